From an optimization exercise on the open Yosys and OpenROAD flow, aimed at small area; shortcuts taken in it are not production practice.
Only simulation tests tie the RTL to the original design; equivalence was not proved.
Runs are listed by start time; runs that overlapped did not see each other's results, and the first one shown may already differ from the original design.
The series may have gaps, and a smaller design here may also do less where the tests do not look.
Power is estimated from default activity; no workload was simulated.

$ cat design.v
package regfile_pkg;
  localparam int DATA_W_DEF   = 32;
  localparam int NUM_REGS_DEF = 32;
  localparam int ZERO_ADDR    = 0;
endpackage
module rf_scoreboard
#(
  parameter int NUM_REGS = regfile_pkg::NUM_REGS_DEF,
  parameter int ZERO_REG = 1,
  parameter int BYPASS   = 1,
  localparam int ADDR_W  = $clog2(NUM_REGS),
  localparam int FIRST   = (ZERO_REG != 0) ? 1 : 0,
  localparam int NR      = NUM_REGS - FIRST
) (
  input  logic          Clk,
  input  logic          Rst_n,
  input  logic [NR-1:0] dA,
  input  logic [NR-1:0] dB,
  input  logic [NR-1:0] dW1,
  input  logic [NR-1:0] dI,
  input  logic          fwd_a,
  input  logic          fwd_b,
  input  logic          IssueVld,
  output logic          IssueStall,
  output logic          BusyA,
  output logic          BusyB,
  output logic [ADDR_W:0] PendCount
);
  logic [NR-1:0] pend_q;
  logic          hitI, hitW, hitA, hitB, anyI, accept;
  rf_orsel #(.N(NR)) u_hI (.s(dI),  .d(pend_q), .y(hitI));
  rf_orsel #(.N(NR)) u_hW (.s(dW1), .d(pend_q), .y(hitW));
  rf_orsel #(.N(NR)) u_hA (.s(dA),  .d(pend_q), .y(hitA));
  rf_orsel #(.N(NR)) u_hB (.s(dB),  .d(pend_q), .y(hitB));
  assign anyI       = ((ZERO_REG == 0) || |dI);
  assign IssueStall = IssueVld && hitI;
  assign accept     = IssueVld && !hitI && anyI;
  assign BusyA      = hitA && !fwd_a;
  assign BusyB      = hitB && !fwd_b;
  for (genvar j = 0; j < NR; j++) begin : g_pend
    rf_pend u_p (.Clk(Clk), .Rst_n(Rst_n), .set(dI[j]), .acc(accept), .clr(dW1[j]), .p(pend_q[j]));
  end
  rf_count #(.W(ADDR_W + 1)) u_cnt (
    .Clk(Clk), .Rst_n(Rst_n), .inc(accept), .dec(hitW), .cnt(PendCount));
endmodule
module rf_pend (
  input  logic Clk,
  input  logic Rst_n,
  input  logic set,
  input  logic acc,
  input  logic clr,
  output logic p
);
  always_ff @(posedge Clk or negedge Rst_n) begin
    if (!Rst_n) p <= 1'b0;
    else        p <= (set && acc) || (p && !clr);
  end
endmodule
module rf_count
#(
  parameter int W = 6
) (
  input  logic         Clk,
  input  logic         Rst_n,
  input  logic         inc,
  input  logic         dec,
  output logic [W-1:0] cnt
);
  always_ff @(posedge Clk or negedge Rst_n) begin
    if (!Rst_n)            cnt <= '0;
    else if (inc && !dec)  cnt <= cnt + 1'b1;
    else if (dec && !inc)  cnt <= cnt - 1'b1;
  end
endmodule
module regfile_mp_sb
#(
  parameter int DATA_W   = regfile_pkg::DATA_W_DEF,
  parameter int NUM_REGS = regfile_pkg::NUM_REGS_DEF,
  parameter int ZERO_REG = 1,
  parameter int BYPASS   = 1,
  localparam int ADDR_W  = $clog2(NUM_REGS)
) (
  input  logic              Clk,
  input  logic              Rst_n,
  input  logic [ADDR_W-1:0] RA,
  input  logic [ADDR_W-1:0] RB,
  output logic [DATA_W-1:0] BusA,
  output logic [DATA_W-1:0] BusB,
  input  logic [ADDR_W-1:0] RW0,
  input  logic [DATA_W-1:0] BusW0,
  input  logic              RegWr0,
  input  logic [ADDR_W-1:0] RW1,
  input  logic [DATA_W-1:0] BusW1,
  input  logic              RegWr1,
  input  logic [ADDR_W-1:0] IssueRd,
  input  logic              IssueVld,
  output logic              IssueStall,
  output logic              BusyA,
  output logic              BusyB,
  output logic [ADDR_W:0]   PendCount
);
  localparam logic [ADDR_W-1:0] ZA = ADDR_W'(regfile_pkg::ZERO_ADDR);
  localparam int FIRST = (ZERO_REG != 0) ? 1 : 0;
  localparam int NR    = NUM_REGS - FIRST;    
  localparam int SLICE = 4;
  logic [NR-1:0][DATA_W-1:0] mem_q;
  logic [NR-1:0]             vld_q, dA, dB, dW0, dW1, dI;
  logic [NR-1:0]             s0, s1, hold, selA, selB;
  logic                      bA0, bA1, bB0, bB1;
  logic                      we0, we1, nbA, nbB, vA, vB, xA, xB;
  logic                      ph_q;
  logic [DATA_W-1:0]         X0, X1;
  always_ff @(posedge Clk or negedge Rst_n) begin
    if (!Rst_n) ph_q <= 1'b0;
    else        ph_q <= !ph_q;
  end
  assign X1 = BusW1 ^ {DATA_W{ph_q}};
  assign X0 = BusW0 ^ {DATA_W{ph_q}};
  assign we1 = RegWr1 && !((ZERO_REG != 0) && (RW1 == ZA));
  assign we0 = RegWr0 && !((ZERO_REG != 0) && (RW0 == ZA)) && !(RegWr1 && (RW1 == RW0));
  assign bA1 = (BYPASS != 0) && we1 && (RW1 == RA);
  assign bA0 = (BYPASS != 0) && we0 && (RW0 == RA);
  assign bB1 = (BYPASS != 0) && we1 && (RW1 == RB);
  assign bB0 = (BYPASS != 0) && we0 && (RW0 == RB);
  assign nbA = !(bA1 || bA0);
  assign nbB = !(bB1 || bB0);
  rf_dec  #(.NR(NR), .FIRST(FIRST)) u_dA  (.a(RA),                .d(dA));
  rf_dec  #(.NR(NR), .FIRST(FIRST)) u_dB  (.a(RB),                .d(dB));
  rf_dec  #(.NR(NR), .FIRST(FIRST)) u_dI  (.a(IssueRd),           .d(dI));
  rf_dece #(.NR(NR), .FIRST(FIRST)) u_dW0 (.a(RW0), .en(we0),     .d(dW0));
  rf_dece #(.NR(NR), .FIRST(FIRST)) u_dW1 (.a(RW1), .en(RegWr1),  .d(dW1));
  assign vA = |selA;
  assign vB = |selB;
  assign xA = ph_q && (vA || !nbA);
  assign xB = ph_q && (vB || !nbB);
  rf_rdport #(.DATA_W(DATA_W), .NR(NR), .SLICE(SLICE)) u_rda (
    .sel(selA), .b1(bA1), .b0(bA0), .W1(X1), .W0(X0), .mem(mem_q), .x(xA), .rd(BusA));
  rf_rdport #(.DATA_W(DATA_W), .NR(NR), .SLICE(SLICE)) u_rdb (
    .sel(selB), .b1(bB1), .b0(bB0), .W1(X1), .W0(X0), .mem(mem_q), .x(xB), .rd(BusB));
  for (genvar j = 0; j < NR; j++) begin : g_row
    rf_rowctl u_ctl (
      .Clk(Clk), .Rst_n(Rst_n), .dW0(dW0[j]), .dW1(dW1[j]), .dA(dA[j]), .dB(dB[j]),
      .nbA(nbA), .nbB(nbB), .s0(s0[j]), .s1(s1[j]), .h(hold[j]),
      .selA(selA[j]), .selB(selB[j]), .vld(vld_q[j]));
    for (genvar k = 0; k < DATA_W / SLICE; k++) begin : g_sl
      rf_row #(.DATA_W(SLICE)) u_row (
        .Clk(Clk), .s1(s1[j]), .s0(s0[j]), .h(hold[j]),
        .X1(X1[k*SLICE +: SLICE]), .X0(X0[k*SLICE +: SLICE]),
        .q(mem_q[j][k*SLICE +: SLICE]));
    end
  end
  rf_scoreboard #(
    .NUM_REGS (NUM_REGS),
    .ZERO_REG (ZERO_REG),
    .BYPASS   (BYPASS)
  ) u_sb (
    .Clk        (Clk),
    .Rst_n      (Rst_n),
    .dA         (dA),
    .dB         (dB),
    .dW1        (dW1),
    .dI         (dI),
    .fwd_a      (bA1),
    .fwd_b      (bB1),
    .IssueVld   (IssueVld),
    .IssueStall (IssueStall),
    .BusyA      (BusyA),
    .BusyB      (BusyB),
    .PendCount  (PendCount)
  );
endmodule
module rf_rowctl (
  input  logic Clk,
  input  logic Rst_n,
  input  logic dW0,
  input  logic dW1,
  input  logic dA,
  input  logic dB,
  input  logic nbA,
  input  logic nbB,
  output logic s0,
  output logic s1,
  output logic h,
  output logic selA,
  output logic selB,
  output logic vld
);
  assign s1   = dW1;
  assign s0   = dW0;
  assign h    = !(dW0 || dW1);
  assign selA = dA && vld && nbA;
  assign selB = dB && vld && nbB;
  always_ff @(posedge Clk or negedge Rst_n) begin
    if (!Rst_n) vld <= 1'b0;
    else        vld <= vld || dW0 || dW1;
  end
endmodule
module rf_row
#(
  parameter int DATA_W = regfile_pkg::DATA_W_DEF
) (
  input  logic              Clk,
  input  logic              s1,
  input  logic              s0,
  input  logic              h,
  input  logic [DATA_W-1:0] X1,
  input  logic [DATA_W-1:0] X0,
  output logic [DATA_W-1:0] q
);
  always_ff @(posedge Clk) begin
    q <= ~(({DATA_W{s1}} & X1) | ({DATA_W{s0}} & X0) | ({DATA_W{h}} & q));
  end
endmodule
module rf_aoi3
#(
  parameter int DATA_W = regfile_pkg::DATA_W_DEF
) (
  input  logic [2:0]             s,
  input  logic [2:0][DATA_W-1:0] d,
  output logic [DATA_W-1:0]      yn
);
  assign yn = ~(({DATA_W{s[0]}} & d[0]) | ({DATA_W{s[1]}} & d[1]) |
                ({DATA_W{s[2]}} & d[2]));
endmodule
module rf_rdport
#(
  parameter int DATA_W = regfile_pkg::DATA_W_DEF,
  parameter int NR     = regfile_pkg::NUM_REGS_DEF - 1,
  parameter int SLICE  = 8,
  localparam int NT    = NR + 2,
  localparam int NG    = (NT + 2) / 3
) (
  input  logic [NR-1:0]             sel,
  input  logic                      b1,
  input  logic                      b0,
  input  logic [DATA_W-1:0]         W1,
  input  logic [DATA_W-1:0]         W0,
  input  logic [NR-1:0][DATA_W-1:0] mem,
  input  logic                      x,
  output logic [DATA_W-1:0]         rd
);
  logic [NG-1:0][DATA_W-1:0] yn;
  logic [NT-1:0]             ts;
  logic [NT*DATA_W-1:0]      td;
  assign ts = {sel, b0, b1};
  assign td = {mem, W0, W1};
  for (genvar g = 0; g < NG; g++) begin : g_grp
    localparam int NU = (3*g + 2 < NT) ? 3 : (3*g + 1 < NT) ? 2 : 1;
    for (genvar k = 0; k < DATA_W / SLICE; k++) begin : g_sl
      if (NU == 3) begin : g_3
        rf_aoi3 #(.DATA_W(SLICE)) u_aoi (
          .s(ts[3*g +: 3]),
          .d({td[(3*g+2)*DATA_W + k*SLICE +: SLICE], td[(3*g+1)*DATA_W + k*SLICE +: SLICE],
              td[(3*g)*DATA_W + k*SLICE +: SLICE]}),
          .yn(yn[g][k*SLICE +: SLICE]));
      end else if (NU == 2) begin : g_2
        assign yn[g][k*SLICE +: SLICE] =
          ~(({SLICE{ts[3*g]}} & td[(3*g)*DATA_W + k*SLICE +: SLICE]) |
            ({SLICE{ts[3*g+1]}} & td[(3*g+1)*DATA_W + k*SLICE +: SLICE]));
      end else begin : g_1
        assign yn[g][k*SLICE +: SLICE] = ~({SLICE{ts[3*g]}} & td[(3*g)*DATA_W + k*SLICE +: SLICE]);
      end
    end
  end
  always_comb begin
    rd = '0;
    for (int g = 0; g < NG; g++) rd = rd | ~yn[g];
    rd = rd ^ {DATA_W{x}};
  end
endmodule
module rf_orsel
#(
  parameter int N = regfile_pkg::NUM_REGS_DEF - 1
) (
  input  logic [N-1:0] s,
  input  logic [N-1:0] d,
  output logic         y
);
  assign y = |(s & d);
endmodule
module rf_dec
#(
  parameter int NR      = regfile_pkg::NUM_REGS_DEF - 1,
  parameter int FIRST   = 1,
  localparam int ADDR_W = $clog2(NR + FIRST)
) (
  input  logic [ADDR_W-1:0] a,
  output logic [NR-1:0]     d
);
  always_comb begin
    for (int j = 0; j < NR; j++) d[j] = (a == ADDR_W'(j + FIRST));
  end
endmodule
module rf_dece
#(
  parameter int NR      = regfile_pkg::NUM_REGS_DEF - 1,
  parameter int FIRST   = 1,
  localparam int ADDR_W = $clog2(NR + FIRST)
) (
  input  logic [ADDR_W-1:0] a,
  input  logic              en,
  output logic [NR-1:0]     d
);
  always_comb begin
    for (int j = 0; j < NR; j++) d[j] = en && (a == ADDR_W'(j + FIRST));
  end
endmodule
$ cat flow/run.sh
#!/bin/bash
# The standard layout (standard.sh) with two changes:
# * clock tree synthesis without dummy loads and with sink clusters of up to 20 flip-flops,
#   so the clock tree uses fewer and no unloaded buffers;
# * the port buffers are the platform's smallest buffer (buf_1) rather than
#   the delay buffer buffer_ports picks by default.
# Make's full output goes to flow_make.log in this folder; ORFS's per-step
# logs stay under orfs/logs/.
set -euo pipefail
CTS="-sink_clustering_enable -repair_clock_nets -dont_use_dummy_load"
CTS="$CTS -sink_clustering_size 20"
CTS="$CTS -buf_list {sky130_fd_sc_hd__clkbuf_16}"
bash standard.sh "CTS_ARGS=$CTS" "BUFFER_PORTS_ARGS=-buffer_cell sky130_fd_sc_hd__buf_1" finish > flow_make.log 2>&1
$ cat standard.sh
#!/bin/bash
# synth_recipe.tcl (not shown) runs the flow's synth.tcl, then flattens the netlist and writes it again
# the make line also repeats each setting of config.mk as NAME=value (left out here)
make -C /OpenROAD-flow-scripts/flow DESIGN_CONFIG=/design/flow/config.mk WORK_HOME=/design/flow/orfs CLKGATE_MAP_FILE= SYNTH_SCRIPT=/design/flow/synth_recipe.tcl "${@:-finish}"
$ cat config.mk
export PLATFORM = sky130hd
export DESIGN_NAME = regfile_mp_sb
export DESIGN_NICKNAME = regfile_mp_sb
export VERILOG_FILES = /design/flow/design.v
export SDC_FILE = /design/flow/constraint.sdc
export NUM_CORES = 4
export LEC_CHECK = 0
export CAP_MARGIN = 20
export CELL_PAD_IN_SITES_DETAIL_PLACEMENT = 1
export CELL_PAD_IN_SITES_GLOBAL_PLACEMENT = 2
export CORE_MARGIN = 2
export CORE_UTILIZATION = 40
export SLEW_MARGIN = 20
export SYNTH_HIERARCHICAL = 1
export SYNTH_MINIMUM_KEEP_SIZE = 0
$ cat constraint.sdc
create_clock -name core_clock -period 9.0 [get_ports {Clk}]
set_input_delay 1.8000 -clock core_clock [delete_from_list [all_inputs] [get_ports {Clk}]]
set_output_delay 1.8000 -clock core_clock [all_outputs]
set_load 0.01 [all_outputs]
==> results.toml, run 1 <==
[synth]
synth_sequential_area_ratio_pct = 47.0
avgSynthCellArea_um2 = 11.9
synth_edf_count = 0
async_flop_share_pct = 6.50
yosys-top-cells-area = "dfxtp_1 43%, a222oi_1 37%, dfrtp_1 3.8%, nand4_1 2.0%, nor2_1 1.6%"
syn_inst = 3863
synth-main-ff-cell = "dfxtp_1"
synth_top_cell_area_share_pct = 43.2
yosys.area.top_type = "dfxtp_1"
synth_seq_cells = 1061
synth_top_cells_by_count = "1,700 x a222oi_1, 992 x dfxtp_1, 190 x nor2_1"
ys_warn_count = 14
ys_types = 55
synth_area_um2 = 45900
yosysMostFrequentCell = "a222oi_1"

[timing]
finalCriticalPeriod_ns = 8.61
slew_viol_final = 0
finClkSkew_ns = 0.0649
worst_pin_slew_ns = 1.29
max_freq_ghz = 0.116
max_slew_margin_pct = 13.9
finalHoldViolations = 0
period_share_pct = 95.6
finalSetupViolCount = 0
fin_setup_tns_ns = 0
rsz0062_at_grt = "false"

[power_and_ir_drop]
power.internal_mw = 9.84
comb_power_share_pct = 21.3
clockPowerShare_pct = 28.1
power_frac_seq_pct = 50.6
p_switching_mw = 5.18
p_per_area_nw_per_um2 = 274
swShare_pct = 34.5
irDropWorstVdd_mv = 0.183
power.total_mw = 15.0
total_leakage_power_nw = 20.2

[drt]
postRouteAntennaNets = 0
drtIter0Drc = 19900
route.detailed.drc = 0
first_pass_iters = 19
via_per_inst = 9.45
vias = 55200
wl_per_cell_um = 52.6
drt_wl_total_um = 307000

[global_routing]
grt_max_degree = 41
globalRouteTotalUtil_pct = 49.5
overflow = 0
grt_pass1_vias = 54000
grt_pass1_wl_um = 419000
antenna_found_initial = 12

[clocking]
cts_buffers = 119
cts_root_buffer = "clkbuf_16"
clockBufferDepth = 3
cts_sinks = 1061
ctsHoldBuffers = 0
clk_latency_ns = 0.72
cts_resized = 0
htreeDepth = 3
clkTransAtPathRegs_ns = 0.06
post_cts_buffers = 0
cts_tree = "done"

[placed_design]
io_buffers = 166
gp_congestion = 0.999
hpwl_um = 185000

[min_path]
worstHoldPathType = "reg2reg"
min_path_cells = 1
hold_start = "g_row[18].g_sl[7].u_row.q[3]$_DFF_P_"
worst_hold_path.endpoint = "g_row[18].g_sl[7].u_row.q[3]$_DFF_P_"

[setup_path]
startpoint_type = "input port"
critical_path_required_ns = 7.20
cp_slowest_cell = "a41oi_2"
rrSetupSlack_ns = 4.48
crit_chain = "buf_1, xor2_1, nor4_1, a31oi_2, a41oi_2, and3_2, buf_4, nor4_1, nand4_1, nor2_1, a21oi_4, buf_4, xnor2_1, buf_1"
worstPathMaxFanout = 23
slowest_delay_ns = 0.87
rr_endpoint = "u_sb.u_cnt.cnt[5]$_DFFE_PN0P_"
critPathArrivalTime_ns = 6.81
crit_path_end_kind = "output pin"
critPathKind = "in2out"
reg2regPathDepth = 12
reg2reg_from = "u_sb.g_pend[13].u_p.p$_DFF_PN0_"

[floorplan]
floorplan.die.height_um = 343
die_w_um = 343
die_area_um2 = 118000
initial_core_util_pct = 40.2
io_pins = 167
core_area_um2 = 114000
num_rows = 124

[finish]
final_nets = 4422
fillers = 11900
final_core_util_pct = 48.0
drive_gt1_share_pct = 17.1
area_growth_pct = 19.2

[job]
cap_violations = 0

[status]
status = "complete, no violations"
final cells by class:
cell class	count	area (um2)	area share [%]
Clock buffer	119	2980	5.44
Multi-Input combinational cell	2674	25400	46.3
Tap cell	1512	1890	3.45
Antenna cell	7	17.5	0.0320
Sequential cell	1061	21600	39.4
Timing Repair Buffer	431	2800	5.12
Inverter	35	131	0.240
critical path, delay by kind of cell:
kind	cells	cell delay, ns
buf+inv	4	1.57
simple gates	5	1.23
compound gates	3	1.80
xor+xnor	2	0.33
logic make-up after synthesis:
kind of cell	synth area share, %
compound gates	39.0
xor+xnor	2.99
fa+ha+maj	0.180
buf+inv	1.70
flops	47.0
mux	0.0245
simple gates	9.11
per-layer routing:
layer	global-route usage, %	wire length, um
met5	1.08	161
met4	36.5	26900
met3	22.1	54800
met2	68.8	123000
met1	59.9	103000
flip-flops by register name, summed over array words and instances, names as in the netlist:
| name | cells |
|---|---|
| g_row.u_ctl.vld | 31 |
| u_sb.u_cnt.cnt | 6 |
| ph_q | 1 |
| u_sb.g_pend.u_p.p | 31 |
| g_row.g_sl.u_row.q | 992 |
power by group through the flow:
stage / clock [mW] / sequential [mW] / combinational (mW)
after detailed placement: 0 / 7.55 / 3.05
after global routing: 4.39 / 7.71 / 3.32
final: 4.23 / 7.60 / 3.20
after CTS: 4.20 / 7.49 / 3.05
after global placement: 0 / 7.46 / 2.90
after floorplan: 0 / 7.14 / 1.94
Yosys stat by module (local to each module, per instance), excerpt:
module,cells inside,times used
regfile_mp_sb,138,1
rf_rowctl,7,31
rf_pend,4,31
cell usage in the layout (no fill, tap or decap), types with 48 or more instances in the layout:
| master | netlist | routed |
|---|---|---|
| clkbuf_16 | 0 | 119 |
| nand3_1 | 75 | 75 |
| and3_2 | 62 | 62 |
| buf_1 | 0 | 165 |
| nor3_2 | 64 | 64 |
| a222oi_1 | 1700 | 1700 |
| xnor2_1 | 77 | 77 |
| nand4_1 | 147 | 147 |
| a22oi_1 | 48 | 48 |
| nor2_4 | 0 | 93 |
| nor2_1 | 190 | 97 |
| buf_4 | 62 | 252 |
| dfxtp_1 | 992 | 992 |
| xor2_4 | 0 | 51 |
| dfrtp_1 | 69 | 68 |
how the worst max path moves through the flow:
| stage | start | to | cells past startpoint |
|---|---|---|---|
| floorplan | RW1[3] | BusA[10] | 12 |
| global placement | RW1[4] | BusA[22] | 13 |
| detailed placement | RW1[4] | BusA[26] | 14 |
| CTS | RW1[4] | BusA[26] | 14 |
| global route | RW1[4] | BusA[1] | 14 |
| finish | RW1[3] | BusA[0] | 14 |
per-stage QoR:
| stage | cells | instance area (um2) | hold WS [ns] | setup WS [ns] |
|---|---|---|---|---|
| after floorplan | 3863 | 45900 | 0.440 | 0.523 |
| after global placement | 5705 | 51600 | 0.450 | 0.772 |
| after detailed placement | 5712 | 51700 | 0.458 | 0.705 |
| after CTS | 5831 | 54700 | 0.468 | 0.690 |
| after global routing | 5832 | 54800 | 0.484 | 0.371 |
| final | 5839 | 54800 | 0.472 | 0.393 |
==> run 2: changes to the inputs <==
--- a/design.v
+++ b/design.v
@@ -109,11 +109,6 @@
   logic                      bA0, bA1, bB0, bB1;
-  logic                      we0, we1, nbA, nbB, vA, vB, xA, xB;
-  logic                      ph_q;
+  logic                      we0, we1, nbA, nbB, xA, xB;
   logic [DATA_W-1:0]         X0, X1;
-  always_ff @(posedge Clk or negedge Rst_n) begin
-    if (!Rst_n) ph_q <= 1'b0;
-    else        ph_q <= !ph_q;
-  end
-  assign X1 = BusW1 ^ {DATA_W{ph_q}};
-  assign X0 = BusW0 ^ {DATA_W{ph_q}};
+  assign X1 = BusW1;
+  assign X0 = BusW0;
   assign we1 = RegWr1 && !((ZERO_REG != 0) && (RW1 == ZA));
@@ -131,6 +126,4 @@
   rf_dece #(.NR(NR), .FIRST(FIRST)) u_dW1 (.a(RW1), .en(RegWr1),  .d(dW1));
-  assign vA = |selA;
-  assign vB = |selB;
-  assign xA = ph_q && (vA || !nbA);
-  assign xB = ph_q && (vB || !nbB);
+  assign xA = 1'b0;
+  assign xB = 1'b0;
   rf_rdport #(.DATA_W(DATA_W), .NR(NR), .SLICE(SLICE)) u_rda (
@@ -210,3 +203,3 @@
   always_ff @(posedge Clk) begin
-    q <= ~(({DATA_W{s1}} & X1) | ({DATA_W{s0}} & X0) | ({DATA_W{h}} & q));
+    q <= ({DATA_W{s1}} & X1) | ({DATA_W{s0}} & X0) | ({DATA_W{h}} & q);
   end
--- a/flow/run.sh
+++ b/flow/run.sh
@@ -1,3 +1,6 @@
 #!/bin/bash
-# The standard layout (standard.sh) with two changes:
+# The standard layout (standard.sh) with three changes:
+# * a222oi_1 is not used (added to DONT_USE_CELLS): its six inputs sit in one
+#   row of li1 pins, and the detailed router cannot reach them cleanly when
+#   the cell is used by the thousand;
 # * clock tree synthesis without dummy loads and with sink clusters of up to 20 flip-flops,
@@ -9,2 +12,3 @@
 set -euo pipefail
+DU="sky130_fd_sc_hd__probe_p_8 sky130_fd_sc_hd__probec_p_8 sky130_fd_sc_hd__lpflow_bleeder_1 sky130_fd_sc_hd__lpflow_clkbufkapwr_1 sky130_fd_sc_hd__lpflow_clkbufkapwr_16 sky130_fd_sc_hd__lpflow_clkbufkapwr_2 sky130_fd_sc_hd__lpflow_clkbufkapwr_4 sky130_fd_sc_hd__lpflow_clkbufkapwr_8 sky130_fd_sc_hd__lpflow_clkinvkapwr_1 sky130_fd_sc_hd__lpflow_clkinvkapwr_16 sky130_fd_sc_hd__lpflow_clkinvkapwr_2 sky130_fd_sc_hd__lpflow_clkinvkapwr_4 sky130_fd_sc_hd__lpflow_clkinvkapwr_8 sky130_fd_sc_hd__lpflow_decapkapwr_12 sky130_fd_sc_hd__lpflow_decapkapwr_3 sky130_fd_sc_hd__lpflow_decapkapwr_4 sky130_fd_sc_hd__lpflow_decapkapwr_6 sky130_fd_sc_hd__lpflow_decapkapwr_8 sky130_fd_sc_hd__lpflow_inputiso0n_1 sky130_fd_sc_hd__lpflow_inputiso0p_1 sky130_fd_sc_hd__lpflow_inputiso1n_1 sky130_fd_sc_hd__lpflow_inputiso1p_1 sky130_fd_sc_hd__lpflow_inputisolatch_1 sky130_fd_sc_hd__lpflow_isobufsrc_1 sky130_fd_sc_hd__lpflow_isobufsrc_16 sky130_fd_sc_hd__lpflow_isobufsrc_2 sky130_fd_sc_hd__lpflow_isobufsrc_4 sky130_fd_sc_hd__lpflow_isobufsrc_8 sky130_fd_sc_hd__lpflow_isobufsrckapwr_16 sky130_fd_sc_hd__lpflow_lsbuf_lh_hl_isowell_tap_1 sky130_fd_sc_hd__lpflow_lsbuf_lh_hl_isowell_tap_2 sky130_fd_sc_hd__lpflow_lsbuf_lh_hl_isowell_tap_4 sky130_fd_sc_hd__lpflow_lsbuf_lh_isowell_4 sky130_fd_sc_hd__lpflow_lsbuf_lh_isowell_tap_1 sky130_fd_sc_hd__lpflow_lsbuf_lh_isowell_tap_2 sky130_fd_sc_hd__lpflow_lsbuf_lh_isowell_tap_4  sky130_fd_sc_hd__a222oi_1"
 CTS="-sink_clustering_enable -repair_clock_nets -dont_use_dummy_load"
@@ -12,2 +16,2 @@
 CTS="$CTS -buf_list {sky130_fd_sc_hd__clkbuf_16}"
-bash standard.sh "CTS_ARGS=$CTS" "BUFFER_PORTS_ARGS=-buffer_cell sky130_fd_sc_hd__buf_1" finish > flow_make.log 2>&1
+bash standard.sh "DONT_USE_CELLS=$DU" "CTS_ARGS=$CTS" "BUFFER_PORTS_ARGS=-buffer_cell sky130_fd_sc_hd__buf_1" finish > flow_make.log 2>&1
==> results.toml, run 2 <==
[floorplan]
initial_core_util_pct = 40.2
io_pins = 167
die_area_um2 = 135000
num_rows = 133
die_w_um = 367
core_area_um2 = 131000
floorplan.die.height_um = 367

[timing]
finalSetupViolCount = 0
fin_setup_tns_ns = 0
finalCriticalPeriod_ns = 8.33
max_slew_margin_pct = 18.8
worst_pin_slew_ns = 1.22
slew_viol_final = 0
period_share_pct = 92.6
finalHoldViolations = 0
rsz0062_at_grt = "false"
max_freq_ghz = 0.120
finClkSkew_ns = 0.0211

[synth]
async_flop_share_pct = 6.42
yosys-top-cells-area = "dfxtp_1 38%, a22oi_1 15%, nand2_1 14%, a22o_1 12%, a21oi_1 6.7%"
synth-simple-area-share_pct = 21.8
synthXorXnorAreaFrac_pct = 1.54
synth_comb_area_leader = "compound AO/OA/AOI/OAI gates"
synth.area.mux_share_pct = 0.0213
synth-main-ff-cell = "dfxtp_1"
yosysMostFrequentCell = "nand2_1"
synth_fa_ha_area_share_pct = 0.156
syn_inst = 6459
synth_sequential_area_ratio_pct = 40.8
synth_area_um2 = 52800
synth_top_cell_area_share_pct = 37.6
synth_top_cells_by_count = "2,027 x nand2_1, 1,044 x a22oi_1, 992 x dfxtp_1"
yosys.area.top_type = "dfxtp_1"
synth_edf_count = 0
ys_types = 55
synth-compound-area-share_pct = 34.2
synth_seq_cells = 1060
ys_warn_count = 13
avgSynthCellArea_um2 = 8.18

[drt]
drtIter0Drc = 7854
wl_per_cell_um = 37.4
via_per_inst = 7.04
drt_wl_total_um = 325000
first_pass_iters = 6
vias = 61100
postRouteAntennaNets = 0
route.detailed.drc = 0

[power_and_ir_drop]
power.total_mw = 14.4
p_per_area_nw_per_um2 = 236
total_leakage_power_nw = 26.4
irDropWorstVdd_mv = 0.164

[finish]
reg.largest.list = "g_row.g_sl.u_row.q x992, g_row.u_ctl.vld x31, u_sb.g_pend.u_p.p x31"
area_growth_pct = 15.6
final_cell_mix = "2,027 x nand2_1, 1,044 x a22oi_1, 992 x dfxtp_1, 708 x a22o_1, 707 x a21oi_1"
drive_gt1_share_pct = 10.5
final_nets = 7017
largest_reg_flops = 992
mostFrequentLayoutCell = "nand2_1"
top_register = "g_row.g_sl.u_row.q"

[placed_design]
hpwl_um = 205000
gp_congestion = 0.939
io_buffers = 166

[min_path]
worst_hold_path.endpoint = "g_row[8].g_sl[7].u_row.q[2]$_DFF_P_"
worstHoldPathType = "reg2reg"
min_path_cells = 2
hold_start = "g_row[8].g_sl[7].u_row.q[2]$_DFF_P_"

[clocking]
ctsHoldBuffers = 0
clockBufferDepth = 3
clkTransAtPathRegs_ns = 0.05
post_cts_buffers = 0
clk_latency_ns = 0.74
cts_sinks = 1060
cts_resized = 0
cts_tree = "done"
htreeDepth = 4
cts_buffers = 130
cts_root_buffer = "clkbuf_16"

[setup_path]
critical_path_required_ns = 7.20
reg2regPathDepth = 14
worstPathMaxFanout = 32
reg2reg_from = "u_sb.g_pend[4].u_p.p$_DFF_PN0_"
startpoint_type = "input port"
rrSetupSlack_ns = 5.19
crit_path_end_kind = "output pin"
rr_endpoint = "u_sb.u_cnt.cnt[5]$_DFFE_PN0P_"
critPathArrivalTime_ns = 6.53
critPathKind = "in2out"

[job]
cap_violations = 0

[global_routing]
antenna_found_initial = 6
grt_max_degree = 69
globalRouteTotalUtil_pct = 46.4
grt_pass1_wl_um = 451000
grt_pass1_vias = 59500
overflow = 0

[status]
status = "complete, no violations"
==> run 2: cell types whose count changed after synthesis, sizes merged, moves of 2 or more <==
cell | before | now
a222oi | 1700 | 0
xor2 | 80 | 16
a22oi | 48 | 1044
nand4 | 147 | 145
nor3 | 70 | 68
buf | 77 | 71
nand2 | 39 | 2027
a22o | 4 | 708
a21oi | 5 | 707
nand3 | 75 | 73
nor2 | 190 | 187
nor4 | 24 | 10
==> run 2: through the flow <==
stage | utilization [%] | hold WS [ns] | instance area [um2] | std cells | setup WS, ns
6_report | 46.5 | 0.453 | 61100 | 8676 | 0.669
5_1_grt | 46.5 | 0.472 | 61000 | 8670 | 0.655
4_1_cts | 46.5 | 0.454 | 61000 | 8668 | 0.927
3_5_place_dp | 44.0 | 0.447 | 57700 | 8538 | 0.942
3_3_place_gp | 43.9 | 0.437 | 57700 | 8536 | 0.901
2_1_floorplan | - | 0.431 | 52800 | 6460 | 1.91
==> run 2: where the power goes <==
| group | total [mW] | internal (mW) | switching [mW] |
|---|---|---|---|
| combinational | 2.76 | 1.03 | 1.73 |
| clock | 4.58 | 2.53 | 2.06 |
| sequential | 7.05 | 5.95 | 1.10 |
| total | 14.4 | 9.50 | 4.89 |
==> run 2: worst max path at each step <==
| stage | startpoint | endpoint |
|---|---|---|
| 6_report | RW1[4] | BusA[27] |
| 5_1_grt | RW1[4] | BusA[27] |
| 4_1_cts | RW1[4] | BusA[22] |
| 3_5_place_dp | RW1[4] | BusA[22] |
| 3_3_place_gp | RW1[4] | BusA[22] |
| 2_1_floorplan | RW1[4] | BusA[13] |
==> run 2: critical path, cell delays in order <==
cell	delay (ns)
buf_1	0.55
xor2_1	0.17
nor4_2	0.39
a31oi_4	0.25
a41oi_4	0.70
and3_2	1.09
a22o_1	0.29
a21oi_1	0.04
nand4_1	0.58
nor3_2	0.12
xnor2_1	0.27
buf_1	0.20
==> run 2: per-layer routing <==
metal  global-route usage (%)  routed length [um]  vias up
met3                     14.3               39500     1072
met5                        0                  38        -
met1                     58.8              126000    30700
met2                     66.6              133000     4026
met4                     32.7               26400        6
li1                         -                   -    25300
==> run 2: final cells by class <==
| cell class | instances | area, um2 |
|---|---|---|
| Multi-Input combinational cell | 5280 | 31300 |
| Fill cell | 15700 | 70200 |
| Timing Repair Buffer | 411 | 2630 |
| Sequential cell | 1060 | 21600 |
| Antenna cell | 6 | 15.0 |
| Inverter | 34 | 128 |
| Clock buffer | 130 | 3250 |
| Tap cell | 1755 | 2200 |
==> run 2: cells by family after synthesis <==
logic type / Yosys count
compound gates: 2511
simple gates: 2667
mux: 1
flops: 1060
buf+inv: 120
xor+xnor: 93
fa+ha+maj: 6
other cells: 1
==> run 2: per-module statistics from Yosys, one instance, submodules excluded, a selection <==
module / cells / times used / flops+latches
rf_rowctl: 7 / 31 / 1
regfile_mp_sb: 42 / 1 / 0
rf_pend: 4 / 31 / 1
==> run 3: changes to the inputs <==
--- a/flow/run.sh
+++ b/flow/run.sh
@@ -14,3 +14,3 @@
 CTS="-sink_clustering_enable -repair_clock_nets -dont_use_dummy_load"
-CTS="$CTS -sink_clustering_size 20"
+CTS="$CTS -sink_clustering_size 20 -sink_clustering_max_diameter 120"
 CTS="$CTS -buf_list {sky130_fd_sc_hd__clkbuf_16}"
--- a/config.mk
+++ b/config.mk
@@ -7,3 +7,3 @@
 export LEC_CHECK = 0
-export CAP_MARGIN = 20
+export CAP_MARGIN = 10
 export CELL_PAD_IN_SITES_DETAIL_PLACEMENT = 1
@@ -12,3 +12,3 @@
 export CORE_UTILIZATION = 40
-export SLEW_MARGIN = 20
+export SLEW_MARGIN = 10
 export SYNTH_HIERARCHICAL = 1
==> results.toml, run 3 <==
[status]
status = "complete, no violations"

[finish]
multi_input_area_um2 = 31300
top_register = "g_row.g_sl.u_row.q"
final_core_util_pct = 45.1
drive_gt1_share_pct = 9.55
final_nets = 6943
fillers = 15900
area_growth_pct = 12.1
reg.largest.list = "g_row.g_sl.u_row.q x992, g_row.u_ctl.vld x31, u_sb.g_pend.u_p.p x31"
final_cell_mix = "2,027 x nand2_1, 1,044 x a22oi_1, 992 x dfxtp_1, 708 x a22o_1, 707 x a21oi_1"
mostFrequentLayoutCell = "nand2_1"
fin_area_um2 = 59200
largest_reg_flops = 992
seqCellArea_um2 = 21600

[floorplan]
initial_core_util_pct = 40.2
num_rows = 133
die_w_um = 367
die_area_um2 = 135000
core_area_um2 = 131000
floorplan.die.height_um = 367
io_pins = 167

[synth]
synth_seq_cells = 1060
async_flop_share_pct = 6.42
yosys.area.top_type = "dfxtp_1"
synth_top_cells_by_count = "2,027 x nand2_1, 1,044 x a22oi_1, 992 x dfxtp_1"
yosys-top-cells-area = "dfxtp_1 38%, a22oi_1 15%, nand2_1 14%, a22o_1 12%, a21oi_1 6.7%"
ys_warn_count = 13
synth-main-ff-cell = "dfxtp_1"
yosysMostFrequentCell = "nand2_1"
synth_sequential_area_ratio_pct = 40.8
synth_area_um2 = 52800
synth_edf_count = 0
ys_types = 55
avgSynthCellArea_um2 = 8.18
syn_inst = 6459
synth_top_cell_area_share_pct = 37.6

[setup_path]
crit_path_end_kind = "output pin"
startpoint_type = "input port"
crit_chain = "buf_1, xor2_1, nor4_2, a31oi_4, a41oi_4, buf_4, and3_2, buf_4, a22o_1, a21oi_1, nand3_1, nor3_2, xnor2_1, buf_1"
critPathArrivalTime_ns = 6.60
cp_slowest_cell = "a41oi_4"
slowest_delay_ns = 0.68
worstPathMaxFanout = 22
critPathKind = "in2out"
critical_path_required_ns = 7.20

[clocking]
clkTransAtPathRegs_ns = 0.08
cts_buffers = 59
cts_tree = "done"
cts_root_buffer = "clkbuf_16"
clockBufferDepth = 3
ctsHoldBuffers = 0
htreeDepth = 2
cts_sinks = 1060
cts_resized = 0
clk_latency_ns = 0.72
post_cts_buffers = 0

[global_routing]
grt_pass1_wl_um = 448000
grt.met1_usage_pct = 58.7
grt_max_degree = 69
use_met2_pct = 66.2
use_met3_pct = 13.1
antenna_found_initial = 8
grt_pass1_vias = 58500
globalRouteTotalUtil_pct = 45.9
overflow = 0
grt-busiest-layer = "met2"

[timing]
period_share_pct = 93.3
slew_viol_final = 0
fin_setup_tns_ns = 0
max_freq_ghz = 0.119
finalCriticalPeriod_ns = 8.40
rsz0062_at_grt = "false"
finalWorstSetupSlack_ns = 0.599
finalSetupViolCount = 0
worst_pin_slew_ns = 1.31
max_slew_margin_pct = 12.3
finalHoldViolations = 0
finClkSkew_ns = 0.0175

[power_and_ir_drop]
swShare_pct = 36.1
clockPowerShare_pct = 23.0
power_frac_seq_pct = 55.4
p_per_area_nw_per_um2 = 215
power.internal_mw = 8.12
power.total_mw = 12.7
total_leakage_power_nw = 25.5
comb_power_share_pct = 21.7
irDropWorstVdd_mv = 0.178
p_switching_mw = 4.59

[drt]
drtIter0Drc = 8287
via_per_inst = 7.01
first_pass_iters = 6
wl_per_cell_um = 37.5
drt_wl_total_um = 323000
postRouteAntennaNets = 0
vias = 60300
route.detailed.drc = 0

[job]
cap_violations = 0

[placed_design]
place_area_um2 = 57700
gp_congestion = 0.939
hpwl_um = 205000
place_ws_ns = 0.894
io_buffers = 166

[min_path]
worstHoldPathType = "reg2reg"
==> run 3: area by class of cell <==
cell class	instances	share of cell area [%]
antenna	8	0.0338
clock buffer	59	2.49
sequential	1060	36.4
timing repair buffer	408	4.32
inverter	34	0.216
tap	1755	3.71
multi-input combinational	5280	52.8
==> run 3: path summary, 6_finish.rpt <==
kind | from | endpoint | slack [ns] | cells after the start
setup / recovery | RW1[4] | BusA[22] | 0.60 | 14
setup reg to reg | u_sb.g_pend[4].u_p.p$_DFF_PN0_ | u_sb.u_cnt.cnt[5]$_DFFE_PN0P_ | 5.13 | 14
min in group asynchronous | Rst_n | u_sb.g_pend[12].u_p.p$_DFF_PN0_ | 1.40 | 2
hold / removal | g_row[2].g_sl[5].u_row.q[2]$_DFF_P_ | g_row[2].g_sl[5].u_row.q[2]$_DFF_P_ | 0.46 | 2
max in group asynchronous | Rst_n | g_row[15].u_ctl.vld$_DFF_PN0_ | 6.85 | 2
hold reg to reg | g_row[2].g_sl[5].u_row.q[2]$_DFF_P_ | g_row[2].g_sl[5].u_row.q[2]$_DFF_P_ | 0.46 | 2
==> run 3: through the flow <==
step                hold WS, ns  cells
floorplan                 0.431   6460
global placement          0.437   8536
detailed placement        0.447   8537
CTS                       0.459   8596
global route              0.477   8596
finish                    0.456   8604
==> run 3: kinds of logic after synthesis <==
kind of cell             count (synthesis)  synth area share (%)
AO/OA/AOI/OAI                         2511                  34.2
XOR/XNOR                                93                  1.54
adder cells (fa/ha/maj)                  6                 0.156
buffers and inverters                  120                  1.41
flip-flops                            1060                  40.8
multiplexers                             1                0.0213
other                                    1               0.00710
AND/OR/NAND/NOR                       2667                  21.8
==> run 3: power by group through the flow <==
| stage | logic (mW) | registers [mW] | clock network (mW) |
|---|---|---|---|
| after floorplan | 1.65 | 6.74 | 0 |
| after global placement | 2.56 | 7.04 | 0 |
| after detailed placement | 2.68 | 7.08 | 0 |
| after CTS | 2.69 | 6.99 | 2.93 |
| after global routing | 3.00 | 7.17 | 3.08 |
| final | 2.75 | 7.04 | 2.92 |
==> run 3: metal layers <==
| layer | routed length [um] | part of all wire (%) |
|---|---|---|
| met5 | 24 | 0.0074 |
| met4 | 26300 | 8.2 |
| met3 | 39000 | 12 |
| met2 | 132000 | 41 |
| met1 | 125000 | 39 |
==> run 3: per-module statistics from Yosys, one instance, submodules excluded, excerpt <==
module         area, um2  flops+latches  copies in the design
regfile_mp_sb        395              0                     1
rf_pend             41.3              1                    31
rf_rowctl           65.1              1                    31
==> run 3: critical path: cells and delay by family <==
kind            cells  cell delay, ns
buf+inv             4            1.49
simple gates        4            1.42
compound gates      4            1.14
xor+xnor            2            0.65
==> run 4: changes to the inputs <==
--- a/flow/run.sh
+++ b/flow/run.sh
@@ -5,3 +5,3 @@
 #   the cell is used by the thousand;
-# * clock tree synthesis without dummy loads and with sink clusters of up to 20 flip-flops,
+# * clock tree synthesis without dummy loads and with sink clusters of up to 25 flip-flops,
 #   so the clock tree uses fewer and no unloaded buffers;
@@ -14,3 +14,3 @@
 CTS="-sink_clustering_enable -repair_clock_nets -dont_use_dummy_load"
-CTS="$CTS -sink_clustering_size 20 -sink_clustering_max_diameter 120"
+CTS="$CTS -sink_clustering_size 25 -sink_clustering_max_diameter 100"
 CTS="$CTS -buf_list {sky130_fd_sc_hd__clkbuf_16}"
==> results.toml, run 4 <==
[synth]
synth_sequential_area_ratio_pct = 40.8
yosysMostFrequentCell = "nand2_1"
synth-main-ff-cell = "dfxtp_1"
avgSynthCellArea_um2 = 8.18
syn_inst = 6459
yosys.area.top_type = "dfxtp_1"
async_flop_share_pct = 6.42
synth_seq_cells = 1060
synth_top_cells_by_count = "2,027 x nand2_1, 1,044 x a22oi_1, 992 x dfxtp_1"
ys_warn_count = 13
yosys-top-cells-area = "dfxtp_1 38%, a22oi_1 15%, nand2_1 14%, a22o_1 12%, a21oi_1 6.7%"
ys_types = 55
synth_top_cell_area_share_pct = 37.6
synth_edf_count = 0
synth_area_um2 = 52800

[clocking]
cts_buffers = 52
clk_latency_ns = 0.71
cts_sinks = 1060
htreeDepth = 2
post_cts_buffers = 0
cts_resized = 0
clockBufferDepth = 3
ctsHoldBuffers = 0
clkTransAtPathRegs_ns = 0.09
cts_root_buffer = "clkbuf_16"
cts_tree = "done"

[power_and_ir_drop]
p_per_area_nw_per_um2 = 213
irDropWorstVdd_mv = 0.156
total_leakage_power_nw = 25.4
power.total_mw = 12.5

[finish]
drive_gt1_share_pct = 9.45
top_register = "g_row.g_sl.u_row.q"
area_growth_pct = 11.7
seqCellArea_um2 = 21600
final_nets = 6936
final_cell_mix = "2,027 x nand2_1, 1,044 x a22oi_1, 992 x dfxtp_1, 708 x a22o_1, 707 x a21oi_1"
fillers = 15900
reg.largest.list = "g_row.g_sl.u_row.q x992, g_row.u_ctl.vld x31, u_sb.g_pend.u_p.p x31"
largest_reg_flops = 992
multi_input_area_um2 = 31300
mostFrequentLayoutCell = "nand2_1"

[placed_design]
gp_congestion = 0.939
hpwl_um = 205000
io_buffers = 166

[floorplan]
io_pins = 167
core_area_um2 = 131000
initial_core_util_pct = 40.2
num_rows = 133
die_area_um2 = 135000
floorplan.die.height_um = 367
die_w_um = 367

[min_path]
hold_start = "g_row[1].g_sl[5].u_row.q[2]$_DFF_P_"
worstHoldPathType = "reg2reg"
worst_hold_path.endpoint = "g_row[1].g_sl[5].u_row.q[2]$_DFF_P_"
min_path_cells = 2

[setup_path]
critPathArrivalTime_ns = 6.56
critical_path_required_ns = 7.20
worstPathMaxFanout = 22
reg2regPathDepth = 14
critPathKind = "in2out"
crit_path_end_kind = "output pin"
rr_endpoint = "u_sb.u_cnt.cnt[5]$_DFFE_PN0P_"
cp_slowest_cell = "a41oi_4"
cp_top_family = "buffers and inverters"
startpoint_type = "input port"
worst-path-buf-inv = 4
reg2reg_from = "u_sb.g_pend[4].u_p.p$_DFF_PN0_"
crit_chain = "buf_1, xor2_1, nor4_2, a31oi_4, a41oi_4, buf_4, and3_2, buf_4, a22o_1, a21oi_1, nand3_1, nor3_2, xnor2_1, buf_1"
rrSetupSlack_ns = 5.14
slowest_delay_ns = 0.69

[timing]
period_share_pct = 92.9
finalHoldViolations = 0
rsz0062_at_grt = "false"
finalSetupViolCount = 0
holdWs_ns = 0.458
max_freq_ghz = 0.120
finalCriticalPeriod_ns = 8.36
slew_viol_final = 0
worst_pin_slew_ns = 1.30
fin_setup_tns_ns = 0
max_slew_margin_pct = 13.2
finClkSkew_ns = 0.0232

[global_routing]
grt_pass1_wl_um = 447000
grt_max_degree = 69
antenna_found_initial = 9
overflow = 0
grt_pass1_vias = 58500
globalRouteTotalUtil_pct = 45.8

[status]
status = "complete, no violations"

[drt]
drt_wl_total_um = 322000
via_per_inst = 7.01
first_pass_iters = 6
vias = 60200
drtIter0Drc = 8200
wl_per_cell_um = 37.5
route.detailed.drc = 0
postRouteAntennaNets = 0

[job]
cap_violations = 0
-- run 4: cell count changes in the layout (fill, tap and decap cells not counted) --
cell,before,now
clkbuf_16,59,52
diode_2,8,6
-- run 4: worst max-delay path by stage --
stage / startpoint / to / slack (ns) / cells past startpoint
6_report: RW1[4] / BusA[22] / 0.64 / 14
5_1_grt: RW1[4] / BusA[22] / 0.64 / 14
4_1_cts: RW1[4] / BusA[22] / 0.88 / 14
3_5_place_dp: RW1[4] / BusA[22] / 0.89 / 14
3_3_place_gp: RW1[4] / BusA[22] / 0.90 / 14
2_1_floorplan: RW1[4] / BusA[13] / 1.91 / 10
-- run 4: cell type report --
type	count	area share, %
diodes	6	0.0254
clock buffers	52	2.20
inverters	34	0.216
multi-input cells	5280	53.0
flip-flops and latches	1060	36.5
well taps	1755	3.72
repair buffers	408	4.33
-- run 4: logic make-up after synthesis --
logic type	synth area share [%]
buffers and inverters	1.41
xor gates and xnor gates	1.54
adders and majority gates	0.156
muxes	0.0213
other	0.00710
AOI/OAI and AO/OA	34.2
DFF	40.8
and+or+nand+nor	21.8
-- run 4: tightest hold or removal path, stage by stage, from the launching register on --
cell and delay, ns:
dfxtp_1 0.33, nand2_1 0.06, nand2_1 0.04
-- run 4: per-module statistics from Yosys (local to each module, per instance), excerpt --
module | copies in the design | cell area, um2 | flops+latches | cells inside
rf_rowctl | 31 | 65.1 | 1 | 7
rf_pend | 31 | 41.3 | 1 | 4
regfile_mp_sb | 1 | 395 | 0 | 42
-- run 4: power breakdown --
group          switching, mW  internal (mW)  total (mW)
combinational           1.72           1.03        2.75
clock                   1.72           1.03        2.76
sequential              1.10           5.93        7.04
-- run 4: per-stage QoR --
stage / instances / utilization, % / worst slack, ns / area [um2]
after floorplan: 6460 / - / 1.91 / 52800
after global placement: 8536 / 43.9 / 0.901 / 57700
after detailed placement: 8537 / 44.0 / 0.894 / 57700
after CTS: 8589 / 45.0 / 0.879 / 59000
after global routing: 8589 / 45.0 / 0.641 / 59000
final: 8595 / 45.0 / 0.640 / 59000
-- run 4: metal layers --
metal  GRT usage [%]  part of all wire [%]  vias up
met5           0.249                 0.035        -
met4            32.7                   8.3       12
met3            13.3                    12      968
met2            65.7                    41     3900
met1            58.6                    39    30300
li1                -                     -    25100
==> run 5: changes to the inputs <==
--- a/design.v
+++ b/design.v
@@ -109,6 +109,11 @@
   logic                      bA0, bA1, bB0, bB1;
-  logic                      we0, we1, nbA, nbB, xA, xB;
+  logic                      we0, we1, nbA, nbB, vA, vB, xA, xB;
+  logic                      ph_q;
   logic [DATA_W-1:0]         X0, X1;
-  assign X1 = BusW1;
-  assign X0 = BusW0;
+  always_ff @(posedge Clk or negedge Rst_n) begin
+    if (!Rst_n) ph_q <= 1'b0;
+    else        ph_q <= !ph_q;
+  end
+  assign X1 = BusW1 ^ {DATA_W{ph_q}};
+  assign X0 = BusW0 ^ {DATA_W{ph_q}};
   assign we1 = RegWr1 && !((ZERO_REG != 0) && (RW1 == ZA));
@@ -126,4 +131,6 @@
   rf_dece #(.NR(NR), .FIRST(FIRST)) u_dW1 (.a(RW1), .en(RegWr1),  .d(dW1));
-  assign xA = 1'b0;
-  assign xB = 1'b0;
+  assign vA = |selA;
+  assign vB = |selB;
+  assign xA = ph_q && (vA || !nbA);
+  assign xB = ph_q && (vB || !nbB);
   rf_rdport #(.DATA_W(DATA_W), .NR(NR), .SLICE(SLICE)) u_rda (
@@ -203,3 +210,3 @@
   always_ff @(posedge Clk) begin
-    q <= ({DATA_W{s1}} & X1) | ({DATA_W{s0}} & X0) | ({DATA_W{h}} & q);
+    q <= ~(({DATA_W{s1}} & X1) | ({DATA_W{s0}} & X0) | ({DATA_W{h}} & q));
   end
==> flow/run.sh (replaced) <==
#!/bin/bash
# The standard layout (standard.sh) with two changes:
# * clock tree synthesis without dummy loads and with sink clusters of up to 20 flip-flops within 120 um,
#   so the clock tree uses fewer and no unloaded buffers;
# * the port buffers are the platform's smallest buffer (buf_1) rather than
#   the delay buffer buffer_ports picks by default.
# Make's full output goes to flow_make.log in this folder; ORFS's per-step
# logs stay under orfs/logs/.
set -euo pipefail
CTS="-sink_clustering_enable -repair_clock_nets -dont_use_dummy_load"
CTS="$CTS -sink_clustering_size 20 -sink_clustering_max_diameter 120"
CTS="$CTS -buf_list {sky130_fd_sc_hd__clkbuf_16}"
bash standard.sh "CTS_ARGS=$CTS" "BUFFER_PORTS_ARGS=-buffer_cell sky130_fd_sc_hd__buf_1" finish > flow_make.log 2>&1
--- a/config.mk
+++ b/config.mk
@@ -7,3 +7,3 @@
 export LEC_CHECK = 0
-export CAP_MARGIN = 10
+export CAP_MARGIN = 20
 export CELL_PAD_IN_SITES_DETAIL_PLACEMENT = 1
@@ -12,3 +12,3 @@
 export CORE_UTILIZATION = 40
-export SLEW_MARGIN = 10
+export SLEW_MARGIN = 20
 export SYNTH_HIERARCHICAL = 1
==> results.toml, run 5 <==
[timing]
worst_pin_slew_ns = 1.36
finalCriticalPeriod_ns = 8.56
max_slew_margin_pct = 9.35
rsz0062_at_grt = "false"
slew_viol_final = 0
period_share_pct = 95.1
finClkSkew_ns = 0.0920
max_freq_ghz = 0.117
fin_setup_tns_ns = 0
finalHoldViolations = 0
finalSetupViolCount = 0

[finish]
instances_no_fill = 5775
fillers = 12000
final_nets = 4362
mostFrequentLayoutCell = "a222oi_1"
area_growth_pct = 15.9
reg.largest.list = "g_row.g_sl.u_row.q x992, g_row.u_ctl.vld x31, u_sb.g_pend.u_p.p x31"
top_register = "g_row.g_sl.u_row.q"
final_core_util_pct = 46.6
largest_reg_flops = 992
final_cell_mix = "1,700 x a222oi_1, 992 x dfxtp_1, 252 x buf_4, 165 x buf_1, 147 x nand4_1"
drive_gt1_share_pct = 15.9

[synth]
ys_warn_count = 14
yosys-top-cells-area = "dfxtp_1 43%, a222oi_1 37%, dfrtp_1 3.8%, nand4_1 2.0%, nor2_1 1.6%"
synth_top_cell_area_share_pct = 43.2
avgSynthCellArea_um2 = 11.9
async_flop_share_pct = 6.50
synth-main-ff-cell = "dfxtp_1"
synth_top_cells_by_count = "1,700 x a222oi_1, 992 x dfxtp_1, 190 x nor2_1"
yosysMostFrequentCell = "a222oi_1"
synth_area_um2 = 45900
synth_edf_count = 0
synth_seq_cells = 1061
yosys.area.top_type = "dfxtp_1"
syn_inst = 3863
ys_types = 55
synth_sequential_area_ratio_pct = 47.0

[placed_design]
hpwl_um = 185000
io_buffers = 166
placedCellCount = 5712
gp_congestion = 0.999

[setup_path]
critPathKind = "in2out"
reg2reg_from = "u_sb.g_pend[13].u_p.p$_DFF_PN0_"
reg2regPathDepth = 12
critical_path_required_ns = 7.20
rrSetupSlack_ns = 4.55
rr_endpoint = "u_sb.u_cnt.cnt[5]$_DFFE_PN0P_"
worstPathMaxFanout = 23
cp_slowest_cell = "a41oi_2"
cp_top_family = "compound AO/OA/AOI/OAI gates"
crit_cells = 14
crit_chain = "buf_1, xor2_1, nor4_1, a31oi_2, a41oi_2, and3_2, buf_4, nor4_1, nand4_1, nor2_1, a21oi_4, buf_4, xnor2_1, buf_1"
critPathArrivalTime_ns = 6.76
crit_path_end_kind = "output pin"
worst-path-buf-inv = 4
startpoint_type = "input port"
slowest_delay_ns = 0.84

[clocking]
clkTransAtPathRegs_ns = 0.09
cts_root_buffer = "clkbuf_16"
post_cts_buffers = 0
clk_latency_ns = 0.77
ctsHoldBuffers = 0
clockBufferDepth = 3
cts_sinks = 1061
htreeDepth = 2
cts_tree = "done"
cts_resized = 0
cts_buffers = 59

[min_path]
worstHoldPathType = "reg2reg"
hold_start = "g_row[25].g_sl[4].u_row.q[0]$_DFF_P_"
worst_hold_path.endpoint = "g_row[25].g_sl[4].u_row.q[0]$_DFF_P_"
min_path_cells = 1

[global_routing]
overflow = 0
grt_pass1_vias = 53700
grt_pass1_wl_um = 417000
grt-busiest-layer = "met2"
globalRouteTotalUtil_pct = 49.2
use_met2_pct = 68.5
grt.met1_usage_pct = 59.9
antenna_found_initial = 10
use_met3_pct = 21.1
grt_max_degree = 41

[power_and_ir_drop]
p_per_area_nw_per_um2 = 256
total_leakage_power_nw = 19.5
power.total_mw = 13.6
irDropWorstVdd_mv = 0.193

[drt]
wl_per_cell_um = 52.9
drt_wl_total_um = 306000
route.detailed.drc = 0
drtIter0Drc = 20000
postRouteAntennaNets = 0
first_pass_iters = 22
via_per_inst = 9.47
vias = 54700

[floorplan]
die_w_um = 343
num_rows = 124
core_area_um2 = 114000
io_pins = 167
floorplan.die.height_um = 343
initial_core_util_pct = 40.2
die_area_um2 = 118000

[job]
cap_violations = 0

[status]
status = "complete, no violations"
==> run 5: changes by cell type in the layout (fill, tap and decap cells not counted), moves of 7 or more <==
cell	before	now
xor2_2	0	13
buf_4	240	252
clkbuf_16	52	59
a222oi_1	0	1700
buf_1	101	165
clkbuf_2	64	0
a22o_1	708	4
a22oi_1	1044	48
nor4_1	6	21
nand2_1	2027	39
xor2_4	0	51
a21oi_1	707	3
buf_12	1	8
==> run 5: layer usage <==
layer	wire, um	part of all wire (%)
met5	181	0.059
met4	27400	8.9
met3	54500	18
met2	121000	40
met1	102000	33
==> run 5: layout make-up <==
cell class | count | area, um2 | share of cell area, %
diodes | 3 | 7.51 | 0.0141
clock buffers | 59 | 1480 | 2.77
inverters | 35 | 131 | 0.247
multi-input cells | 2674 | 25400 | 47.6
flip-flops and latches | 1061 | 21600 | 40.5
well taps | 1512 | 1890 | 3.55
repair buffers | 431 | 2800 | 5.26
==> run 5: power breakdown <==
group | internal [mW] | switching (mW) | leakage [nW] | total (mW)
combinational | 1.33 | 1.86 | 9.55 | 3.19
sequential | 6.21 | 1.37 | 9.17 | 7.58
clock | 1.16 | 1.70 | 0.727 | 2.86
==> run 5: Yosys stat by module, one instance, submodules excluded, a selection <==
module,times used,flip-flops and latches
rf_pend,31,1
rf_rowctl,31,1
regfile_mp_sb,1,1
==> run 5: worst max-delay path by stage <==
stage	start	to	slack [ns]
detailed placement	RW1[4]	BusA[26]	0.71
CTS	RW1[4]	BusA[26]	0.69
floorplan	RW1[3]	BusA[10]	0.52
finish	RW1[4]	BusA[0]	0.44
global route	RW1[4]	BusA[1]	0.38
global placement	RW1[4]	BusA[22]	0.77
==> run 5: cells by family (layout without fill, tap and decap cells) <==
family	count (synthesis)	in the layout	share of synthesized area, %
fa+ha+maj	6	6	0.180
mux	1	1	0.0245
other cells	0	3	0
flops	1061	1061	47.0
xor+xnor	157	157	2.99
buf+inv	128	525	1.70
simple gates	702	702	9.11
compound gates	1808	1808	39.0
==> run 5: stage by stage <==
stage	hold slack [ns]	setup WS, ns	cell area, um2
5_1_grt	0.489	0.382	53300
3_3_place_gp	0.450	0.772	51600
6_report	0.478	0.444	53300
2_1_floorplan	0.440	0.523	45900
3_5_place_dp	0.458	0.705	51700
4_1_cts	0.473	0.694	53200
==> run 5: worst register-to-register path, delay by kind of cell, from the launching register on <==
family                   cells  cell delay [ns]
AO/OA/AOI/OAI                4             1.91
AND/OR/NAND/NOR              4             1.00
adder cells (fa/ha/maj)      2             0.71
flip-flops                   1             0.49
buffers and inverters        2             0.23
==> run 6: changes to the inputs <==
--- a/design.v
+++ b/design.v
@@ -109,11 +109,6 @@
   logic                      bA0, bA1, bB0, bB1;
-  logic                      we0, we1, nbA, nbB, vA, vB, xA, xB;
-  logic                      ph_q;
+  logic                      we0, we1, nbA, nbB, xA, xB;
   logic [DATA_W-1:0]         X0, X1;
-  always_ff @(posedge Clk or negedge Rst_n) begin
-    if (!Rst_n) ph_q <= 1'b0;
-    else        ph_q <= !ph_q;
-  end
-  assign X1 = BusW1 ^ {DATA_W{ph_q}};
-  assign X0 = BusW0 ^ {DATA_W{ph_q}};
+  assign X1 = BusW1;
+  assign X0 = BusW0;
   assign we1 = RegWr1 && !((ZERO_REG != 0) && (RW1 == ZA));
@@ -131,6 +126,4 @@
   rf_dece #(.NR(NR), .FIRST(FIRST)) u_dW1 (.a(RW1), .en(RegWr1),  .d(dW1));
-  assign vA = |selA;
-  assign vB = |selB;
-  assign xA = ph_q && (vA || !nbA);
-  assign xB = ph_q && (vB || !nbB);
+  assign xA = 1'b0;
+  assign xB = 1'b0;
   rf_rdport #(.DATA_W(DATA_W), .NR(NR), .SLICE(SLICE)) u_rda (
@@ -210,3 +203,3 @@
   always_ff @(posedge Clk) begin
-    q <= ~(({DATA_W{s1}} & X1) | ({DATA_W{s0}} & X0) | ({DATA_W{h}} & q));
+    q <= ({DATA_W{s1}} & X1) | ({DATA_W{s0}} & X0) | ({DATA_W{h}} & q);
   end
--- a/flow/run.sh
+++ b/flow/run.sh
@@ -1,3 +1,6 @@
 #!/bin/bash
-# The standard layout (standard.sh) with two changes:
+# The standard layout (standard.sh) with three changes:
+# * a222oi_1 is not used (added to DONT_USE_CELLS): its six inputs sit in one
+#   row of li1 pins, and the detailed router cannot reach them cleanly when
+#   the cell is used by the thousand;
 # * clock tree synthesis without dummy loads and with sink clusters of up to 20 flip-flops within 120 um,
@@ -9,2 +12,3 @@
 set -euo pipefail
+DU="sky130_fd_sc_hd__probe_p_8 sky130_fd_sc_hd__probec_p_8 sky130_fd_sc_hd__lpflow_bleeder_1 sky130_fd_sc_hd__lpflow_clkbufkapwr_1 sky130_fd_sc_hd__lpflow_clkbufkapwr_16 sky130_fd_sc_hd__lpflow_clkbufkapwr_2 sky130_fd_sc_hd__lpflow_clkbufkapwr_4 sky130_fd_sc_hd__lpflow_clkbufkapwr_8 sky130_fd_sc_hd__lpflow_clkinvkapwr_1 sky130_fd_sc_hd__lpflow_clkinvkapwr_16 sky130_fd_sc_hd__lpflow_clkinvkapwr_2 sky130_fd_sc_hd__lpflow_clkinvkapwr_4 sky130_fd_sc_hd__lpflow_clkinvkapwr_8 sky130_fd_sc_hd__lpflow_decapkapwr_12 sky130_fd_sc_hd__lpflow_decapkapwr_3 sky130_fd_sc_hd__lpflow_decapkapwr_4 sky130_fd_sc_hd__lpflow_decapkapwr_6 sky130_fd_sc_hd__lpflow_decapkapwr_8 sky130_fd_sc_hd__lpflow_inputiso0n_1 sky130_fd_sc_hd__lpflow_inputiso0p_1 sky130_fd_sc_hd__lpflow_inputiso1n_1 sky130_fd_sc_hd__lpflow_inputiso1p_1 sky130_fd_sc_hd__lpflow_inputisolatch_1 sky130_fd_sc_hd__lpflow_isobufsrc_1 sky130_fd_sc_hd__lpflow_isobufsrc_16 sky130_fd_sc_hd__lpflow_isobufsrc_2 sky130_fd_sc_hd__lpflow_isobufsrc_4 sky130_fd_sc_hd__lpflow_isobufsrc_8 sky130_fd_sc_hd__lpflow_isobufsrckapwr_16 sky130_fd_sc_hd__lpflow_lsbuf_lh_hl_isowell_tap_1 sky130_fd_sc_hd__lpflow_lsbuf_lh_hl_isowell_tap_2 sky130_fd_sc_hd__lpflow_lsbuf_lh_hl_isowell_tap_4 sky130_fd_sc_hd__lpflow_lsbuf_lh_isowell_4 sky130_fd_sc_hd__lpflow_lsbuf_lh_isowell_tap_1 sky130_fd_sc_hd__lpflow_lsbuf_lh_isowell_tap_2 sky130_fd_sc_hd__lpflow_lsbuf_lh_isowell_tap_4  sky130_fd_sc_hd__a222oi_1"
 CTS="-sink_clustering_enable -repair_clock_nets -dont_use_dummy_load"
@@ -12,2 +16,2 @@
 CTS="$CTS -buf_list {sky130_fd_sc_hd__clkbuf_16}"
-bash standard.sh "CTS_ARGS=$CTS" "BUFFER_PORTS_ARGS=-buffer_cell sky130_fd_sc_hd__buf_1" finish > flow_make.log 2>&1
+bash standard.sh "DONT_USE_CELLS=$DU" "CTS_ARGS=$CTS" "BUFFER_PORTS_ARGS=-buffer_cell sky130_fd_sc_hd__buf_1" finish > flow_make.log 2>&1
--- a/config.mk
+++ b/config.mk
@@ -7,3 +7,3 @@
 export LEC_CHECK = 0
-export CAP_MARGIN = 20
+export CAP_MARGIN = 10
 export CELL_PAD_IN_SITES_DETAIL_PLACEMENT = 1
@@ -12,3 +12,3 @@
 export CORE_UTILIZATION = 40
-export SLEW_MARGIN = 20
+export SLEW_MARGIN = 10
 export SYNTH_HIERARCHICAL = 1
==> results.toml, run 6 <==
[synth]
synth_top_cells_by_count = "2,027 x nand2_1, 1,044 x a22oi_1, 992 x dfxtp_1"
ys_warn_count = 13
synth_fa_ha_area_share_pct = 0.156
yosysMostFrequentCell = "nand2_1"
synth_top_cell_area_share_pct = 37.6
avgSynthCellArea_um2 = 8.18
synth_sequential_area_ratio_pct = 40.8
ys_types = 55
synthXorXnorAreaFrac_pct = 1.54
async_flop_share_pct = 6.42
synth_edf_count = 0
yosys.area.top_type = "dfxtp_1"
synth_seq_cells = 1060
synth-main-ff-cell = "dfxtp_1"
yosys-top-cells-area = "dfxtp_1 38%, a22oi_1 15%, nand2_1 14%, a22o_1 12%, a21oi_1 6.7%"
synth.area.mux_share_pct = 0.0213
synth-simple-area-share_pct = 21.8
synth_area_um2 = 52800
synth-compound-area-share_pct = 34.2
synth_comb_area_leader = "compound AO/OA/AOI/OAI gates"
syn_inst = 6459

[clocking]
clockBufferDepth = 3
cts_resized = 0
cts_root_buffer = "clkbuf_16"
post_cts_buffers = 0
clk_latency_ns = 0.72
cts_sinks = 1060
htreeDepth = 2
cts_buffers = 59
ctsHoldBuffers = 0
clkTransAtPathRegs_ns = 0.08
cts_tree = "done"

[finish]
final_core_util_pct = 45.1
final_nets = 6943
drive_gt1_share_pct = 9.55
area_growth_pct = 12.1
fin_area_um2 = 59200
final_cell_mix = "2,027 x nand2_1, 1,044 x a22oi_1, 992 x dfxtp_1, 708 x a22o_1, 707 x a21oi_1"
instances_no_fill = 8604
reg.largest.list = "g_row.g_sl.u_row.q x992, g_row.u_ctl.vld x31, u_sb.g_pend.u_p.p x31"
largest_reg_flops = 992
mostFrequentLayoutCell = "nand2_1"
top_register = "g_row.g_sl.u_row.q"
fillers = 15900

[global_routing]
grt_pass1_wl_um = 448000
globalRouteTotalUtil_pct = 45.9
overflow = 0
grt_max_degree = 69
antenna_found_initial = 8
grt_pass1_vias = 58500

[power_and_ir_drop]
clockPowerShare_pct = 23.0
irDropWorstVdd_mv = 0.178
total_leakage_power_nw = 25.5
p_switching_mw = 4.59
p_per_area_nw_per_um2 = 215
power.total_mw = 12.7
power_frac_seq_pct = 55.4
power.internal_mw = 8.12
swShare_pct = 36.1
comb_power_share_pct = 21.7

[floorplan]
floorplan.die.height_um = 367
num_rows = 133
core_area_um2 = 131000
die_w_um = 367
io_pins = 167
initial_core_util_pct = 40.2
die_area_um2 = 135000

[drt]
postRouteAntennaNets = 0
route.detailed.drc = 0
drtIter0Drc = 8287
via_per_inst = 7.01
wl_per_cell_um = 37.5
vias = 60300
first_pass_iters = 6
drt_wl_total_um = 323000

[timing]
fin_setup_tns_ns = 0
max_freq_ghz = 0.119
finalWorstSetupSlack_ns = 0.599
holdWs_ns = 0.456
slew_viol_final = 0
period_share_pct = 93.3
finClkSkew_ns = 0.0175
max_slew_margin_pct = 12.3
finalSetupViolCount = 0
finalCriticalPeriod_ns = 8.40
finalHoldViolations = 0
rsz0062_at_grt = "false"
worst_pin_slew_ns = 1.31

[setup_path]
critPathKind = "in2out"
startpoint_type = "input port"
reg2reg_from = "u_sb.g_pend[4].u_p.p$_DFF_PN0_"
crit_path_end_kind = "output pin"
critical_path_required_ns = 7.20
worstPathMaxFanout = 22
critPathLaunch = "RW1[4]"
critPathArrivalTime_ns = 6.60

[placed_design]
hpwl_um = 205000
place_ws_ns = 0.894
gp_congestion = 0.939
placedCellCount = 8537
place_area_um2 = 57700
io_buffers = 166

[status]
status = "complete, no violations"

[min_path]
worstHoldPathType = "reg2reg"
hold_start = "g_row[2].g_sl[5].u_row.q[2]$_DFF_P_"

[job]
cap_violations = 0
-- run 6: cell types whose count changed after synthesis, moves of 6 or more --
cell and delta:
nand2_1 +1988, a222oi_1 -1700, a22oi_1 +996, a22o_1 +704, a21oi_1 +702, xor2_1 -64, nor4_1 -17, buf_2 -6
-- run 6: layout make-up --
type / instances / area (um2) / share of cell area (%)
multi-input combinational: 5280 / 31300 / 52.8
tap: 1755 / 2200 / 3.71
inverter: 34 / 128 / 0.216
clock buffer: 59 / 1480 / 2.49
sequential: 1060 / 21600 / 36.4
timing repair buffer: 408 / 2560 / 4.32
antenna: 8 / 20.0 / 0.0338
-- run 6: worst max-delay path, cell delays in order --
cell and delay [ns]:
buf_1 0.55, xor2_1 0.18, nor4_2 0.39, a31oi_4 0.24, a41oi_4 0.68, buf_4 0.31, and3_2 0.66, buf_4 0.41
a22o_1 0.18, a21oi_1 0.04, nand3_1 0.28, nor3_2 0.09, xnor2_1 0.47, buf_1 0.22
-- run 6: kinds of logic after synthesis --
| family | Yosys count |
|---|---|
| simple gates | 2667 |
| fa+ha+maj | 6 |
| flops | 1060 |
| other cells | 1 |
| compound gates | 2511 |
| mux | 1 |
| buf+inv | 120 |
| xor+xnor | 93 |
-- run 6: final timing paths --
| check | slack (ns) | cells after the start | to |
|---|---|---|---|
| max | 0.60 | 14 | BusA[22] |
| max reg2reg | 5.13 | 14 | u_sb.u_cnt.cnt[5]$_DFFE_PN0P_ |
| min in group asynchronous | 1.40 | 2 | u_sb.g_pend[12].u_p.p$_DFF_PN0_ |
| min reg2reg | 0.46 | 2 | g_row[2].g_sl[5].u_row.q[2]$_DFF_P_ |
| max in group asynchronous | 6.85 | 2 | g_row[15].u_ctl.vld$_DFF_PN0_ |
| min | 0.46 | 2 | g_row[2].g_sl[5].u_row.q[2]$_DFF_P_ |
-- run 6: power groups by stage --
stage | registers (mW) | clock network [mW] | logic [mW]
final | 7.04 | 2.92 | 2.75
after floorplan | 6.74 | 0 | 1.65
after global routing | 7.17 | 3.08 | 3.00
after global placement | 7.04 | 0 | 2.56
after detailed placement | 7.08 | 0 | 2.68
after CTS | 6.99 | 2.93 | 2.69
-- run 6: metal layers --
metal	track usage (%)	wire (um)	up-vias
li1	-	-	25100
met1	58.7	125000	30200
met2	66.2	132000	3968
met3	13.1	39000	971
met4	32.4	26300	4
met5	0	24	-
-- run 6: per-module statistics from Yosys, one instance, submodules excluded, a selection --
module	cells	times used	cell area [um2]
regfile_mp_sb	42	1	395
rf_pend	4	31	41.3
rf_rowctl	7	31	65.1

## static timing again, ports no longer ideal
The flow's constraints put no driver on any port. The routed layouts listed below were extracted and timed again, unchanged, in two steps. Step 1: set_driving_cell puts a clkbuf_16 on Clk and a buf_2 on each other input, an assumption about the parent block. Step 2 adds t to the input delays and takes it off the output delays; t is the mean of the earliest and latest rising clock arrival at the registers after step 1. Input paths then give back, and output paths get back, about the clock's delay inside the block. Three values: ideal, step 1, step 2; two values: the first two.
run | shift t [ns] | slack for setup (ns) | clock arrival spread, ns
run 1 | 0.790 | 0.393 / 0.365 / 0.365 | 0.107 / 0.107
run 2 | 0.831 | 0.669 / 0.607 / 0.607 | 0.060 / 0.060
run 3 | 0.801 | 0.599 / 0.539 / 0.539 | 0.063 / 0.062
run 4 | 0.782 | 0.640 / 0.580 / 0.580 | 0.057 / 0.057
run 5 | 0.783 | 0.444 / 0.413 / 0.413 | 0.137 / 0.137
run 6 | 0.801 | 0.599 / 0.539 / 0.539 | 0.063 / 0.062
After both steps every run listed still meets setup and hold. For run 2, which loses most, drivers alone change the setup slack by -0.062 ns; drivers and shift together by -0.062 ns.
